What follows belongs to an exercise in optimizing a design on an open flow for small area; a production flow would make more cautious choices.
Only simulation tests tie the RTL to the original design; equivalence was not proved.
Order is by start time. A run may have started before the one above it ended, and the first run may already hold edits.
The series may have gaps, and a smaller design here may also do less where the tests do not look.
Power figures rest on the tool's default switching activity, not on a simulated workload.

===== run.sh =====
#!/bin/bash
# synth_recipe.tcl (not shown) runs the flow's synth.tcl, then flattens the netlist and writes it again
# the make line also repeats each setting of config.mk as NAME=value (left out here)
make -C /OpenROAD-flow-scripts/flow DESIGN_CONFIG=/design/flow/config.mk WORK_HOME=/design/flow/orfs CLKGATE_MAP_FILE= SYNTH_SCRIPT=/design/flow/synth_recipe.tcl finish

===== config.mk =====
export PLATFORM = sky130hd
export DESIGN_NAME = debug_display_top
export DESIGN_NICKNAME = debug_display_top
export VERILOG_FILES = /design/flow/design.v
export SDC_FILE = /design/flow/constraint.sdc
export NUM_CORES = 4
export LEC_CHECK = 0
export CAP_MARGIN = 20
export CORE_AREA = 5 5 655 655
export DIE_AREA = 0 0 660 660
export PLACE_DENSITY = 0.3
export SLEW_MARGIN = 20

===== constraint.sdc =====
create_clock -name core_clock -period 10.0 [get_ports {clock_50}]
set_input_delay 2.0000 -clock core_clock [delete_from_list [all_inputs] [get_ports {clock_50}]]
set_output_delay 2.0000 -clock core_clock [all_outputs]
set_load 0.01 [all_outputs]

===== design.v =====
`default_nettype none
package debug_display_pkg;
    localparam int PAGE_WIDTH  = 128;
    localparam int BLOCK_WIDTH = 384;
    typedef logic [3:0] page_sel_t;
    typedef struct packed {
        logic [BLOCK_WIDTH-1:0] query_data;
        logic [BLOCK_WIDTH-1:0] subject_data;
        logic [87:0]            misc_debug;
        logic [BLOCK_WIDTH-1:0] query_debug;
        logic [BLOCK_WIDTH-1:0] subject_debug;
    } debug_src_t;
    typedef logic [6:0] seg_t;
    localparam logic [111:0] SEG_FONT = {
        7'b0001110, 7'b0000110, 7'b0100001, 7'b1000110,
        7'b0000011, 7'b0001000, 7'b0011000, 7'b0000000,
        7'b1111000, 7'b0000010, 7'b0010010, 7'b0011001,
        7'b0110000, 7'b0100100, 7'b1111001, 7'b1000000
    };
endpackage
`default_nettype wire
`default_nettype none
package lcd_pkg;
    typedef struct packed {
        logic [7:0] data;
        logic       rs;
        logic       rw;
        logic       en;
        logic       on;
    } lcd_bus_t;
    typedef logic [31:0][7:0] lcd_text_t;
    localparam logic [7:0] CMD_FUNCTION_SET = 8'h38;
    localparam logic [7:0] CMD_DISPLAY_ON   = 8'h0C;
    localparam logic [7:0] CMD_CLEAR        = 8'h01;
    localparam logic [7:0] CMD_ENTRY_MODE   = 8'h06;
    localparam logic [7:0] CMD_LINE1        = 8'h80;
    localparam logic [7:0] CMD_LINE2        = 8'hC0;
endpackage
`default_nettype wire
`timescale 1ns/1ps
`default_nettype none
module reset_delay #(
    parameter int RESET_DELAY_CYCLES = 1000
) (
    input  wire logic clock_50,
    input  wire logic reset,
    input  wire logic write_lcd,
    output logic      lcd_reset
);
    localparam int CNT_W = $clog2(RESET_DELAY_CYCLES + 1);
    logic [CNT_W-1:0] count;
    always_ff @(posedge clock_50) begin
        if (reset || write_lcd) begin
            count <= '0;
        end else if (count != CNT_W'(RESET_DELAY_CYCLES)) begin
            count <= count + 1'b1;
        end
    end
    assign lcd_reset = (count != CNT_W'(RESET_DELAY_CYCLES));
endmodule
`default_nettype wire
`timescale 1ns/1ps
`default_nettype none
module page_select (
    input  wire logic                                   clock_50,
    input  wire logic                                   reset,
    input  wire debug_display_pkg::page_sel_t           sel,
    input  wire debug_display_pkg::debug_src_t          debug,
    output logic [debug_display_pkg::PAGE_WIDTH-1:0]    page
);
    localparam int PW = debug_display_pkg::PAGE_WIDTH;
    logic [PW-1:0] page_next;
    always_comb begin
        case (sel)
            4'd0:    page_next = debug.query_data[0*PW +: PW];
            4'd1:    page_next = debug.query_data[1*PW +: PW];
            4'd2:    page_next = debug.query_data[2*PW +: PW];
            4'd3:    page_next = debug.subject_data[0*PW +: PW];
            4'd4:    page_next = debug.subject_data[1*PW +: PW];
            4'd5:    page_next = debug.subject_data[2*PW +: PW];
            4'd6:    page_next = PW'(debug.misc_debug);
            4'd7:    page_next = debug.query_debug[0*PW +: PW];
            4'd8:    page_next = debug.query_debug[1*PW +: PW];
            4'd9:    page_next = debug.query_debug[2*PW +: PW];
            4'd10:   page_next = debug.subject_debug[0*PW +: PW];
            4'd11:   page_next = debug.subject_debug[1*PW +: PW];
            4'd12:   page_next = debug.subject_debug[2*PW +: PW];
            default: page_next = '0;
        endcase
    end
    always_ff @(posedge clock_50) begin
        if (reset) begin
            page <= '0;
        end else begin
            page <= page_next;
        end
    end
endmodule
`default_nettype wire
`timescale 1ns/1ps
`default_nettype none
module hex_ascii_encoder (
    input  wire logic [debug_display_pkg::PAGE_WIDTH-1:0] page,
    output logic [255:0]                                 text
);
    localparam int NIBBLES = debug_display_pkg::PAGE_WIDTH / 4;
    function automatic logic [7:0] nibble_to_ascii(input logic [3:0] nib);
        if (nib < 4'd10) begin
            nibble_to_ascii = {4'h3, nib};
        end else begin
            nibble_to_ascii = 8'h37 + {4'h0, nib};
        end
    endfunction
    for (genvar k = 0; k < NIBBLES; k++) begin : g_char
        assign text[8*k +: 8] = nibble_to_ascii(page[4*(NIBBLES-1-k) +: 4]);
    end
endmodule
`default_nettype wire
`timescale 1ns/1ps
`default_nettype none
module seven_seg_bank (
    input  wire logic                          clock_50,
    input  wire logic                          reset,
    input  wire logic                          show_id,
    input  wire logic [31:0]                   subject_id,
    input  wire logic [31:0]                   subject_length,
    output debug_display_pkg::seg_t [7:0]      hex
);
    logic [31:0] word;
    assign word = show_id ? subject_id : subject_length;
    always_ff @(posedge clock_50) begin
        if (reset) begin
            hex <= '1;
        end else begin
            for (int k = 0; k < 8; k++) begin
                hex[k] <= debug_display_pkg::SEG_FONT[7*word[4*k +: 4] +: 7];
            end
        end
    end
endmodule
`default_nettype wire
`timescale 1ns/1ps
`default_nettype none
module status_leds #(
    parameter int HEARTBEAT_HALF = 100_000
) (
    input  wire logic        clock_50,
    input  wire logic        reset,
    input  wire logic [25:0] status,
    output logic      [17:0] ledr,
    output logic      [8:0]  ledg
);
    localparam int CNT_W = $clog2(HEARTBEAT_HALF + 1);
    logic [CNT_W-1:0] beat_count;
    logic             beat;
    logic [7:0]       status_low;
    always_ff @(posedge clock_50) begin
        ledr       <= status[25:8];
        status_low <= status[7:0];
    end
    always_ff @(posedge clock_50) begin
        if (reset) begin
            beat_count <= '0;
            beat       <= 1'b0;
        end else if (beat_count == CNT_W'(HEARTBEAT_HALF - 1)) begin
            beat_count <= '0;
            beat       <= ~beat;
        end else begin
            beat_count <= beat_count + 1'b1;
        end
    end
    assign ledg = {beat, status_low};
endmodule
`default_nettype wire
`timescale 1ns/1ps
`default_nettype none
module lcd_controller #(
    parameter int EN_CYCLES  = 12,
    parameter int GAP_CYCLES = 2000
) (
    input  wire logic               clock_50,
    input  wire logic               lcd_reset,
    input  wire logic [255:0]       text,
    output lcd_pkg::lcd_bus_t       lcd
);
    localparam int TOTAL   = EN_CYCLES + GAP_CYCLES;
    localparam int TIMER_W = $clog2(TOTAL);
    typedef enum logic [1:0] {
        PH_INIT,
        PH_LINE1,
        PH_LINE2,
        PH_HOME
    } phase_t;
    phase_t             phase;
    logic [4:0]         idx;
    logic [TIMER_W-1:0] timer;
    logic [7:0]         next_byte;
    logic               next_rs;
    logic [7:0]         data_q;
    logic               rs_q;
    logic               en_q;
    always_comb begin
        next_byte = lcd_pkg::CMD_LINE1;
        next_rs   = 1'b0;
        case (phase)
            PH_INIT: begin
                case (idx[1:0])
                    2'd0:    next_byte = lcd_pkg::CMD_FUNCTION_SET;
                    2'd1:    next_byte = lcd_pkg::CMD_DISPLAY_ON;
                    2'd2:    next_byte = lcd_pkg::CMD_CLEAR;
                    default: next_byte = lcd_pkg::CMD_ENTRY_MODE;
                endcase
            end
            PH_LINE1: begin
                if (idx == 5'd16) begin
                    next_byte = lcd_pkg::CMD_LINE2;
                end else begin
                    next_byte = text[8*{1'b0, idx[3:0]} +: 8];
                    next_rs   = 1'b1;
                end
            end
            PH_LINE2: begin
                next_byte = text[8*{1'b1, idx[3:0]} +: 8];
                next_rs   = 1'b1;
            end
            default: next_byte = lcd_pkg::CMD_LINE1;
        endcase
    end
    always_ff @(posedge clock_50) begin
        if (lcd_reset) begin
            phase  <= PH_INIT;
            idx    <= '0;
            timer  <= '0;
            data_q <= '0;
            rs_q   <= 1'b0;
            en_q   <= 1'b0;
        end else begin
            if (timer == '0) begin
                data_q <= next_byte;
                rs_q   <= next_rs;
                en_q   <= 1'b1;
            end
            if (timer == TIMER_W'(EN_CYCLES)) begin
                en_q <= 1'b0;
            end
            if (timer == TIMER_W'(TOTAL - 1)) begin
                timer <= '0;
                idx   <= idx + 1'b1;
                case (phase)
                    PH_INIT: if (idx == 5'd3) begin
                        phase <= PH_LINE1;
                        idx   <= '0;
                    end
                    PH_LINE1: if (idx == 5'd16) begin
                        phase <= PH_LINE2;
                        idx   <= '0;
                    end
                    PH_LINE2: if (idx == 5'd15) begin
                        phase <= PH_HOME;
                        idx   <= '0;
                    end
                    default: begin
                        phase <= PH_LINE1;
                        idx   <= '0;
                    end
                endcase
            end else begin
                timer <= timer + 1'b1;
            end
        end
    end
    assign lcd = {data_q, rs_q, 1'b0, en_q, 1'b1};
endmodule
`default_nettype wire
`timescale 1ns/1ps
`default_nettype none
module debug_display_top #(
    parameter int RESET_DELAY_CYCLES = 1000,
    parameter int EN_CYCLES          = 12,
    parameter int GAP_CYCLES         = 2000,
    parameter int HEARTBEAT_HALF     = 100_000
) (
    input  wire logic                          clock_50,
    input  wire logic                          reset,
    input  wire logic [17:0]                   sw,
    input  wire debug_display_pkg::debug_src_t debug,
    input  wire logic [31:0]                   subject_id,
    input  wire logic [31:0]                   subject_length,
    input  wire logic [25:0]                   status,
    input  wire logic                          write_lcd,
    output debug_display_pkg::seg_t [7:0]      hex,
    output logic [17:0]                        ledr,
    output logic [8:0]                         ledg,
    output lcd_pkg::lcd_bus_t                  lcd
);
    logic [debug_display_pkg::PAGE_WIDTH-1:0] page;
    logic [255:0]                             text;
    logic                                     lcd_reset;
    reset_delay #(.RESET_DELAY_CYCLES(RESET_DELAY_CYCLES)) reset_delay_i (
        .clock_50  (clock_50),
        .reset     (reset),
        .write_lcd (write_lcd),
        .lcd_reset (lcd_reset)
    );
    page_select page_select_i (
        .clock_50 (clock_50),
        .reset    (reset),
        .sel      (sw[17:14]),
        .debug    (debug),
        .page     (page)
    );
    hex_ascii_encoder hex_ascii_encoder_i (
        .page (page),
        .text (text)
    );
    lcd_controller #(
        .EN_CYCLES  (EN_CYCLES),
        .GAP_CYCLES (GAP_CYCLES)
    ) lcd_controller_i (
        .clock_50  (clock_50),
        .lcd_reset (lcd_reset),
        .text      (text),
        .lcd       (lcd)
    );
    seven_seg_bank seven_seg_bank_i (
        .clock_50       (clock_50),
        .reset          (reset),
        .show_id        (sw[10]),
        .subject_id     (subject_id),
        .subject_length (subject_length),
        .hex            (hex)
    );
    status_leds #(.HEARTBEAT_HALF(HEARTBEAT_HALF)) status_leds_i (
        .clock_50 (clock_50),
        .reset    (reset),
        .status   (status),
        .ledr     (ledr),
        .ledg     (ledg)
    );
endmodule
`default_nettype wire

==> flow_summary_export.csv, run 1 <==
group,metric,value,unit
sta,setup_viol,0,
clocking,post_cts_buffers,0,
global_routing,use_met2,34.6,%
die,die_area,0.436,mm²
synth,synth_comb_area_leader,"compound AO/OA/AOI/OAI gates",
critical_path,cp_data_required_time,10.53,ns
clocking,cts_buffer_depth,3,
critical_path,startpoint_type,"primary input",
synth,synthArstFlopShare,0,%
die,io_pins,1830,
critical_path,timing.rr.start,"lcd_controller_i.idx[0]",
synth,ys_warn_count,6,
die,die_h,660,µm
global_routing,grt_most_used_layer,"met2",
sta,finalHoldViolCount,0,
sta,period_minus_slack,5.34,ns
global_routing,grt_pass1_wl,559000,µm
synth,netlist_instances,2713,
synth,yosys.cell_types.count,74,
pwr,leakagePower,15.5,nW
synth,ys_seq_elements,266,
global_routing,grt_max_degree,65,
hold_path,holdPathStages,2,
placed_design,dp_hpwl,431000,µm
synth,synth_xor_xnor_area_share,2.48,%
layout,n_fill_cell,48700,
clocking,cts_made_buffers,44,
clocking,post_cts_resized,0,
clocking,cts_hold_buf,0,
drt,dr_total_vias,37200,
drt,route.detailed.drc,0,
pwr,ir_drop,123,µV
layout,drive_gt1_share,5.77,%
sta,finClkSkew,0.0534,ns
sta,fmax,0.187,GHz
synth,synthFlopType,"dfxtp_1",
synth,synth_compound_area_share,46.3,%
synth,netlist_area,0.0219,mm²
layout,area_growth,126,%
sta,slew-limit-headroom,4.74,%
global_routing,use_met1,24.2,%
synth,synthAdderAreaFrac,5.14,%
critical_path,arrival,5.87,ns
critical_path,path_max_fanout,46,
hold_path,hp-class,"flop to flop",
sta,rsz0062_at_grt,"false",
die,initial_core_util,5.21,%
critical_path,worstSetupPathType,"primary input to flop",
sta,worst_pin_slew,1.43,ns
global_routing,grt_pass1_vias,35300,
job,cap_violations,0,
drt,avgViaCountPerCell,3.59,
die,die_x,660,µm
clocking,cts_tree,"done",
global_routing,track_usage,21.0,%
synth,synthSimpleGateAreaFrac,11.5,%
critical_path,critPathLaunch,"sw[17]",
pwr,powerDensity,93.5,mW/mm²
layout,final_cell_mix,"clkdlybuf4s50_1, a221oi_1, dfxtp_1",
clocking,clock-root-buffer,"clkbuf_16",
die,fp-row-count,238,
layout,final_common_cell,"clkdlybuf4s50_1",
synth,syn_avg_cell_area,8.08,µm²
synth,ys_seq_area_share,24.3,%
placed_design,gp_congestion,1.03,
drt,dr.pass1.iters,6,
global_routing,antenna_found_initial,567,
drt,drt.antenna.violating_nets,0,
sta,finalMaxSlewViolations,0,
synth,synth_edf_count,0,
die,core_area,0.420,mm²
status,status,"timing/DRC/antenna clean",
global_routing,use_met3,8.15,%
sta,finalCritPeriodShare,53.4,%
hold_path,min-delay-start,"lcd_controller_i.rs_q",
clocking,path_clk_slew,0.06,ns
clocking,htreeDepth,2,
critical_path,ff2ff_path_depth,9,
sta,finalSetupTns,0,ns
clocking,clock_latency,0.69,ns
layout,fin_util,11.8,%
synth,synthMuxAreaShare,3.81,%
critical_path,crit_path_end_kind,"flop",
global_routing,overflow,0,
drt,drt_iter0_markers,4358,
placed_design,portBuffers,1814,
clocking,cts.sinks,266,
layout,fin_nets,6264,
drt,wl,481000,µm
drt,wire_per_inst,46.3,µm
-- critical path, stage by stage --
cell and delay [ns]:
clkdlybuf4s50_1 0.67, nand2b_1 0.39, nor2_4 0.22, buf_12 0.22, buf_12 0.18, a22oi_1 0.80
nand2_1 0.09, a221oi_1 0.72, buf_4 0.30, a31oi_1 0.10
-- flip-flops by register name, summed over array words and instances (netlist names), 5 cells and up --
| signal | count |
|---|---|
| page_select_i.page | 128 |
| seven_seg_bank_i.hex | 56 |
| status_leds_i.ledr | 18 |
| status_leds_i.beat_count | 17 |
| lcd_controller_i.timer | 11 |
| reset_delay_i.count | 10 |
| lcd_controller_i.data_q | 8 |
| status_leds_i.status_low | 8 |
| lcd_controller_i.idx | 5 |
-- cells by family (layout without fill, tap and decap cells) --
family                     count (synthesis)  in the layout
adders and majority gates                 90             90
and+or+nand+nor                          535            535
muxes                                     65             65
xor gates and xnor gates                  62             62
buffers and inverters                    358           2118
DFF                                      266            266
other                                      2            271
AOI/OAI and AO/OA                       1335           1335
-- path summary, 6_finish.rpt --
path                                      to  slack, ns
setup / recovery      page_select_i.page[66]       4.66
hold reg to reg        lcd_controller_i.rs_q       0.46
hold / removal         lcd_controller_i.rs_q       0.46
setup reg to reg  lcd_controller_i.data_q[1]       6.20
-- Yosys cell counts (5+ instances only) --
cell type	n	area (µm²)
nand4_1	14	87.6
o211ai_1	16	120
a221oi_1	300	2630
mux2_2	17	191
clkbuf_1	186	698
a21oi_1	146	731
nand2_1	205	769
buf_1	33	124
a22oi_1	177	1330
or2_2	5	31.3
mux4_2	13	293
o21ai_0	88	440
a31oi_1	159	995
ha_1	90	1130
a211o_1	9	78.8
a2111oi_0	8	70.1
nand3_1	27	135
o21bai_1	18	135
a21boi_0	8	60.1
a211oi_1	45	338
or3_1	22	138
nand2b_1	14	87.6
nor2b_1	24	150
buf_4	5	37.5
mux2i_1	35	350
o22ai_1	12	75.1
a22o_1	211	1850
nor4_1	11	68.8
o221ai_1	9	78.8
nor2_1	125	469
o31ai_1	10	75.1
xnor2_1	42	368
buf_2	20	100
dfxtp_1	266	5330
a221o_1	5	50.1
inv_1	112	420
nor3_1	50	250
xor2_1	20	175
a222oi_1	89	891
and3_1	7	43.8
-- routing by layer --
layer,part of all wire [%],up-vias,routed length (µm)
met1,39,18400,187000
met2,47,2656,224000
met3,9.4,996,45400
met5,0.30,-,1460
met4,4.7,220,22600
li1,-,14900,-
-- stage by stage --
stage	hold WS (ns)	power (mW)	instances	instance area, µm²	worst slack (ns)
6_report	0.461	4.63	10400	49600	4.66
5_1_grt	0.482	4.84	10300	49300	4.71
4_1_cts	0.464	4.75	10100	48900	4.96
3_5_place_dp	0.456	2.92	10000	47400	4.20
3_3_place_gp	0.445	2.92	10000	47300	3.96
2_1_floorplan	0.430	1.63	2713	21900	5.97
-- layout make-up --
class	count	area, µm²	share of cell area (%)
Timing Repair Buffer	1926	19200	38.8
Clock inverter	25	317	0.638
Antenna cell	269	673	1.36
Sequential cell	266	5330	10.7
Clock buffer	55	1210	2.45
Multi-Input combinational cell	2089	15300	30.9
Tap cell	5640	7060	14.2
Inverter	112	420	0.848
-- report_power, final --
group / internal [mW] / switching [mW]
logic: 0.883 / 0.789
registers: 1.14 / 0.0938
clock network: 0.977 / 0.756
==> inputs of run 2 (changes only) <==
==> design.v (replaced) <==
`default_nettype none
package debug_display_pkg;
    localparam int PAGE_WIDTH  = 128;
    localparam int BLOCK_WIDTH = 384;
    typedef logic [3:0] page_sel_t;
    typedef struct packed {
        logic [BLOCK_WIDTH-1:0] query_data;
        logic [BLOCK_WIDTH-1:0] subject_data;
        logic [87:0]            misc_debug;
        logic [BLOCK_WIDTH-1:0] query_debug;
        logic [BLOCK_WIDTH-1:0] subject_debug;
    } debug_src_t;
    typedef logic [6:0] seg_t;
    localparam logic [111:0] SEG_FONT = {
        7'b0001110, 7'b0000110, 7'b0100001, 7'b1000110,
        7'b0000011, 7'b0001000, 7'b0011000, 7'b0000000,
        7'b1111000, 7'b0000010, 7'b0010010, 7'b0011001,
        7'b0110000, 7'b0100100, 7'b1111001, 7'b1000000
    };
endpackage
`default_nettype wire
`default_nettype none
package lcd_pkg;
    typedef struct packed {
        logic [7:0] data;
        logic       rs;
        logic       rw;
        logic       en;
        logic       on;
    } lcd_bus_t;
    typedef logic [31:0][7:0] lcd_text_t;
    localparam logic [7:0] CMD_FUNCTION_SET = 8'h38;
    localparam logic [7:0] CMD_DISPLAY_ON   = 8'h0C;
    localparam logic [7:0] CMD_CLEAR        = 8'h01;
    localparam logic [7:0] CMD_ENTRY_MODE   = 8'h06;
    localparam logic [7:0] CMD_LINE1        = 8'h80;
    localparam logic [7:0] CMD_LINE2        = 8'hC0;
endpackage
`default_nettype wire
`timescale 1ns/1ps
`default_nettype none
module reset_delay #(
    parameter int RESET_DELAY_CYCLES = 1000,
    parameter int EN_CYCLES          = 12,
    parameter int GAP_CYCLES         = 2000
) (
    input  wire logic clock_50,
    input  wire logic reset,
    input  wire logic write_lcd,
    output logic      lcd_run,
    output logic      xfer_start,
    output logic      en_end
);
    localparam int TOTAL = EN_CYCLES + GAP_CYCLES;
    localparam bit USE_LFSR = (RESET_DELAY_CYCLES == 1000) &&
                              (EN_CYCLES == 12) && (GAP_CYCLES == 2000);
    localparam int BIN_W = ($clog2(TOTAL) > $clog2(RESET_DELAY_CYCLES)) ?
                           $clog2(TOTAL) : $clog2(RESET_DELAY_CYCLES);
    localparam int CNT_W = (BIN_W > 11) ? BIN_W : 11;
    localparam logic [CNT_W-1:0] DELAY_LAST =
        USE_LFSR ? CNT_W'(11'b10001101100) : CNT_W'(RESET_DELAY_CYCLES - 1);
    localparam logic [CNT_W-1:0] EN_LAST    =
        USE_LFSR ? CNT_W'(11'b11111111001) : CNT_W'(EN_CYCLES);
    localparam logic [CNT_W-1:0] XFER_LAST  =
        USE_LFSR ? CNT_W'(11'b01011000101) : CNT_W'(TOTAL - 1);
    logic [CNT_W-1:0] count;
    logic             wrap;
    logic [CNT_W-1:0] step;
    assign step = USE_LFSR ? {count[CNT_W-2:0], ~(count[10] ^ count[8])}
                           : count + 1'b1;
    assign wrap = lcd_run ? (count == XFER_LAST) : (count == DELAY_LAST);
    always_ff @(posedge clock_50) begin
        if (reset || write_lcd) begin
            lcd_run <= 1'b0;
            count   <= '0;
        end else begin
            if (wrap) lcd_run <= 1'b1;
            count <= wrap ? '0 : step;
        end
    end
    assign xfer_start = (count == '0);
    assign en_end     = (count == EN_LAST);
endmodule
`default_nettype wire
`timescale 1ns/1ps
`default_nettype none
module sel_aoi3 (
    input  wire logic [2:0] d,
    input  wire logic [2:0] s,
    output logic            y_n
);
    assign y_n = ~|(d & s);
endmodule
module page_select (
    input  wire logic                          clock_50,
    input  wire debug_display_pkg::page_sel_t  sel,
    input  wire debug_display_pkg::debug_src_t debug,
    input  wire logic [4:0]                    chr,
    output logic [3:0]                         nib
);
    localparam int PW = debug_display_pkg::PAGE_WIDTH;
    localparam int NG = 11;
    logic [12:0][PW-1:0]     pages;
    logic [12:0]             page_oh;
    logic [32:0]             chr_oh;
    logic [12:0][3:0][NG-1:0] y_n;
    logic [12:0][3:0]        col;
    logic [3:0]              nib_next;
    assign pages[0]  = debug.query_data[0*PW +: PW];
    assign pages[1]  = debug.query_data[1*PW +: PW];
    assign pages[2]  = debug.query_data[2*PW +: PW];
    assign pages[3]  = debug.subject_data[0*PW +: PW];
    assign pages[4]  = debug.subject_data[1*PW +: PW];
    assign pages[5]  = debug.subject_data[2*PW +: PW];
    assign pages[6]  = PW'(debug.misc_debug);
    assign pages[7]  = debug.query_debug[0*PW +: PW];
    assign pages[8]  = debug.query_debug[1*PW +: PW];
    assign pages[9]  = debug.query_debug[2*PW +: PW];
    assign pages[10] = debug.subject_debug[0*PW +: PW];
    assign pages[11] = debug.subject_debug[1*PW +: PW];
    assign pages[12] = debug.subject_debug[2*PW +: PW];
    always_comb begin
        for (int p = 0; p < 13; p++) page_oh[p] = (sel == 4'(p));
        for (int n = 0; n < 32; n++) chr_oh[n] = (chr == 5'(31 - n));
        chr_oh[32] = 1'b0;
    end
    for (genvar p = 0; p < 13; p++) begin : g_page
        localparam int NN = (p == 6) ? 22 : 32;
        for (genvar b = 0; b < 4; b++) begin : g_bit
            for (genvar g = 0; g < NG; g++) begin : g_gate
                logic [2:0] d;
                logic [2:0] s;
                for (genvar j = 0; j < 3; j++) begin : g_in
                    if (3*g + j < NN) begin : g_used
                        assign d[j] = pages[p][4*(3*g + j) + b];
                        assign s[j] = chr_oh[3*g + j];
                    end else begin : g_pad
                        assign d[j] = 1'b0;
                        assign s[j] = 1'b0;
                    end
                end
                if (3*g < NN) begin : g_real
                    sel_aoi3 u_aoi (.d(d), .s(s), .y_n(y_n[p][b][g]));
                end else begin : g_none
                    assign y_n[p][b][g] = 1'b1;
                end
            end
            assign col[p][b] = ~&y_n[p][b];
        end
    end
    always_comb begin
        nib_next = '0;
        for (int p = 0; p < 13; p++) nib_next |= {4{page_oh[p]}} & col[p];
    end
    always_ff @(posedge clock_50) nib <= nib_next;
endmodule
`default_nettype wire
`timescale 1ns/1ps
`default_nettype none
module hex_ascii_encoder (
    input  wire logic [3:0] nib,
    output logic [7:0]      ascii
);
    always_comb begin
        if (nib < 4'd10) begin
            ascii = {4'h3, nib};
        end else begin
            ascii = 8'h37 + {4'h0, nib};
        end
    end
endmodule
`default_nettype wire
`timescale 1ns/1ps
`default_nettype none
module seven_seg_bank (
    input  wire logic                          clock_50,
    input  wire logic                          reset,
    input  wire logic                          show_id,
    input  wire logic [31:0]                   subject_id,
    input  wire logic [31:0]                   subject_length,
    output debug_display_pkg::seg_t [7:0]      hex
);
    logic [31:0] word_q;
    logic        blank_q;
    always_ff @(posedge clock_50) begin
        word_q  <= show_id ? subject_id : subject_length;
        blank_q <= reset;
    end
    function automatic debug_display_pkg::seg_t font(input logic [3:0] nib);
        font = '1;
        for (int i = 0; i < 16; i++) begin
            if (nib == 4'(i)) font = debug_display_pkg::SEG_FONT[7*i +: 7];
        end
    endfunction
    always_comb begin
        for (int k = 0; k < 8; k++) begin
            hex[k] = font(word_q[4*k +: 4]) | {7{blank_q}};
        end
    end
endmodule
`default_nettype wire
`timescale 1ns/1ps
`default_nettype none
module status_leds #(
    parameter int HEARTBEAT_HALF = 100_000
) (
    input  wire logic        clock_50,
    input  wire logic        reset,
    input  wire logic [25:0] status,
    output logic      [17:0] ledr,
    output logic      [8:0]  ledg
);
    localparam bit USE_LFSR = (HEARTBEAT_HALF == 100_000);
    localparam int BIN_W    = $clog2(HEARTBEAT_HALF + 1);
    localparam int CNT_W    = (BIN_W > 17) ? BIN_W : 17;
    localparam logic [CNT_W-1:0] BEAT_LAST =
        USE_LFSR ? CNT_W'(17'b00101010001101011) : CNT_W'(HEARTBEAT_HALF - 1);
    logic [CNT_W-1:0] beat_count;
    logic             beat;
    logic [7:0]       status_low;
    logic [CNT_W-1:0] step;
    assign step = USE_LFSR ? {beat_count[CNT_W-2:0], ~(beat_count[16] ^ beat_count[13])}
                           : beat_count + 1'b1;
    always_ff @(posedge clock_50) begin
        ledr       <= status[25:8];
        status_low <= status[7:0];
    end
    always_ff @(posedge clock_50) begin
        if (reset) begin
            beat_count <= '0;
            beat       <= 1'b0;
        end else if (beat_count == BEAT_LAST) begin
            beat_count <= '0;
            beat       <= ~beat;
        end else begin
            beat_count <= step;
        end
    end
    assign ledg = {beat, status_low};
endmodule
`default_nettype wire
`timescale 1ns/1ps
`default_nettype none
module lcd_controller (
    input  wire logic         clock_50,
    input  wire logic         lcd_run,
    input  wire logic         xfer_start,
    input  wire logic         en_end,
    input  wire logic [7:0]   ascii,
    output logic [4:0]        chr,
    output lcd_pkg::lcd_bus_t lcd
);
    logic [5:0] slot;
    logic [5:0] slot_next;
    logic [7:0] next_byte;
    logic [7:0] data_q;
    logic       rs_q;
    logic       en_q;
    assign chr = slot[4:0];
    always_comb begin
        case (slot[2:0])
            3'd0:    next_byte = lcd_pkg::CMD_FUNCTION_SET;
            3'd1:    next_byte = lcd_pkg::CMD_DISPLAY_ON;
            3'd2:    next_byte = lcd_pkg::CMD_CLEAR;
            3'd3:    next_byte = lcd_pkg::CMD_ENTRY_MODE;
            3'd4:    next_byte = lcd_pkg::CMD_LINE2;
            default: next_byte = lcd_pkg::CMD_LINE1;
        endcase
        if (!slot[5]) next_byte = ascii;
        if (slot == 6'd15)      slot_next = 6'd36;
        else if (slot == 6'd36) slot_next = 6'd16;
        else if (slot == 6'd31) slot_next = 6'd37;
        else if (slot == 6'd37) slot_next = 6'd0;
        else if (slot == 6'd35) slot_next = 6'd0;
        else                    slot_next = slot + 1'b1;
    end
    always_ff @(posedge clock_50) begin
        if (!lcd_run) begin
            slot   <= 6'd32;
            data_q <= '0;
            rs_q   <= 1'b0;
            en_q   <= 1'b0;
        end else begin
            if (xfer_start) begin
                slot   <= slot_next;
                data_q <= next_byte;
                rs_q   <= !slot[5];
                en_q   <= 1'b1;
            end
            if (en_end) begin
                en_q <= 1'b0;
            end
        end
    end
    assign lcd = {data_q, rs_q, 1'b0, en_q, 1'b1};
endmodule
`default_nettype wire
`timescale 1ns/1ps
`default_nettype none
module debug_display_top #(
    parameter int RESET_DELAY_CYCLES = 1000,
    parameter int EN_CYCLES          = 12,
    parameter int GAP_CYCLES         = 2000,
    parameter int HEARTBEAT_HALF     = 100_000
) (
    input  wire logic                          clock_50,
    input  wire logic                          reset,
    input  wire logic [17:0]                   sw,
    input  wire debug_display_pkg::debug_src_t debug,
    input  wire logic [31:0]                   subject_id,
    input  wire logic [31:0]                   subject_length,
    input  wire logic [25:0]                   status,
    input  wire logic                          write_lcd,
    output debug_display_pkg::seg_t [7:0]      hex,
    output logic [17:0]                        ledr,
    output logic [8:0]                         ledg,
    output lcd_pkg::lcd_bus_t                  lcd
);
    logic       lcd_run;
    logic       xfer_start;
    logic       en_end;
    logic [4:0] chr;
    logic [3:0] nib;
    logic [7:0] ascii;
    reset_delay #(
        .RESET_DELAY_CYCLES (RESET_DELAY_CYCLES),
        .EN_CYCLES          (EN_CYCLES),
        .GAP_CYCLES         (GAP_CYCLES)
    ) reset_delay_i (
        .clock_50   (clock_50),
        .reset      (reset),
        .write_lcd  (write_lcd),
        .lcd_run    (lcd_run),
        .xfer_start (xfer_start),
        .en_end     (en_end)
    );
    page_select page_select_i (
        .clock_50 (clock_50),
        .sel      (sw[17:14]),
        .debug    (debug),
        .chr      (chr),
        .nib      (nib)
    );
    hex_ascii_encoder hex_ascii_encoder_i (
        .nib   (nib),
        .ascii (ascii)
    );
    lcd_controller lcd_controller_i (
        .clock_50   (clock_50),
        .lcd_run    (lcd_run),
        .xfer_start (xfer_start),
        .en_end     (en_end),
        .ascii      (ascii),
        .chr        (chr),
        .lcd        (lcd)
    );
    seven_seg_bank seven_seg_bank_i (
        .clock_50       (clock_50),
        .reset          (reset),
        .show_id        (sw[10]),
        .subject_id     (subject_id),
        .subject_length (subject_length),
        .hex            (hex)
    );
    status_leds #(.HEARTBEAT_HALF(HEARTBEAT_HALF)) status_leds_i (
        .clock_50 (clock_50),
        .reset    (reset),
        .status   (status),
        .ledr     (ledr),
        .ledg     (ledg)
    );
endmodule
`default_nettype wire
==> flow/run.sh (new file) <==
#!/bin/bash
# The standard layout, with the smallest buffer on every input and output
# port instead of the delay buffer buffer_ports picks by default.
set -euo pipefail
bash standard.sh "BUFFER_PORTS_ARGS=-buffer_cell sky130_fd_sc_hd__buf_1" finish > standard_flow.log 2>&1
==> standard.sh (new file) <==
#!/bin/bash
# synth_recipe.tcl (not shown) runs the flow's synth.tcl, then flattens the netlist and writes it again
# the make line also repeats each setting of config.mk as NAME=value (left out here)
make -C /OpenROAD-flow-scripts/flow DESIGN_CONFIG=/design/flow/config.mk WORK_HOME=/design/flow/orfs CLKGATE_MAP_FILE= SYNTH_SCRIPT=/design/flow/synth_recipe.tcl "${@:-finish}"
--- a/config.mk
+++ b/config.mk
@@ -6,7 +6,11 @@
 export NUM_CORES = 4
 export LEC_CHECK = 0
 export CAP_MARGIN = 20
-export CORE_AREA = 5 5 655 655
-export DIE_AREA = 0 0 660 660
+export CORE_AREA = 5 5 535 535
+export CTS_CLUSTER_DIAMETER = 60
+export CTS_CLUSTER_SIZE = 10
+export DIE_AREA = 0 0 540 540
 export PLACE_DENSITY = 0.3
 export SLEW_MARGIN = 20
+export SYNTH_HIERARCHICAL = 1
+export SYNTH_MINIMUM_KEEP_SIZE = 0
removed: run.sh
==> flow_summary_export.csv, run 2 <==
group,metric,value,unit
layout,final_common_cell,"buf_1",
critical_path,cp_data_required_time,10.28,ns
synth,synthFlopType,"dfxtp_1",
die,io_pins,1830,
clocking,clock_latency,0.40,ns
layout,regMostFlops,"seven_seg_bank_i.word_q",
drt,avgViaCountPerCell,3.89,
sta,fmax,0.172,GHz
die,die_h,540,µm
synth,syn_avg_cell_area,8.76,µm²
synth,netlist_area,0.0129,mm²
pwr,ir_drop,83.5,µV
status,status,"timing/DRC/antenna clean",
global_routing,grt_max_degree,51,
synth,ys_warn_count,12,
synth,synthArstFlopShare,0,%
layout,final_cell_mix,"buf_1, a222oi_1, buf_4",
pwr,powerDensity,55.1,mW/mm²
synth,netlist_instances,1474,
layout,fin_nets,5249,
placed_design,dp_slack,3.85,ns
clocking,cts_buffer_depth,2,
drt,route.detailed.drc,0,
global_routing,track_usage,17.0,%
sta,finalHoldViolCount,0,
synth,ys_seq_elements,109,
sta,period_minus_slack,5.83,ns
sta,slew-limit-headroom,7.55,%
global_routing,antenna_found_initial,116,
synth,synth_edf_count,0,
synth,yosys.cell_types.count,74,
pwr,p_int,0.876,mW
sta,worst_pin_slew,1.39,ns
drt,drt_iter0_markers,6192,
clocking,htreeDepth,3,
clocking,clock-root-buffer,"clkbuf_16",
job,cap_violations,0,
die,die_area,0.292,mm²
sta,finalMaxSlewViolations,0,
hold_path,hp-class,"flop to flop",
synth,synth_common_cells,"a222oi_1, nand4_1, dfxtp_1",
clocking,cts_made_buffers,9,
placed_design,gp_congestion,0.976,
synth,synth_top_area_share,43.4,%
layout,area_growth,105,%
synth,synth_top_area_cell,"a222oi_1",
drt,wl,266000,µm
hold_path,holdPathStages,1,
global_routing,grt_pass1_wl,319000,µm
pwr,seq_power_share,33.9,%
sta,finalCritPeriodShare,58.3,%
clocking,path_clk_slew,0.10,ns
die,die_x,540,µm
placed_design,dp_hpwl,230000,µm
critical_path,crit_path_end_kind,"flop",
sta,layout_setup_ws,4.17,ns
synth,synthTopCellsByArea,"a222oi_1, dfxtp_1, nand4_1",
layout,register_area,0.00218,mm²
pwr,clockPowerShare,26.7,%
critical_path,startpoint_type,"flop",
clocking,cts.sinks,109,
clocking,post_cts_buffers,0,
pwr,p_comb_share,39.3,%
layout,top_regs,"seven_seg_bank_i.word_q (32), status_leds_i.ledr (18), status_leds_i.beat_count (17)",
die,core_area,0.280,mm²
clocking,cts_hold_buf,0,
pwr,power.share.switching,40.0,%
pwr,power_switching,0.585,mW
drt,drt.antenna.violating_nets,0,
global_routing,overflow,0,
clocking,cts_tree,"done",
critical_path,arrival,6.11,ns
critical_path,path_max_fanout,13,
layout,largest_reg_flops,32,
drt,dr.pass1.iters,13,
critical_path,ff2ff_path_depth,10,
synth,ys_seq_area_share,16.9,%
critical_path,worstSetupPathType,"flop to flop",
sta,finalSetupTns,0,ns
sta,finClkSkew,0.0165,ns
layout,n_fill_cell,33300,
drt,wire_per_inst,36.5,µm
die,fp-row-count,194,
drt,dr_total_vias,28400,
pwr,leakagePower,7.55,nW
global_routing,grt_pass1_vias,28000,
clocking,post_cts_resized,0,
synth,synth_most_common_cell,"a222oi_1",
layout,drive_gt1_share,8.40,%
sta,rsz0062_at_grt,"false",
die,initial_core_util,4.62,%
placed_design,portBuffers,1814,
layout,multi_input_area,0.0110,mm²
sta,setup_viol,0,
## run 2: cell families after synthesis
group                      synth area share (%)
and+or+nand+nor                            19.6
other                                     0.116
xor gates and xnor gates                  0.746
AOI/OAI and AO/OA                          55.6
muxes                                      2.95
DFF                                        16.9
adders and majority gates                 0.581
buffers and inverters                      3.57
## run 2: modules after synthesis, one instance, submodules excluded, a selection
| module | flops+latches | times used |
|---|---|---|
| hex_ascii_encoder | 0 | 1 |
| lcd_controller | 16 | 1 |
| seven_seg_bank | 33 | 1 |
| page_select | 4 | 1 |
| sel_aoi3 | 0 | 560 |
## run 2: critical path, stage by stage (launching register included)
cell      delay (ns)
dfxtp_1         0.47
nand2b_1        0.76
nor2_4          0.36
buf_4           0.37
buf_4           0.28
a222oi_1        0.73
buf_4           0.37
nand4_1         0.50
o31ai_2         0.63
nand4_1         0.57
or4_1           0.61
## run 2: power groups by stage
stage	combinational [mW]	sequential, mW	clock (mW)
2_1_floorplan	0.167	0.476	0
3_5_place_dp	0.579	0.506	0
5_1_grt	0.620	0.501	0.437
6_report	0.574	0.496	0.391
4_1_cts	0.583	0.496	0.429
3_3_place_gp	0.578	0.506	0
## run 2: per-layer routing
layer	routed length, µm	global-route usage, %	vias to the layer above
met4	12300	6.63	28
met3	22900	4.11	495
met1	97300	19.1	13800
met2	133000	30.8	2583
li1	-	-	11400
met5	184	0	-
## run 2: layout make-up
class / instances / area share (%)
clock inverters: 6 / 0.194
inverters: 19 / 0.269
clock buffers: 10 / 0.902
well taps: 3724 / 17.6
flip-flops and latches: 109 / 8.24
repair buffers: 1979 / 30.8
multi-input cells: 1390 / 41.5
diodes: 56 / 0.529
## run 2: final timing paths
kind | start | endpoint | slack [ns]
worst max-delay path | lcd_controller_i.slot[1] | page_select_i.nib[3] | 4.17
worst min-delay path | status_leds_i.beat_count[15] | status_leds_i.beat_count[16] | 0.45
worst max register to register | lcd_controller_i.slot[1] | page_select_i.nib[3] | 4.17
worst min register to register | status_leds_i.beat_count[15] | status_leds_i.beat_count[16] | 0.45
## run 2: per-stage QoR
stage                     cell area (µm²)  total power [mW]  cells  hold slack, ns  util, %
after floorplan                     13300             0.643   1585           0.420        -
after global placement              25900              1.08   7211           0.435     9.26
after detailed placement            26100              1.09   7220           0.443     9.32
after CTS                           26300              1.51   7236           0.439     9.42
after global routing                26400              1.56   7260           0.469     9.44
final                               26500              1.46   7293           0.445     9.47
==> inputs of run 3 (changes only) <==
--- a/design.v
+++ b/design.v
@@ -91,6 +91,20 @@
 );
     assign y_n = ~|(d & s);
 endmodule
+module sel_aoi2 (
+    input  wire logic [1:0] d,
+    input  wire logic [1:0] s,
+    output logic            y_n
+);
+    assign y_n = ~|(d & s);
+endmodule
+module sel_nand1 (
+    input  wire logic d,
+    input  wire logic s,
+    output logic      y_n
+);
+    assign y_n = ~(d & s);
+endmodule
 module page_select (
     input  wire logic                          clock_50,
     input  wire debug_display_pkg::page_sel_t  sel,
@@ -102,7 +116,7 @@
     localparam int NG = 11;
     logic [12:0][PW-1:0]     pages;
     logic [12:0]             page_oh;
-    logic [32:0]             chr_oh;
+    logic [31:0]             chr_oh;
     logic [12:0][3:0][NG-1:0] y_n;
     logic [12:0][3:0]        col;
     logic [3:0]              nib_next;
@@ -122,25 +136,29 @@
     always_comb begin
         for (int p = 0; p < 13; p++) page_oh[p] = (sel == 4'(p));
         for (int n = 0; n < 32; n++) chr_oh[n] = (chr == 5'(31 - n));
-        chr_oh[32] = 1'b0;
     end
     for (genvar p = 0; p < 13; p++) begin : g_page
         localparam int NN = (p == 6) ? 22 : 32;
         for (genvar b = 0; b < 4; b++) begin : g_bit
             for (genvar g = 0; g < NG; g++) begin : g_gate
-                logic [2:0] d;
-                logic [2:0] s;
-                for (genvar j = 0; j < 3; j++) begin : g_in
-                    if (3*g + j < NN) begin : g_used
-                        assign d[j] = pages[p][4*(3*g + j) + b];
-                        assign s[j] = chr_oh[3*g + j];
-                    end else begin : g_pad
-                        assign d[j] = 1'b0;
-                        assign s[j] = 1'b0;
-                    end
-                end
-                if (3*g < NN) begin : g_real
-                    sel_aoi3 u_aoi (.d(d), .s(s), .y_n(y_n[p][b][g]));
+                if (3*g + 2 < NN) begin : g_three
+                    sel_aoi3 u_aoi (
+                        .d   ({pages[p][4*(3*g+2) + b], pages[p][4*(3*g+1) + b], pages[p][4*(3*g) + b]}),
+                        .s   (chr_oh[3*g +: 3]),
+                        .y_n (y_n[p][b][g])
+                    );
+                end else if (3*g + 1 < NN) begin : g_two
+                    sel_aoi2 u_aoi (
+                        .d   ({pages[p][4*(3*g+1) + b], pages[p][4*(3*g) + b]}),
+                        .s   (chr_oh[3*g +: 2]),
+                        .y_n (y_n[p][b][g])
+                    );
+                end else if (3*g < NN) begin : g_one
+                    sel_nand1 u_aoi (
+                        .d   (pages[p][4*(3*g) + b]),
+                        .s   (chr_oh[3*g]),
+                        .y_n (y_n[p][b][g])
+                    );
                 end else begin : g_none
                     assign y_n[p][b][g] = 1'b1;
                 end
@@ -172,6 +190,150 @@
 `default_nettype wire
 `timescale 1ns/1ps
 `default_nettype none
+module c_a31oi_1 (
+    input  wire logic A1,
+    input  wire logic A2,
+    input  wire logic A3,
+    input  wire logic B1,
+    output logic      Y
+);
+    assign Y = (~A1&~B1) | (~A2&~B1) | (~A3&~B1);
+endmodule
+module c_clkinv_1 (
+    input  wire logic A,
+    output logic      Y
+);
+    assign Y = (~A);
+endmodule
+module c_nand2_1 (
+    input  wire logic A,
+    input  wire logic B,
+    output logic      Y
+);
+    assign Y = (~A) | (~B);
+endmodule
+module c_nand3_1 (
+    input  wire logic A,
+    input  wire logic B,
+    input  wire logic C,
+    output logic      Y
+);
+    assign Y = (~A) | (~B) | (~C);
+endmodule
+module c_nand3b_1 (
+    input  wire logic A_N,
+    input  wire logic B,
+    input  wire logic C,
+    output logic      Y
+);
+    assign Y = (A_N) | (~B) | (~C);
+endmodule
+module c_nand4_1 (
+    input  wire logic A,
+    input  wire logic B,
+    input  wire logic C,
+    input  wire logic D,
+    output logic      Y
+);
+    assign Y = (~A) | (~B) | (~C) | (~D);
+endmodule
+module c_nor2_1 (
+    input  wire logic A,
+    input  wire logic B,
+    output logic      Y
+);
+    assign Y = (~A&~B);
+endmodule
+module c_o211ai_1 (
+    input  wire logic A1,
+    input  wire logic A2,
+    input  wire logic B1,
+    input  wire logic C1,
+    output logic      Y
+);
+    assign Y = (~A1&~A2) | (~B1) | (~C1);
+endmodule
+module c_o21a_1 (
+    input  wire logic A1,
+    input  wire logic A2,
+    input  wire logic B1,
+    output logic      X
+);
+    assign X = (A1&B1) | (A2&B1);
+endmodule
+module c_o21ai_1 (
+    input  wire logic A1,
+    input  wire logic A2,
+    input  wire logic B1,
+    output logic      Y
+);
+    assign Y = (~A1&~A2) | (~B1);
+endmodule
+module c_o221ai_1 (
+    input  wire logic A1,
+    input  wire logic A2,
+    input  wire logic B1,
+    input  wire logic B2,
+    input  wire logic C1,
+    output logic      Y
+);
+    assign Y = (~B1&~B2) | (~A1&~A2) | (~C1);
+endmodule
+module seg_font_dec (n, blank, seg);
+    input [3:0] n;
+    input blank;
+    output [6:0] seg;
+    wire [3:0] n;
+    wire blank;
+    wire [6:0] seg;
+    wire _00_;
+    wire _01_;
+    wire _02_;
+    wire _03_;
+    wire _04_;
+    wire _05_;
+    wire _06_;
+    wire _07_;
+    wire _08_;
+    wire _09_;
+    wire _10_;
+    wire _11_;
+    wire _12_;
+    wire _13_;
+    wire _14_;
+    wire _15_;
+    wire _16_;
+    wire _17_;
+    wire _18_;
+    wire _19_;
+    c_clkinv_1 u_20_ (.A(n[3]), .Y(_00_));
+    c_clkinv_1 u_21_ (.A(n[2]), .Y(_01_));
+    c_nand2_1 u_22_ (.A(_01_), .B(n[0]), .Y(_02_));
+    c_clkinv_1 u_23_ (.A(n[0]), .Y(_03_));
+    c_nand2_1 u_24_ (.A(_03_), .B(n[2]), .Y(_04_));
+    c_nand2_1 u_25_ (.A(_02_), .B(_04_), .Y(_05_));
+    c_clkinv_1 u_26_ (.A(_05_), .Y(_06_));
+    c_nand2_1 u_27_ (.A(_06_), .B(n[1]), .Y(_07_));
+    c_nand2_1 u_28_ (.A(_07_), .B(_02_), .Y(_08_));
+    c_nand2_1 u_29_ (.A(_08_), .B(_00_), .Y(_09_));
+    c_clkinv_1 u_30_ (.A(n[1]), .Y(_10_));
+    c_nand4_1 u_31_ (.A(_10_), .B(n[0]), .C(n[2]), .D(n[3]), .Y(_11_));
+    c_nand3b_1 u_32_ (.A_N(blank), .B(_09_), .C(_11_), .Y(seg[5]));
+    c_nand2_1 u_33_ (.A(_00_), .B(n[0]), .Y(_12_));
+    c_nand2_1 u_34_ (.A(_10_), .B(n[0]), .Y(_13_));
+    c_a31oi_1 u_35_ (.A1(_05_), .A2(_10_), .A3(_00_), .B1(blank), .Y(_14_));
+    c_o21a_1 u_36_ (.A1(n[2]), .A2(_13_), .B1(_14_), .X(_15_));
+    c_nand2_1 u_37_ (.A(_15_), .B(_12_), .Y(seg[4]));
+    c_nor2_1 u_38_ (.A(n[0]), .B(_09_), .Y(_16_));
+    c_o21ai_1 u_39_ (.A1(_07_), .A2(_16_), .B1(_15_), .Y(seg[3]));
+    c_a31oi_1 u_40_ (.A1(_13_), .A2(n[2]), .A3(n[3]), .B1(blank), .Y(_17_));
+    c_o21ai_1 u_41_ (.A1(n[0]), .A2(_09_), .B1(_17_), .Y(seg[2]));
+    c_o221ai_1 u_42_ (.A1(_08_), .A2(_12_), .B1(_06_), .B2(seg[4]), .C1(_17_), .Y(seg[1]));
+    c_o211ai_1 u_43_ (.A1(_02_), .A2(seg[4]), .B1(_11_), .C1(_14_), .Y(seg[0]));
+    c_nand3_1 u_44_ (.A(_13_), .B(n[2]), .C(n[3]), .Y(_18_));
+    c_a31oi_1 u_45_ (.A1(_10_), .A2(_01_), .A3(_00_), .B1(blank), .Y(_19_));
+    c_o221ai_1 u_46_ (.A1(n[1]), .A2(_18_), .B1(_12_), .B2(_07_), .C1(_19_), .Y(seg[6]));
+endmodule
 module seven_seg_bank (
     input  wire logic                          clock_50,
     input  wire logic                          reset,
@@ -186,16 +348,12 @@
         word_q  <= show_id ? subject_id : subject_length;
         blank_q <= reset;
     end
-    function automatic debug_display_pkg::seg_t font(input logic [3:0] nib);
-        font = '1;
-        for (int i = 0; i < 16; i++) begin
-            if (nib == 4'(i)) font = debug_display_pkg::SEG_FONT[7*i +: 7];
-        end
-    endfunction
-    always_comb begin
-        for (int k = 0; k < 8; k++) begin
-            hex[k] = font(word_q[4*k +: 4]) | {7{blank_q}};
-        end
+    for (genvar k = 0; k < 8; k++) begin : g_digit
+        seg_font_dec u_dec (
+            .n     (word_q[4*k +: 4]),
+            .blank (blank_q),
+            .seg   (hex[k])
+        );
     end
 endmodule
 `default_nettype wire
==> flow/run.sh (replaced) <==
#!/bin/bash
# The standard layout with two changes: the smallest buffer on every input
# and output port instead of the delay buffer buffer_ports picks by
# default, and every combinational cell of the synthesized netlist set to
# drive strength 1 before floorplanning (flow/downsize.tcl).
set -euo pipefail
here=$(pwd)
bash standard.sh \
  "BUFFER_PORTS_ARGS=-buffer_cell sky130_fd_sc_hd__buf_1" \
  "POST_SYNTH_TCL=$here/flow/downsize.tcl" \
  finish > standard_flow.log 2>&1
==> flow/downsize.tcl (new file) <==
# Sourced by ORFS after synthesis (POST_SYNTH_TCL), before 1_synth.odb is
# written: every combinational cell that synthesis picked in a drive
# strength above 1 goes back to its drive-1 version. Placement's repair
# steps size up again where slew, capacitance or timing need it.
# Flip-flops, latches and tie cells keep the cell synthesis gave them.
set db [ord::get_db]
set swapped 0
foreach inst [[ord::get_db_block] getInsts] {
  set m [[$inst getMaster] getName]
  if {![regexp {^sky130_fd_sc_hd__(\w+)_(\d+)$} $m -> base drive]} { continue }
  if {$drive <= 1} { continue }
  if {[regexp {^(df|sdf|edf|sedf|dl|sdl|conb)} $base]} { continue }
  set new [$db findMaster sky130_fd_sc_hd__${base}_1]
  if {$new eq "NULL"} { continue }
  $inst swapMaster $new
  incr swapped
}
puts "downsize.tcl: $swapped cells set to drive strength 1"
==> flow_summary_export.csv, run 3 <==
group,metric,value,unit
synth,netlist_area,0.0120,mm²
sta,slew-limit-headroom,13.0,%
pwr,powerDensity,55.9,mW/mm²
placed_design,dp_slack,4.23,ns
layout,drive_gt1_share,5.91,%
global_routing,grt_max_degree,53,
die,io_pins,1830,
clocking,cts_hold_buf,0,
pwr,power.share.switching,38.3,%
pwr,power_switching,0.540,mW
clocking,clock_latency,0.40,ns
synth,ys_warn_count,12,
clocking,path_clk_slew,0.09,ns
layout,regMostFlops,"seven_seg_bank_i.word_q",
synth,netlist_instances,1401,
die,initial_core_util,4.29,%
layout,stdcell_area,0.0252,mm²
layout,final_common_cell,"buf_1",
layout,final_cell_mix,"buf_1, a222oi_1, nand4_1, buf_4, dfxtp_1",
pwr,leakagePower,7.07,nW
layout,stdcell_count,7123,
placed_design,portBuffers,1814,
clocking,cts_tree,"done",
placed_design,post-place-cells,7041,
clocking,clock-root-buffer,"clkbuf_16",
pwr,seq_power_share,33.8,%
global_routing,overflow,0,
critical_path,rrSetupSlack,4.32,ns
critical_path,path_delay_family,"simple AND/OR/NAND/NOR gates",
die,die_x,540,µm
clocking,post_cts_resized,0,
global_routing,antenna_found_initial,121,
clocking,cts.sinks,109,
clocking,post_cts_buffers,0,
drt,avgViaCountPerCell,3.85,
sta,finClkSkew,0.0168,ns
layout,largest_reg_flops,32,
placed_design,gp_congestion,1.03,
pwr,p_int,0.870,mW
drt,wire_per_inst,35.6,µm
critical_path,worstSetupPathType,"flop to flop",
drt,dr.pass1.iters,15,
layout,top_regs,"seven_seg_bank_i.word_q (32), status_leds_i.ledr (18), status_leds_i.beat_count (17)",
drt,wl,253000,µm
sta,finalMaxSlewViolations,0,
global_routing,grt_pass1_vias,27500,
sta,finalHoldViolCount,0,
global_routing,track_usage,16.2,%
clocking,cts_made_buffers,9,
critical_path,cp_common_cell,"buf_4",
sta,setup_viol,0,
hold_path,hp-class,"flop to flop",
critical_path,cp_num_buf_inv,3,
sta,period_minus_slack,5.68,ns
clocking,cts_buffer_depth,2,
sta,fmax,0.176,GHz
drt,drt_iter0_markers,5513,
sta,finalSetupTns,0,ns
global_routing,grt_pass1_wl,307000,µm
sta,whs,0.448,ns
placed_design,placed_cell_area,0.0247,mm²
sta,worst_pin_slew,1.30,ns
sta,layout_setup_ws,4.32,ns
sta,rsz0062_at_grt,"false",
drt,dr_total_vias,27400,
drt,route.detailed.drc,0,
pwr,p_comb_share,37.3,%
die,die_h,540,µm
sta,finalCritPeriodShare,56.8,%
layout,fin_util,9.02,%
critical_path,cp_data_required_time,10.28,ns
job,cap_violations,0,
critical_path,critPathSlowestCell,"a222oi_1",
critical_path,startpoint_type,"flop",
die,core_area,0.280,mm²
pwr,ir_drop,94.9,µV
die,die_area,0.292,mm²
critical_path,critical_path.cell_chain,"nand2b_1 > nor2_4 > buf_4 > a222oi_1 > buf_4 > nand4_1 > o31ai_2 > buf_4 > nand4_1 > or4_1",
layout,area_growth,110,%
critical_path,crit_path_end_kind,"flop",
critical_path,arrival,5.97,ns
die,fp-row-count,194,
layout,fin_nets,5070,
status,status,"timing/DRC/antenna clean",
pwr,clockPowerShare,28.9,%
clocking,htreeDepth,3,
critical_path,crit_path_max_incr_delay,0.94,ns
pwr,total_power,1.41,mW
drt,drt.antenna.violating_nets,0,
placed_design,dp_hpwl,218000,µm
synth,syn_avg_cell_area,8.56,µm²
critical_path,path_max_fanout,39,
-- run 3: final timing paths --
kind	startpoint	to	cells after the start
worst min-delay path	status_leds_i.beat_count[12]	status_leds_i.beat_count[13]	1
worst min register to register	status_leds_i.beat_count[12]	status_leds_i.beat_count[13]	1
worst max register to register	lcd_controller_i.slot[1]	page_select_i.nib[1]	10
worst max-delay path	lcd_controller_i.slot[1]	page_select_i.nib[1]	10
-- run 3: power by group through the flow --
stage	sequential (mW)	clock, mW	combinational, mW
after detailed placement	0.487	0	0.520
after CTS	0.477	0.439	0.523
final	0.477	0.407	0.527
after global placement	0.487	0	0.520
after floorplan	0.482	0	0.111
after global routing	0.481	0.447	0.563
-- run 3: cell type report --
type / instances / area, µm²
Antenna cell: 65 / 163
Inverter: 48 / 180
Tap cell: 3724 / 4660
Multi-Input combinational cell: 1213 / 9810
Sequential cell: 109 / 2180
Clock buffer: 10 / 239
Fill cell: 33300 / 254000
Clock inverter: 6 / 68.8
Timing Repair Buffer: 1948 / 7910
-- run 3: worst reg2reg max path, cell delays in order (launching register included) --
cell      delay (ns)
dfxtp_1         0.61
nand2b_1        0.75
nor2_4          0.32
buf_4           0.43
a222oi_1        1.01
buf_4           0.35
nand4_1         0.41
o31ai_2         0.39
buf_4           0.31
nand4_1         0.45
or4_1           0.56
-- run 3: routing by layer --
layer  track usage, %  vias to the layer above  part of all wire (%)  wire [µm]
met4             7.80                       30                   5.4      13700
met1             17.3                    13400                    35      88500
li1                 -                    11000                     -          -
met3             4.19                      483                   8.6      21800
met5           0.0162                        -                 0.076        193
met2             29.7                     2536                    51     129000
==> inputs of run 4 (changes only) <==
--- a/design.v
+++ b/design.v
@@ -39,6 +39,165 @@
 `default_nettype wire
 `timescale 1ns/1ps
 `default_nettype none
+module t_a21oi_1 (
+    input  wire logic A1,
+    input  wire logic A2,
+    input  wire logic B1,
+    output logic      Y
+);
+    assign Y = (~A1&~B1) | (~A2&~B1);
+endmodule
+module t_clkinv_1 (
+    input  wire logic A,
+    output logic      Y
+);
+    assign Y = (~A);
+endmodule
+module t_nand2_1 (
+    input  wire logic A,
+    input  wire logic B,
+    output logic      Y
+);
+    assign Y = (~A) | (~B);
+endmodule
+module t_nand3_1 (
+    input  wire logic A,
+    input  wire logic B,
+    input  wire logic C,
+    output logic      Y
+);
+    assign Y = (~A) | (~B) | (~C);
+endmodule
+module t_nand4_1 (
+    input  wire logic A,
+    input  wire logic B,
+    input  wire logic C,
+    input  wire logic D,
+    output logic      Y
+);
+    assign Y = (~A) | (~B) | (~C) | (~D);
+endmodule
+module t_nor2_1 (
+    input  wire logic A,
+    input  wire logic B,
+    output logic      Y
+);
+    assign Y = (~A&~B);
+endmodule
+module t_nor3_1 (
+    input  wire logic A,
+    input  wire logic B,
+    input  wire logic C,
+    output logic      Y
+);
+    assign Y = (~A&~B&~C);
+endmodule
+module t_nor4_1 (
+    input  wire logic A,
+    input  wire logic B,
+    input  wire logic C,
+    input  wire logic D,
+    output logic      Y
+);
+    assign Y = (~A&~B&~C&~D);
+endmodule
+module t_o21ai_1 (
+    input  wire logic A1,
+    input  wire logic A2,
+    input  wire logic B1,
+    output logic      Y
+);
+    assign Y = (~A1&~A2) | (~B1);
+endmodule
+module t_xor2_1 (
+    input  wire logic A,
+    input  wire logic B,
+    output logic      X
+);
+    assign X = (A&~B) | (~A&B);
+endmodule
+module timer_next (clear, run, count, run_d, count_d, start, en_end);
+    input clear;
+    input run;
+    input [10:0] count;
+    output run_d;
+    output [10:0] count_d;
+    output start;
+    output en_end;
+    wire clear;
+    wire run;
+    wire [10:0] count;
+    wire run_d;
+    wire [10:0] count_d;
+    wire start;
+    wire en_end;
+    wire _00_;
+    wire _01_;
+    wire _02_;
+    wire _03_;
+    wire _04_;
+    wire _05_;
+    wire _06_;
+    wire _07_;
+    wire _08_;
+    wire _09_;
+    wire _10_;
+    wire _11_;
+    wire _12_;
+    wire _13_;
+    wire _14_;
+    wire _15_;
+    wire _16_;
+    wire _17_;
+    wire _18_;
+    wire _19_;
+    wire _20_;
+    wire _21_;
+    wire _22_;
+    wire _23_;
+    wire _24_;
+    wire [10:0] step;
+    t_clkinv_1 u_25_ (.A(count[8]), .Y(_00_));
+    t_nor2_1 u_26_ (.A(clear), .B(_00_), .Y(count_d[9]));
+    t_clkinv_1 u_27_ (.A(count[7]), .Y(_01_));
+    t_clkinv_1 u_28_ (.A(clear), .Y(_02_));
+    t_clkinv_1 u_29_ (.A(run), .Y(_03_));
+    t_nand3_1 u_30_ (.A(count[3]), .B(count[5]), .C(count[10]), .Y(_04_));
+    t_clkinv_1 u_31_ (.A(count[0]), .Y(_05_));
+    t_clkinv_1 u_32_ (.A(count[1]), .Y(_06_));
+    t_clkinv_1 u_33_ (.A(count[9]), .Y(_07_));
+    t_nand4_1 u_34_ (.A(_05_), .B(_06_), .C(_01_), .D(_07_), .Y(_08_));
+    t_o21ai_1 u_35_ (.A1(_04_), .A2(_08_), .B1(_03_), .Y(_09_));
+    t_clkinv_1 u_36_ (.A(count[2]), .Y(_10_));
+    t_clkinv_1 u_37_ (.A(count[6]), .Y(_11_));
+    t_nor4_1 u_38_ (.A(count[4]), .B(count[8]), .C(_10_), .D(_11_), .Y(_12_));
+    t_clkinv_1 u_39_ (.A(count[5]), .Y(_13_));
+    t_nor2_1 u_40_ (.A(count[3]), .B(count[10]), .Y(_14_));
+    t_nand2_1 u_41_ (.A(_14_), .B(_13_), .Y(_15_));
+    t_nand4_1 u_42_ (.A(_06_), .B(count[0]), .C(count[7]), .D(count[9]), .Y(_16_));
+    t_o21ai_1 u_43_ (.A1(_16_), .A2(_15_), .B1(run), .Y(_17_));
+    t_nand3_1 u_44_ (.A(_09_), .B(_17_), .C(_12_), .Y(_18_));
+    t_nand2_1 u_45_ (.A(_18_), .B(_02_), .Y(_19_));
+    t_nor2_1 u_46_ (.A(_01_), .B(_19_), .Y(count_d[8]));
+    t_nor2_1 u_47_ (.A(_11_), .B(_19_), .Y(count_d[7]));
+    t_nor2_1 u_48_ (.A(_13_), .B(_19_), .Y(count_d[6]));
+    t_clkinv_1 u_49_ (.A(count[4]), .Y(_20_));
+    t_nor2_1 u_50_ (.A(clear), .B(_20_), .Y(count_d[5]));
+    t_clkinv_1 u_51_ (.A(count[3]), .Y(_21_));
+    t_nor2_1 u_52_ (.A(_21_), .B(_19_), .Y(count_d[4]));
+    t_nor2_1 u_53_ (.A(_10_), .B(_19_), .Y(count_d[3]));
+    t_nor2_1 u_54_ (.A(_06_), .B(_19_), .Y(count_d[2]));
+    t_nor2_1 u_55_ (.A(_05_), .B(_19_), .Y(count_d[1]));
+    t_xor2_1 u_56_ (.A(count[8]), .B(count[10]), .X(_22_));
+    t_nor2_1 u_57_ (.A(_22_), .B(_19_), .Y(count_d[0]));
+    t_nand4_1 u_58_ (.A(_10_), .B(_20_), .C(_11_), .D(_00_), .Y(_23_));
+    t_nor3_1 u_59_ (.A(_15_), .B(_08_), .C(_23_), .Y(start));
+    t_nor2_1 u_60_ (.A(_07_), .B(_19_), .Y(count_d[10]));
+    t_a21oi_1 u_61_ (.A1(_18_), .A2(_03_), .B1(clear), .Y(run_d));
+    t_nand4_1 u_62_ (.A(_10_), .B(count[4]), .C(count[6]), .D(count[8]), .Y(_24_));
+    t_nor3_1 u_63_ (.A(_04_), .B(_16_), .C(_24_), .Y(en_end));
+    assign step[10:1] = count[9:0];
+endmodule
 module reset_delay #(
     parameter int RESET_DELAY_CYCLES = 1000,
     parameter int EN_CYCLES          = 12,
@@ -57,29 +216,32 @@
     localparam int BIN_W = ($clog2(TOTAL) > $clog2(RESET_DELAY_CYCLES)) ?
                            $clog2(TOTAL) : $clog2(RESET_DELAY_CYCLES);
     localparam int CNT_W = (BIN_W > 11) ? BIN_W : 11;
-    localparam logic [CNT_W-1:0] DELAY_LAST =
-        USE_LFSR ? CNT_W'(11'b10001101100) : CNT_W'(RESET_DELAY_CYCLES - 1);
-    localparam logic [CNT_W-1:0] EN_LAST    =
-        USE_LFSR ? CNT_W'(11'b11111111001) : CNT_W'(EN_CYCLES);
-    localparam logic [CNT_W-1:0] XFER_LAST  =
-        USE_LFSR ? CNT_W'(11'b01011000101) : CNT_W'(TOTAL - 1);
     logic [CNT_W-1:0] count;
-    logic             wrap;
-    logic [CNT_W-1:0] step;
-    assign step = USE_LFSR ? {count[CNT_W-2:0], ~(count[10] ^ count[8])}
-                           : count + 1'b1;
-    assign wrap = lcd_run ? (count == XFER_LAST) : (count == DELAY_LAST);
+    logic [CNT_W-1:0] count_d;
+    logic             run_d;
+    if (USE_LFSR) begin : g_lfsr
+        timer_next u_next (
+            .clear   (reset | write_lcd),
+            .run     (lcd_run),
+            .count   (count),
+            .run_d   (run_d),
+            .count_d (count_d),
+            .start   (xfer_start),
+            .en_end  (en_end)
+        );
+    end else begin : g_bin
+        logic wrap;
+        assign wrap = lcd_run ? (count == CNT_W'(TOTAL - 1))
+                              : (count == CNT_W'(RESET_DELAY_CYCLES - 1));
+        assign run_d      = !(reset || write_lcd) && (lcd_run || wrap);
+        assign count_d    = (reset || write_lcd || wrap) ? '0 : count + 1'b1;
+        assign xfer_start = (count == '0);
+        assign en_end     = (count == CNT_W'(EN_CYCLES));
+    end
     always_ff @(posedge clock_50) begin
-        if (reset || write_lcd) begin
-            lcd_run <= 1'b0;
-            count   <= '0;
-        end else begin
-            if (wrap) lcd_run <= 1'b1;
-            count <= wrap ? '0 : step;
-        end
+        lcd_run <= run_d;
+        count   <= count_d;
     end
-    assign xfer_start = (count == '0);
-    assign en_end     = (count == EN_LAST);
 endmodule
 `default_nettype wire
 `timescale 1ns/1ps
@@ -175,22 +337,43 @@
 `default_nettype wire
 `timescale 1ns/1ps
 `default_nettype none
-module hex_ascii_encoder (
-    input  wire logic [3:0] nib,
-    output logic [7:0]      ascii
+module l_a211oi_1 (
+    input  wire logic A1,
+    input  wire logic A2,
+    input  wire logic B1,
+    input  wire logic C1,
+    output logic      Y
 );
-    always_comb begin
-        if (nib < 4'd10) begin
-            ascii = {4'h3, nib};
-        end else begin
-            ascii = 8'h37 + {4'h0, nib};
-        end
-    end
+    assign Y = (~A1&~B1&~C1) | (~A2&~B1&~C1);
 endmodule
-`default_nettype wire
-`timescale 1ns/1ps
-`default_nettype none
-module c_a31oi_1 (
+module l_a21oi_1 (
+    input  wire logic A1,
+    input  wire logic A2,
+    input  wire logic B1,
+    output logic      Y
+);
+    assign Y = (~A1&~B1) | (~A2&~B1);
+endmodule
+module l_a221oi_1 (
+    input  wire logic A1,
+    input  wire logic A2,
+    input  wire logic B1,
+    input  wire logic B2,
+    input  wire logic C1,
+    output logic      Y
+);
+    assign Y = (~A1&~B1&~C1) | (~A1&~B2&~C1) | (~A2&~B1&~C1) | (~A2&~B2&~C1);
+endmodule
+module l_a22o_2 (
+    input  wire logic A1,
+    input  wire logic A2,
+    input  wire logic B1,
+    input  wire logic B2,
+    output logic      X
+);
+    assign X = (B1&B2) | (A1&A2);
+endmodule
+module l_a31oi_1 (
     input  wire logic A1,
     input  wire logic A2,
     input  wire logic A3,
@@ -199,43 +382,270 @@
 );
     assign Y = (~A1&~B1) | (~A2&~B1) | (~A3&~B1);
 endmodule
-module c_clkinv_1 (
+module l_a32o_1 (
+    input  wire logic A1,
+    input  wire logic A2,
+    input  wire logic A3,
+    input  wire logic B1,
+    input  wire logic B2,
+    output logic      X
+);
+    assign X = (A1&A2&A3) | (B1&B2);
+endmodule
+module l_a41oi_1 (
+    input  wire logic A1,
+    input  wire logic A2,
+    input  wire logic A3,
+    input  wire logic A4,
+    input  wire logic B1,
+    output logic      Y
+);
+    assign Y = (~A1&~B1) | (~A2&~B1) | (~A3&~B1) | (~A4&~B1);
+endmodule
+module l_clkinv_1 (
     input  wire logic A,
     output logic      Y
 );
     assign Y = (~A);
 endmodule
-module c_nand2_1 (
+module l_nand2_1 (
     input  wire logic A,
     input  wire logic B,
     output logic      Y
 );
     assign Y = (~A) | (~B);
 endmodule
-module c_nand3_1 (
+module l_nor2_1 (
     input  wire logic A,
     input  wire logic B,
-    input  wire logic C,
     output logic      Y
 );
-    assign Y = (~A) | (~B) | (~C);
+    assign Y = (~A&~B);
 endmodule
-module c_nand3b_1 (
-    input  wire logic A_N,
+module l_nor3_1 (
+    input  wire logic A,
     input  wire logic B,
     input  wire logic C,
     output logic      Y
 );
-    assign Y = (A_N) | (~B) | (~C);
+    assign Y = (~A&~B&~C);
+endmodule
+module l_o21a_1 (
+    input  wire logic A1,
+    input  wire logic A2,
+    input  wire logic B1,
+    output logic      X
+);
+    assign X = (A1&B1) | (A2&B1);
+endmodule
+module l_o21ai_1 (
+    input  wire logic A1,
+    input  wire logic A2,
+    input  wire logic B1,
+    output logic      Y
+);
+    assign Y = (~A1&~A2) | (~B1);
+endmodule
+module lcd_next (run, start, en_end, slot, cur, en, nib, slot_d, cur_d, en_d, data);
+    input run;
+    input start;
+    input en_end;
+    input [5:0] slot;
+    input [4:0] cur;
+    input en;
+    input [3:0] nib;
+    output [5:0] slot_d;
+    output [4:0] cur_d;
+    output en_d;
+    output [7:0] data;
+    wire run;
+    wire start;
+    wire en_end;
+    wire [5:0] slot;
+    wire [4:0] cur;
+    wire en;
+    wire [3:0] nib;
+    wire [5:0] slot_d;
+    wire [4:0] cur_d;
+    wire en_d;
+    wire [7:0] data;
+    wire _000_;
+    wire _001_;
+    wire _002_;
+    wire _003_;
+    wire _004_;
+    wire _005_;
+    wire _006_;
+    wire _007_;
+    wire _008_;
+    wire _009_;
+    wire _010_;
+    wire _011_;
+    wire _012_;
+    wire _013_;
+    wire _014_;
+    wire _015_;
+    wire _016_;
+    wire _017_;
+    wire _018_;
+    wire _019_;
+    wire _020_;
+    wire _021_;
+    wire _022_;
+    wire _023_;
+    wire _024_;
+    wire _025_;
+    wire _026_;
+    wire _027_;
+    wire _028_;
+    wire _029_;
+    wire _030_;
+    wire _031_;
+    wire _032_;
+    wire _033_;
+    wire _034_;
+    wire _035_;
+    wire _036_;
+    wire _037_;
+    wire _038_;
+    wire _039_;
+    wire _040_;
+    wire _041_;
+    wire _042_;
+    wire _043_;
+    wire _044_;
+    wire _045_;
+    wire [6:0] ascii;
+    wire [7:0] cmd;
+    l_clkinv_1 u_046_ (.A(_023_), .Y(_024_));
+    l_nor2_1 u_047_ (.A(_017_), .B(_024_), .Y(_025_));
+    l_clkinv_1 u_048_ (.A(_020_), .Y(_026_));
+    l_nor2_1 u_049_ (.A(nib[2]), .B(_026_), .Y(_027_));
+    l_a221oi_1 u_050_ (.A1(_009_), .A2(_018_), .B1(_025_), .B2(_021_), .C1(_027_), .Y(cur_d[2]));
+    l_clkinv_1 u_051_ (.A(slot[1]), .Y(_028_));
+    l_nor2_1 u_052_ (.A(nib[1]), .B(_026_), .Y(_029_));
+    l_a221oi_1 u_053_ (.A1(_011_), .A2(_018_), .B1(_025_), .B2(_028_), .C1(_029_), .Y(cur_d[1]));
+    l_nand2_1 u_054_ (.A(start), .B(slot[0]), .Y(_030_));
+    l_nor2_1 u_055_ (.A(nib[0]), .B(_026_), .Y(_031_));
+    l_nor3_1 u_056_ (.A(cur[0]), .B(start), .C(_017_), .Y(_032_));
+    l_a211oi_1 u_057_ (.A1(_025_), .A2(_030_), .B1(_032_), .C1(_031_), .Y(cur_d[0]));
+    l_nor2_1 u_058_ (.A(_028_), .B(_030_), .Y(_033_));
+    l_nor2_1 u_059_ (.A(slot[2]), .B(_033_), .Y(_034_));
+    l_nor3_1 u_060_ (.A(_017_), .B(_034_), .C(_024_), .Y(_035_));
+    l_a21oi_1 u_061_ (.A1(start), .A2(slot[0]), .B1(slot[1]), .Y(_036_));
+    l_nor3_1 u_062_ (.A(_021_), .B(_028_), .C(_030_), .Y(_037_));
+    l_nand2_1 u_063_ (.A(_037_), .B(slot[3]), .Y(_038_));
+    l_a32o_1 u_064_ (.A1(slot[4]), .A2(_024_), .A3(_038_), .B1(_035_), .B2(_036_), .X(slot_d[4]));
+    l_nand2_1 u_065_ (.A(_038_), .B(_024_), .Y(_039_));
+    l_nor2_1 u_066_ (.A(slot[3]), .B(_037_), .Y(_040_));
+    l_nor2_1 u_067_ (.A(_040_), .B(_039_), .Y(slot_d[3]));
+    l_clkinv_1 u_068_ (.A(slot[3]), .Y(_041_));
+    l_a211oi_1 u_069_ (.A1(_037_), .A2(_041_), .B1(_023_), .C1(_034_), .Y(slot_d[2]));
+    l_a21oi_1 u_070_ (.A1(run), .A2(_021_), .B1(_024_), .Y(_042_));
+    l_nor3_1 u_071_ (.A(_033_), .B(_036_), .C(_042_), .Y(slot_d[1]));
+    l_nor2_1 u_072_ (.A(start), .B(slot[0]), .Y(_043_));
+    l_a41oi_1 u_073_ (.A1(slot[2]), .A2(slot[1]), .A3(slot[4]), .A4(slot[3]), .B1(_030_), .Y(_044_));
+    l_nor3_1 u_074_ (.A(_043_), .B(_044_), .C(_042_), .Y(slot_d[0]));
+    l_nor2_1 u_075_ (.A(cur[1]), .B(_014_), .Y(data[7]));
+    l_clkinv_1 u_076_ (.A(en_end), .Y(_045_));
+    l_nand2_1 u_077_ (.A(_045_), .B(en), .Y(_000_));
+    l_a21oi_1 u_078_ (.A1(_000_), .A2(_019_), .B1(_017_), .Y(en_d));
+    l_a21oi_1 u_079_ (.A1(_007_), .A2(_019_), .B1(_023_), .Y(cur_d[4]));
+    l_a31oi_1 u_080_ (.A1(run), .A2(_022_), .A3(_038_), .B1(_035_), .Y(slot_d[5]));
+    l_clkinv_1 u_081_ (.A(cur[3]), .Y(_001_));
+    l_nor2_1 u_082_ (.A(cur[1]), .B(cur[2]), .Y(_002_));
+    l_a21oi_1 u_083_ (.A1(_001_), .A2(cur[4]), .B1(_002_), .Y(_003_));
+    l_a21oi_1 u_084_ (.A1(_001_), .A2(cur[4]), .B1(cur[0]), .Y(_004_));
+    l_clkinv_1 u_085_ (.A(_004_), .Y(_005_));
+    l_nor2_1 u_086_ (.A(cur[1]), .B(_005_), .Y(_006_));
+    l_o21a_1 u_087_ (.A1(cur[4]), .A2(_006_), .B1(_003_), .X(data[6]));
+    l_clkinv_1 u_088_ (.A(cur[4]), .Y(_007_));
+    l_a21oi_1 u_089_ (.A1(cur[0]), .A2(_007_), .B1(_003_), .Y(data[4]));
+    l_o21a_1 u_090_ (.A1(cur[3]), .A2(_007_), .B1(_002_), .X(data[3]));
+    l_a21oi_1 u_091_ (.A1(_007_), .A2(cur[0]), .B1(cur[2]), .Y(_008_));
+    l_clkinv_1 u_092_ (.A(cur[2]), .Y(_009_));
+    l_nor2_1 u_093_ (.A(cur[4]), .B(_009_), .Y(_010_));
+    l_nor3_1 u_094_ (.A(_008_), .B(_010_), .C(_006_), .Y(data[2]));
+    l_clkinv_1 u_095_ (.A(cur[1]), .Y(_011_));
+    l_nor2_1 u_096_ (.A(_011_), .B(_004_), .Y(_012_));
+    l_nor2_1 u_097_ (.A(_012_), .B(_006_), .Y(_013_));
+    l_clkinv_1 u_098_ (.A(_010_), .Y(_014_));
+    l_o21ai_1 u_099_ (.A1(cur[1]), .A2(cur[2]), .B1(_014_), .Y(_015_));
+    l_nor2_1 u_100_ (.A(_015_), .B(_013_), .Y(data[1]));
+    l_nand2_1 u_101_ (.A(data[4]), .B(cur[0]), .Y(_016_));
+    l_o21ai_1 u_102_ (.A1(_005_), .A2(_015_), .B1(_016_), .Y(data[0]));
+    l_clkinv_1 u_103_ (.A(run), .Y(_017_));
+    l_nor2_1 u_104_ (.A(start), .B(_017_), .Y(_018_));
+    l_clkinv_1 u_105_ (.A(start), .Y(_019_));
+    l_nor3_1 u_106_ (.A(slot[5]), .B(_019_), .C(_017_), .Y(_020_));
+    l_a22o_2 u_107_ (.A1(cur[3]), .A2(_018_), .B1(_020_), .B2(nib[3]), .X(cur_d[3]));
+    l_clkinv_1 u_108_ (.A(slot[2]), .Y(_021_));
+    l_clkinv_1 u_109_ (.A(slot[5]), .Y(_022_));
+    l_o21ai_1 u_110_ (.A1(_019_), .A2(_022_), .B1(run), .Y(_023_));
+    assign ascii[5] = ascii[4];
+    assign cmd[5] = cmd[4];
+    assign data[5] = data[4];
+endmodule
+`default_nettype wire
+`timescale 1ns/1ps
+`default_nettype none
+module c_a21oi_1 (
+    input  wire logic A1,
+    input  wire logic A2,
+    input  wire logic B1,
+    output logic      Y
+);
+    assign Y = (~A1&~B1) | (~A2&~B1);
+endmodule
+module c_a221oi_1 (
+    input  wire logic A1,
+    input  wire logic A2,
+    input  wire logic B1,
+    input  wire logic B2,
+    input  wire logic C1,
+    output logic      Y
+);
+    assign Y = (~A1&~B1&~C1) | (~A1&~B2&~C1) | (~A2&~B1&~C1) | (~A2&~B2&~C1);
 endmodule
-module c_nand4_1 (
+module c_a31oi_1 (
+    input  wire logic A1,
+    input  wire logic A2,
+    input  wire logic A3,
+    input  wire logic B1,
+    output logic      Y
+);
+    assign Y = (~A1&~B1) | (~A2&~B1) | (~A3&~B1);
+endmodule
+module c_a41oi_1 (
+    input  wire logic A1,
+    input  wire logic A2,
+    input  wire logic A3,
+    input  wire logic A4,
+    input  wire logic B1,
+    output logic      Y
+);
+    assign Y = (~A1&~B1) | (~A2&~B1) | (~A3&~B1) | (~A4&~B1);
+endmodule
+module c_clkinv_1 (
+    input  wire logic A,
+    output logic      Y
+);
+    assign Y = (~A);
+endmodule
+module c_nand2_1 (
+    input  wire logic A,
+    input  wire logic B,
+    output logic      Y
+);
+    assign Y = (~A) | (~B);
+endmodule
+module c_nand3_1 (
     input  wire logic A,
     input  wire logic B,
     input  wire logic C,
-    input  wire logic D,
     output logic      Y
 );
-    assign Y = (~A) | (~B) | (~C) | (~D);
+    assign Y = (~A) | (~B) | (~C);
 endmodule
 module c_nor2_1 (
     input  wire logic A,
@@ -253,14 +663,6 @@
 );
     assign Y = (~A1&~A2) | (~B1) | (~C1);
 endmodule
-module c_o21a_1 (
-    input  wire logic A1,
-    input  wire logic A2,
-    input  wire logic B1,
-    output logic      X
-);
-    assign X = (A1&B1) | (A2&B1);
-endmodule
 module c_o21ai_1 (
     input  wire logic A1,
     input  wire logic A2,
@@ -269,21 +671,19 @@
 );
     assign Y = (~A1&~A2) | (~B1);
 endmodule
-module c_o221ai_1 (
+module c_o21bai_1 (
     input  wire logic A1,
     input  wire logic A2,
-    input  wire logic B1,
-    input  wire logic B2,
-    input  wire logic C1,
+    input  wire logic B1_N,
     output logic      Y
 );
-    assign Y = (~B1&~B2) | (~A1&~A2) | (~C1);
+    assign Y = (~A1&~A2) | (B1_N);
 endmodule
-module seg_font_dec (n, blank, seg);
-    input [3:0] n;
+module seg_font_dec (nn, blank, seg);
+    input [3:0] nn;
     input blank;
     output [6:0] seg;
-    wire [3:0] n;
+    wire [3:0] nn;
     wire blank;
     wire [6:0] seg;
     wire _00_;
@@ -306,33 +706,37 @@
     wire _17_;
     wire _18_;
     wire _19_;
-    c_clkinv_1 u_20_ (.A(n[3]), .Y(_00_));
-    c_clkinv_1 u_21_ (.A(n[2]), .Y(_01_));
-    c_nand2_1 u_22_ (.A(_01_), .B(n[0]), .Y(_02_));
-    c_clkinv_1 u_23_ (.A(n[0]), .Y(_03_));
-    c_nand2_1 u_24_ (.A(_03_), .B(n[2]), .Y(_04_));
-    c_nand2_1 u_25_ (.A(_02_), .B(_04_), .Y(_05_));
-    c_clkinv_1 u_26_ (.A(_05_), .Y(_06_));
-    c_nand2_1 u_27_ (.A(_06_), .B(n[1]), .Y(_07_));
-    c_nand2_1 u_28_ (.A(_07_), .B(_02_), .Y(_08_));
-    c_nand2_1 u_29_ (.A(_08_), .B(_00_), .Y(_09_));
-    c_clkinv_1 u_30_ (.A(n[1]), .Y(_10_));
-    c_nand4_1 u_31_ (.A(_10_), .B(n[0]), .C(n[2]), .D(n[3]), .Y(_11_));
-    c_nand3b_1 u_32_ (.A_N(blank), .B(_09_), .C(_11_), .Y(seg[5]));
-    c_nand2_1 u_33_ (.A(_00_), .B(n[0]), .Y(_12_));
-    c_nand2_1 u_34_ (.A(_10_), .B(n[0]), .Y(_13_));
-    c_a31oi_1 u_35_ (.A1(_05_), .A2(_10_), .A3(_00_), .B1(blank), .Y(_14_));
-    c_o21a_1 u_36_ (.A1(n[2]), .A2(_13_), .B1(_14_), .X(_15_));
-    c_nand2_1 u_37_ (.A(_15_), .B(_12_), .Y(seg[4]));
-    c_nor2_1 u_38_ (.A(n[0]), .B(_09_), .Y(_16_));
-    c_o21ai_1 u_39_ (.A1(_07_), .A2(_16_), .B1(_15_), .Y(seg[3]));
-    c_a31oi_1 u_40_ (.A1(_13_), .A2(n[2]), .A3(n[3]), .B1(blank), .Y(_17_));
-    c_o21ai_1 u_41_ (.A1(n[0]), .A2(_09_), .B1(_17_), .Y(seg[2]));
-    c_o221ai_1 u_42_ (.A1(_08_), .A2(_12_), .B1(_06_), .B2(seg[4]), .C1(_17_), .Y(seg[1]));
-    c_o211ai_1 u_43_ (.A1(_02_), .A2(seg[4]), .B1(_11_), .C1(_14_), .Y(seg[0]));
-    c_nand3_1 u_44_ (.A(_13_), .B(n[2]), .C(n[3]), .Y(_18_));
-    c_a31oi_1 u_45_ (.A1(_10_), .A2(_01_), .A3(_00_), .B1(blank), .Y(_19_));
-    c_o221ai_1 u_46_ (.A1(n[1]), .A2(_18_), .B1(_12_), .B2(_07_), .C1(_19_), .Y(seg[6]));
+    wire _20_;
+    wire _21_;
+    c_clkinv_1 u_22_ (.A(nn[0]), .Y(_00_));
+    c_clkinv_1 u_23_ (.A(nn[2]), .Y(_01_));
+    c_nor2_1 u_24_ (.A(nn[3]), .B(_01_), .Y(_02_));
+    c_clkinv_1 u_25_ (.A(_02_), .Y(_03_));
+    c_nand2_1 u_26_ (.A(_01_), .B(nn[3]), .Y(_04_));
+    c_a41oi_1 u_27_ (.A1(_03_), .A2(_00_), .A3(nn[1]), .A4(_04_), .B1(blank), .Y(_05_));
+    c_clkinv_1 u_28_ (.A(nn[1]), .Y(_06_));
+    c_nand2_1 u_29_ (.A(_00_), .B(nn[1]), .Y(_07_));
+    c_nor2_1 u_30_ (.A(nn[1]), .B(_00_), .Y(_08_));
+    c_clkinv_1 u_31_ (.A(nn[3]), .Y(_09_));
+    c_nor2_1 u_32_ (.A(_09_), .B(_08_), .Y(_10_));
+    c_nand3_1 u_33_ (.A(_03_), .B(_07_), .C(_04_), .Y(_11_));
+    c_o21ai_1 u_34_ (.A1(_06_), .A2(_11_), .B1(_10_), .Y(_12_));
+    c_nor2_1 u_35_ (.A(_00_), .B(_12_), .Y(_13_));
+    c_nor2_1 u_36_ (.A(nn[0]), .B(nn[1]), .Y(_14_));
+    c_a221oi_1 u_37_ (.A1(_01_), .A2(_14_), .B1(_02_), .B2(_08_), .C1(_13_), .Y(_15_));
+    c_o211ai_1 u_38_ (.A1(nn[3]), .A2(_07_), .B1(_01_), .C1(_15_), .Y(_16_));
+    c_nand3_1 u_39_ (.A(_16_), .B(_06_), .C(nn[3]), .Y(_17_));
+    c_nand2_1 u_40_ (.A(_17_), .B(_05_), .Y(seg[5]));
+    c_a31oi_1 u_41_ (.A1(_00_), .A2(nn[1]), .A3(nn[2]), .B1(blank), .Y(_18_));
+    c_nand2_1 u_42_ (.A(_12_), .B(_18_), .Y(seg[4]));
+    c_nand2_1 u_43_ (.A(_15_), .B(_18_), .Y(seg[3]));
+    c_o21bai_1 u_44_ (.A1(_10_), .A2(_11_), .B1_N(blank), .Y(seg[2]));
+    c_a21oi_1 u_45_ (.A1(_14_), .A2(_09_), .B1(blank), .Y(_19_));
+    c_nand2_1 u_46_ (.A(_16_), .B(_19_), .Y(seg[1]));
+    c_nand2_1 u_47_ (.A(_02_), .B(_14_), .Y(_20_));
+    c_o211ai_1 u_48_ (.A1(_00_), .A2(_12_), .B1(_05_), .C1(_20_), .Y(seg[0]));
+    c_nand2_1 u_49_ (.A(seg[5]), .B(seg[3]), .Y(_21_));
+    c_o21ai_1 u_50_ (.A1(_06_), .A2(_11_), .B1(_21_), .Y(seg[6]));
 endmodule
 module seven_seg_bank (
     input  wire logic                          clock_50,
@@ -342,15 +746,15 @@
     input  wire logic [31:0]                   subject_length,
     output debug_display_pkg::seg_t [7:0]      hex
 );
-    logic [31:0] word_q;
+    logic [31:0] word_nq;
     logic        blank_q;
     always_ff @(posedge clock_50) begin
-        word_q  <= show_id ? subject_id : subject_length;
+        word_nq <= ~(show_id ? subject_id : subject_length);
         blank_q <= reset;
     end
     for (genvar k = 0; k < 8; k++) begin : g_digit
         seg_font_dec u_dec (
-            .n     (word_q[4*k +: 4]),
+            .nn    (word_nq[4*k +: 4]),
             .blank (blank_q),
             .seg   (hex[k])
         );
@@ -359,6 +763,150 @@
 `default_nettype wire
 `timescale 1ns/1ps
 `default_nettype none
+module b_a21oi_1 (
+    input  wire logic A1,
+    input  wire logic A2,
+    input  wire logic B1,
+    output logic      Y
+);
+    assign Y = (~A1&~B1) | (~A2&~B1);
+endmodule
+module b_clkinv_1 (
+    input  wire logic A,
+    output logic      Y
+);
+    assign Y = (~A);
+endmodule
+module b_nand2_1 (
+    input  wire logic A,
+    input  wire logic B,
+    output logic      Y
+);
+    assign Y = (~A) | (~B);
+endmodule
+module b_nand4_1 (
+    input  wire logic A,
+    input  wire logic B,
+    input  wire logic C,
+    input  wire logic D,
+    output logic      Y
+);
+    assign Y = (~A) | (~B) | (~C) | (~D);
+endmodule
+module b_nor2_1 (
+    input  wire logic A,
+    input  wire logic B,
+    output logic      Y
+);
+    assign Y = (~A&~B);
+endmodule
+module b_nor4_1 (
+    input  wire logic A,
+    input  wire logic B,
+    input  wire logic C,
+    input  wire logic D,
+    output logic      Y
+);
+    assign Y = (~A&~B&~C&~D);
+endmodule
+module b_or2_2 (
+    input  wire logic A,
+    input  wire logic B,
+    output logic      X
+);
+    assign X = (A) | (B);
+endmodule
+module b_xnor2_1 (
+    input  wire logic A,
+    input  wire logic B,
+    output logic      Y
+);
+    assign Y = (~A&~B) | (A&B);
+endmodule
+module beat_next (reset, cnt, beat, cnt_d, beat_d);
+    input reset;
+    input [16:0] cnt;
+    input beat;
+    output [16:0] cnt_d;
+    output beat_d;
+    wire reset;
+    wire [16:0] cnt;
+    wire beat;
+    wire [16:0] cnt_d;
+    wire beat_d;
+    wire _00_;
+    wire _01_;
+    wire _02_;
+    wire _03_;
+    wire _04_;
+    wire _05_;
+    wire _06_;
+    wire _07_;
+    wire _08_;
+    wire _09_;
+    wire _10_;
+    wire _11_;
+    wire _12_;
+    wire _13_;
+    wire _14_;
+    wire _15_;
+    wire _16_;
+    wire _17_;
+    wire _18_;
+    wire _19_;
+    wire _20_;
+    wire _21_;
+    wire _22_;
+    wire _23_;
+    wire _24_;
+    wire _25_;
+    wire _26_;
+    b_clkinv_1 u_27_ (.A(cnt[5]), .Y(_00_));
+    b_clkinv_1 u_28_ (.A(cnt[15]), .Y(_01_));
+    b_clkinv_1 u_29_ (.A(cnt[16]), .Y(_02_));
+    b_clkinv_1 u_30_ (.A(cnt[6]), .Y(_03_));
+    b_nor4_1 u_31_ (.A(cnt[7]), .B(cnt[9]), .C(cnt[8]), .D(_03_), .Y(_04_));
+    b_nand4_1 u_32_ (.A(_04_), .B(_01_), .C(cnt[14]), .D(_02_), .Y(_05_));
+    b_clkinv_1 u_33_ (.A(cnt[3]), .Y(_06_));
+    b_nor4_1 u_34_ (.A(cnt[2]), .B(cnt[4]), .C(_06_), .D(_00_), .Y(_07_));
+    b_clkinv_1 u_35_ (.A(cnt[10]), .Y(_08_));
+    b_clkinv_1 u_36_ (.A(cnt[12]), .Y(_09_));
+    b_nor4_1 u_37_ (.A(cnt[11]), .B(cnt[13]), .C(_08_), .D(_09_), .Y(_10_));
+    b_nand4_1 u_38_ (.A(_07_), .B(_10_), .C(cnt[0]), .D(cnt[1]), .Y(_11_));
+    b_nor2_1 u_39_ (.A(_05_), .B(_11_), .Y(_12_));
+    b_or2_2 u_40_ (.A(reset), .B(_12_), .X(_13_));
+    b_nor2_1 u_41_ (.A(_00_), .B(_13_), .Y(cnt_d[6]));
+    b_clkinv_1 u_42_ (.A(cnt[4]), .Y(_14_));
+    b_nor2_1 u_43_ (.A(_14_), .B(_13_), .Y(cnt_d[5]));
+    b_nor2_1 u_44_ (.A(_06_), .B(_13_), .Y(cnt_d[4]));
+    b_clkinv_1 u_45_ (.A(cnt[2]), .Y(_15_));
+    b_nor2_1 u_46_ (.A(_15_), .B(_13_), .Y(cnt_d[3]));
+    b_clkinv_1 u_47_ (.A(cnt[1]), .Y(_16_));
+    b_nor2_1 u_48_ (.A(_16_), .B(_13_), .Y(cnt_d[2]));
+    b_clkinv_1 u_49_ (.A(cnt[0]), .Y(_17_));
+    b_nor2_1 u_50_ (.A(_17_), .B(_13_), .Y(cnt_d[1]));
+    b_clkinv_1 u_51_ (.A(cnt[13]), .Y(_18_));
+    b_nand2_1 u_52_ (.A(_18_), .B(_02_), .Y(_19_));
+    b_nand2_1 u_53_ (.A(cnt[13]), .B(cnt[16]), .Y(_20_));
+    b_a21oi_1 u_54_ (.A1(_19_), .A2(_20_), .B1(_13_), .Y(cnt_d[0]));
+    b_clkinv_1 u_55_ (.A(cnt[14]), .Y(_21_));
+    b_nor2_1 u_56_ (.A(_21_), .B(_13_), .Y(cnt_d[15]));
+    b_nor2_1 u_57_ (.A(_18_), .B(_13_), .Y(cnt_d[14]));
+    b_nor2_1 u_58_ (.A(_09_), .B(_13_), .Y(cnt_d[13]));
+    b_clkinv_1 u_59_ (.A(cnt[11]), .Y(_22_));
+    b_nor2_1 u_60_ (.A(_22_), .B(_13_), .Y(cnt_d[12]));
+    b_nor2_1 u_61_ (.A(_08_), .B(_13_), .Y(cnt_d[11]));
+    b_clkinv_1 u_62_ (.A(cnt[9]), .Y(_23_));
+    b_nor2_1 u_63_ (.A(_23_), .B(_13_), .Y(cnt_d[10]));
+    b_clkinv_1 u_64_ (.A(cnt[8]), .Y(_24_));
+    b_nor2_1 u_65_ (.A(_24_), .B(_13_), .Y(cnt_d[9]));
+    b_clkinv_1 u_66_ (.A(cnt[7]), .Y(_25_));
+    b_nor2_1 u_67_ (.A(_25_), .B(_13_), .Y(cnt_d[8]));
+    b_nor2_1 u_68_ (.A(_03_), .B(_13_), .Y(cnt_d[7]));
+    b_xnor2_1 u_69_ (.A(beat), .B(_12_), .Y(_26_));
+    b_nor2_1 u_70_ (.A(reset), .B(_26_), .Y(beat_d));
+    b_nor2_1 u_71_ (.A(_01_), .B(_13_), .Y(cnt_d[16]));
+endmodule
 module status_leds #(
     parameter int HEARTBEAT_HALF = 100_000
 ) (
@@ -371,28 +919,32 @@
     localparam bit USE_LFSR = (HEARTBEAT_HALF == 100_000);
     localparam int BIN_W    = $clog2(HEARTBEAT_HALF + 1);
     localparam int CNT_W    = (BIN_W > 17) ? BIN_W : 17;
-    localparam logic [CNT_W-1:0] BEAT_LAST =
-        USE_LFSR ? CNT_W'(17'b00101010001101011) : CNT_W'(HEARTBEAT_HALF - 1);
     logic [CNT_W-1:0] beat_count;
+    logic [CNT_W-1:0] count_d;
     logic             beat;
+    logic             beat_d;
     logic [7:0]       status_low;
-    logic [CNT_W-1:0] step;
-    assign step = USE_LFSR ? {beat_count[CNT_W-2:0], ~(beat_count[16] ^ beat_count[13])}
-                           : beat_count + 1'b1;
     always_ff @(posedge clock_50) begin
         ledr       <= status[25:8];
         status_low <= status[7:0];
     end
+    if (USE_LFSR) begin : g_lfsr
+        beat_next u_next (
+            .reset  (reset),
+            .cnt    (beat_count),
+            .beat   (beat),
+            .cnt_d  (count_d),
+            .beat_d (beat_d)
+        );
+    end else begin : g_bin
+        logic last;
+        assign last    = (beat_count == CNT_W'(HEARTBEAT_HALF - 1));
+        assign count_d = (reset || last) ? '0 : beat_count + 1'b1;
+        assign beat_d  = !reset && (beat ^ last);
+    end
     always_ff @(posedge clock_50) begin
-        if (reset) begin
-            beat_count <= '0;
-            beat       <= 1'b0;
-        end else if (beat_count == BEAT_LAST) begin
-            beat_count <= '0;
-            beat       <= ~beat;
-        end else begin
-            beat_count <= step;
-        end
+        beat_count <= count_d;
+        beat       <= beat_d;
     end
     assign ledg = {beat, status_low};
 endmodule
@@ -404,53 +956,37 @@
     input  wire logic         lcd_run,
     input  wire logic         xfer_start,
     input  wire logic         en_end,
-    input  wire logic [7:0]   ascii,
+    input  wire logic [3:0]   nib,
     output logic [4:0]        chr,
     output lcd_pkg::lcd_bus_t lcd
 );
     logic [5:0] slot;
-    logic [5:0] slot_next;
-    logic [7:0] next_byte;
-    logic [7:0] data_q;
-    logic       rs_q;
+    logic [5:0] slot_d;
+    logic [4:0] cur;
+    logic [4:0] cur_d;
     logic       en_q;
-    assign chr = slot[4:0];
-    always_comb begin
-        case (slot[2:0])
-            3'd0:    next_byte = lcd_pkg::CMD_FUNCTION_SET;
-            3'd1:    next_byte = lcd_pkg::CMD_DISPLAY_ON;
-            3'd2:    next_byte = lcd_pkg::CMD_CLEAR;
-            3'd3:    next_byte = lcd_pkg::CMD_ENTRY_MODE;
-            3'd4:    next_byte = lcd_pkg::CMD_LINE2;
-            default: next_byte = lcd_pkg::CMD_LINE1;
-        endcase
-        if (!slot[5]) next_byte = ascii;
-        if (slot == 6'd15)      slot_next = 6'd36;
-        else if (slot == 6'd36) slot_next = 6'd16;
-        else if (slot == 6'd31) slot_next = 6'd37;
-        else if (slot == 6'd37) slot_next = 6'd0;
-        else if (slot == 6'd35) slot_next = 6'd0;
-        else                    slot_next = slot + 1'b1;
-    end
+    logic       en_d;
+    logic [7:0] data;
+    lcd_next u_next (
+        .run    (lcd_run),
+        .start  (xfer_start),
+        .en_end (en_end),
+        .slot   (slot),
+        .cur    (cur),
+        .en     (en_q),
+        .nib    (nib),
+        .slot_d (slot_d),
+        .cur_d  (cur_d),
+        .en_d   (en_d),
+        .data   (data)
+    );
     always_ff @(posedge clock_50) begin
-        if (!lcd_run) begin
-            slot   <= 6'd32;
-            data_q <= '0;
-            rs_q   <= 1'b0;
-            en_q   <= 1'b0;
-        end else begin
-            if (xfer_start) begin
-                slot   <= slot_next;
-                data_q <= next_byte;
-                rs_q   <= !slot[5];
-                en_q   <= 1'b1;
-            end
-            if (en_end) begin
-                en_q <= 1'b0;
-            end
-        end
+        slot <= slot_d;
+        cur  <= cur_d;
+        en_q <= en_d;
     end
-    assign lcd = {data_q, rs_q, 1'b0, en_q, 1'b1};
+    assign chr = slot[4:0];
+    assign lcd = {data, cur[4], 1'b0, en_q, 1'b1};
 endmodule
 `default_nettype wire
 `timescale 1ns/1ps
@@ -479,7 +1015,6 @@
     logic       en_end;
     logic [4:0] chr;
     logic [3:0] nib;
-    logic [7:0] ascii;
     reset_delay #(
         .RESET_DELAY_CYCLES (RESET_DELAY_CYCLES),
         .EN_CYCLES          (EN_CYCLES),
@@ -499,16 +1034,12 @@
         .chr      (chr),
         .nib      (nib)
     );
-    hex_ascii_encoder hex_ascii_encoder_i (
-        .nib   (nib),
-        .ascii (ascii)
-    );
     lcd_controller lcd_controller_i (
         .clock_50   (clock_50),
         .lcd_run    (lcd_run),
         .xfer_start (xfer_start),
         .en_end     (en_end),
-        .ascii      (ascii),
+        .nib        (nib),
         .chr        (chr),
         .lcd        (lcd)
     );
==> flow_summary_export.csv, run 4 <==
group,metric,value,unit
layout,regMostFlops,"seven_seg_bank_i.word_nq",
clocking,clock-root-buffer,"clkbuf_16",
synth,netlist_instances,1389,
clocking,htreeDepth,3,
sta,finalMaxSlewViolations,0,
clocking,cts_hold_buf,0,
die,fp-row-count,194,
hold_path,holdPathStages,2,
status,status,"timing/DRC/antenna clean",
die,initial_core_util,4.11,%
drt,wire_per_inst,36.9,µm
critical_path,worstSetupPathType,"flop to flop",
global_routing,antenna_found_initial,100,
pwr,ir_drop,78.1,µV
placed_design,dp_hpwl,231000,µm
drt,wl,263000,µm
die,core_area,0.280,mm²
sta,fmax,0.184,GHz
critical_path,startpoint_type,"flop",
layout,final_common_cell,"buf_1",
layout,fin_nets,5077,
clocking,post_cts_buffers,0,
sta,setup_viol,0,
global_routing,track_usage,16.8,%
global_routing,grt_max_degree,47,
global_routing,grt_pass1_vias,26900,
placed_design,gp_congestion,1.03,
critical_path,arrival,5.70,ns
placed_design,portBuffers,1814,
critical_path,rrSetupSlack,4.58,ns
layout,final_cell_mix,"buf_1, a222oi_1, buf_4",
drt,drt_iter0_markers,5400,
clocking,path_clk_slew,0.08,ns
drt,dr_total_vias,26900,
global_routing,grt_pass1_wl,316000,µm
critical_path,cp_data_required_time,10.28,ns
synth,syn_avg_cell_area,8.28,µm²
layout,top_regs,"seven_seg_bank_i.word_nq (32), status_leds_i.ledr (18), status_leds_i.beat_count (17)",
sta,slew-limit-headroom,22.6,%
pwr,powerDensity,55.6,mW/mm²
critical_path,path_max_fanout,30,
drt,dr.pass1.iters,14,
sta,period_minus_slack,5.42,ns
sta,finalSetupTns,0,ns
layout,fin_util,8.86,%
clocking,cts_made_buffers,9,
clocking,post_cts_resized,0,
critical_path,ff2ff_path_depth,10,
sta,finalHoldViolCount,0,
synth,netlist_area,0.0115,mm²
drt,drt.antenna.violating_nets,0,
sta,rsz0062_at_grt,"false",
sta,worst_pin_slew,1.16,ns
sta,finalCritPeriodShare,54.2,%
hold_path,hp-class,"flop to flop",
die,die_h,540,µm
clocking,cts_tree,"done",
die,io_pins,1830,
die,die_area,0.292,mm²
clocking,cts_buffer_depth,2,
drt,avgViaCountPerCell,3.77,
critical_path,crit_path_end_kind,"flop",
clocking,clock_latency,0.39,ns
synth,ys_warn_count,11,
drt,route.detailed.drc,0,
job,cap_violations,0,
global_routing,overflow,0,
sta,finClkSkew,0.00661,ns
layout,area_growth,116,%
pwr,total_power,1.38,mW
die,die_x,540,µm
layout,drive_gt1_share,6.18,%
layout,largest_reg_flops,32,
clocking,cts.sinks,105,
pwr,leakagePower,7.04,nW
[run 4: area by class of cell]
| type | instances | area (µm²) |
|---|---|---|
| fillers | 33500 | 255000 |
| multi-input cells | 1178 | 9280 |
| repair buffers | 1964 | 8000 |
| well taps | 3724 | 4660 |
| flip-flops and latches | 105 | 2100 |
| inverters | 84 | 315 |
| clock buffers | 11 | 243 |
| diodes | 51 | 128 |
| clock inverters | 5 | 45.0 |
[run 4: critical path: stages (launching register included)]
cell and delay (ns):
dfxtp_1 0.43, nand2b_1 0.77, nor2_4 0.05, buf_4 0.24, buf_4 0.25, buf_4 0.31, a222oi_1 0.80, nand4_1 0.60
o31ai_1 0.62, nand4_1 0.47, or4_1 0.64
[run 4: stage by stage]
| stage | std cells | instance area (µm²) | hold slack (ns) | setup WS, ns |
|---|---|---|---|---|
| 2_1_floorplan | 1389 | 11500 | 0.403 | 6.35 |
| 3_3_place_gp | 7048 | 24300 | 0.419 | 3.81 |
| 3_5_place_dp | 7054 | 24400 | 0.415 | 4.00 |
| 4_1_cts | 7070 | 24600 | 0.423 | 4.40 |
| 5_1_grt | 7089 | 24700 | 0.443 | 4.38 |
| 6_report | 7122 | 24800 | 0.426 | 4.58 |
[run 4: final timing paths]
kind	startpoint	to
setup reg to reg	lcd_controller_i.slot[0]	page_select_i.nib[3]
hold reg to reg	status_leds_i.beat_count[12]	status_leds_i.beat_count[13]
hold / removal	status_leds_i.beat_count[12]	status_leds_i.beat_count[13]
setup / recovery	lcd_controller_i.slot[0]	page_select_i.nib[3]
[run 4: per-layer routing]
metal | GRT usage, % | wire (µm) | vias up
met5 | 0 | 264 | -
met4 | 6.11 | 11100 | 38
met3 | 3.71 | 21400 | 349
met2 | 31.0 | 133000 | 2297
met1 | 18.9 | 96500 | 13300
li1 | - | - | 10900
[run 4: power by group]
part / switching, mW / internal [mW] / total [mW] / leakage [nW]
Sequential: 0.0170 / 0.438 / 0.455 / 0.871
Combinational: 0.334 / 0.209 / 0.544 / 6.03
Clock: 0.198 / 0.180 / 0.378 / 0.139
Total: 0.549 / 0.827 / 1.38 / 7.04
==> inputs of run 5 (changes only) <==
--- a/config.mk
+++ b/config.mk
@@ -10,7 +10,7 @@
 export CTS_CLUSTER_DIAMETER = 60
 export CTS_CLUSTER_SIZE = 10
 export DIE_AREA = 0 0 540 540
-export PLACE_DENSITY = 0.3
+export PLACE_DENSITY = 0.6
 export SLEW_MARGIN = 20
 export SYNTH_HIERARCHICAL = 1
 export SYNTH_MINIMUM_KEEP_SIZE = 0
==> flow_summary_export.csv, run 5 <==
group,metric,value,unit
placed_design,gp_congestion,1.03,
layout,stdcell_area,0.0247,mm²
critical_path,timing.rr.start,"lcd_controller_i.slot[0]",
sta,finClkSkew,0.0262,ns
sta,finalSetupTns,0,ns
clocking,clock_latency,0.41,ns
layout,top_regs,"seven_seg_bank_i.word_nq (32), status_leds_i.ledr (18), status_leds_i.beat_count (17)",
global_routing,overflow,0,
global_routing,track_usage,17.1,%
layout,area_growth,115,%
hold_path,min-delay-start,"status_leds_i.beat_count[9]",
pwr,total_power,1.41,mW
sta,setup_viol,0,
layout,fin_nets,5050,
clocking,cts_tree,"done",
pwr,p_comb_share,38.8,%
critical_path,path_max_fanout,33,
global_routing,grt_max_degree,53,
drt,wl,268000,µm
clocking,post_cts_buffers,0,
drt,drt.antenna.violating_nets,0,
drt,drt_iter0_markers,6193,
layout,regMostFlops,"seven_seg_bank_i.word_nq",
placed_design,post-place-cells,7026,
placed_design,portBuffers,1814,
sta,finalHoldViolCount,0,
clocking,path_clk_slew,0.11,ns
drt,wire_per_inst,37.5,µm
drt,avgViaCountPerCell,3.87,
die,die_area,0.292,mm²
clocking,cts_hold_buf,0,
global_routing,antenna_found_initial,162,
hold_path,hp-class,"flop to flop",
sta,period_minus_slack,5.75,ns
sta,slew-limit-headroom,9.75,%
critical_path,critPathLaunch,"lcd_controller_i.slot[0]",
die,io_pins,1830,
sta,fmax,0.174,GHz
sta,rsz0062_at_grt,"false",
pwr,seq_power_share,32.3,%
clocking,cts_made_buffers,9,
die,core_area,0.280,mm²
layout,stdcell_count,7155,
critical_path,cp_data_required_time,10.28,ns
critical_path,crit_path_end_kind,"flop",
synth,syn_avg_cell_area,8.28,µm²
status,status,"timing/DRC/antenna clean",
pwr,power.share.switching,41.5,%
global_routing,grt_pass1_wl,318000,µm
clocking,post_cts_resized,0,
pwr,power_switching,0.585,mW
layout,fin_util,8.85,%
critical_path,startpoint_type,"flop",
layout,final_common_cell,"buf_1",
synth,ys_warn_count,11,
sta,worst_pin_slew,1.35,ns
pwr,ir_drop,104,µV
clocking,cts_buffer_depth,2,
sta,whs,0.389,ns
synth,netlist_instances,1389,
placed_design,placed_cell_area,0.0241,mm²
placed_design,dp_hpwl,228000,µm
job,cap_violations,0,
placed_design,dp_slack,4.08,ns
layout,drive_gt1_share,5.60,%
clocking,clock-root-buffer,"clkbuf_16",
sta,finalMaxSlewViolations,0,
critical_path,arrival,6.04,ns
die,initial_core_util,4.11,%
clocking,htreeDepth,3,
layout,largest_reg_flops,32,
sta,finalCritPeriodShare,57.5,%
clocking,cts.sinks,105,
synth,netlist_area,0.0115,mm²
pwr,leakagePower,6.92,nW
sta,layout_setup_ws,4.25,ns
layout,final_cell_mix,"buf_1, a222oi_1, nand4_1",
die,die_h,540,µm
drt,route.detailed.drc,0,
drt,dr_total_vias,27700,
critical_path,worstSetupPathType,"flop to flop",
pwr,powerDensity,57.0,mW/mm²
die,fp-row-count,194,
die,die_x,540,µm
global_routing,grt_pass1_vias,26200,
pwr,p_int,0.826,mW
drt,dr.pass1.iters,21,
pwr,clockPowerShare,28.9,%
## run 5: power by group through the flow
| stage | Sequential (mW) | Clock [mW] | Combinational [mW] |
|---|---|---|---|
| floorplan | 0.461 | 0 | 0.109 |
| global placement | 0.466 | 0 | 0.534 |
| detailed placement | 0.465 | 0 | 0.535 |
| CTS | 0.456 | 0.440 | 0.539 |
| global route | 0.459 | 0.446 | 0.581 |
| finish | 0.456 | 0.408 | 0.547 |
## run 5: layout make-up
type	count	area (µm²)
Multi-Input combinational cell	1178	9280
Clock inverter	7	86.3
Clock buffer	9	225
Antenna cell	111	278
Timing Repair Buffer	1937	7800
Tap cell	3724	4660
Sequential cell	105	2100
Fill cell	33200	255000
Inverter	84	315
## run 5: layer usage
metal  wire (µm)  vias up  part of all wire, %  GRT usage (%)
li1            -    10900                    -              -
met1       93300    13300                   35           18.2
met2      132000     2755                   49           30.1
met3       24100      663                  9.0           4.79
met4       18700       62                  7.0           10.4
met5         415        -                 0.15              0
## run 5: worst max-delay path, cell delays in order (launching register included)
cell and delay, ns:
dfxtp_1 0.43, nand2b_1 0.73, nor2_4 0.26, buf_4 0.38
buf_4 0.35, a222oi_1 0.44, nand4_1 0.73, o31ai_1 1.14
nand4_1 0.46, or4_1 0.60
## run 5: path summary, 6_finish.rpt
path | cells after the start | endpoint | slack, ns
hold reg to reg | 2 | status_leds_i.beat_count[10] | 0.39
setup reg to reg | 9 | page_select_i.nib[3] | 4.25
setup / recovery | 9 | page_select_i.nib[3] | 4.25
hold / removal | 2 | status_leds_i.beat_count[10] | 0.39

## port drivers added, routing unchanged
The results above use ideal ports. As a check the final layouts listed here were re-extracted and re-timed, cells and wires unchanged. Step 1: set_driving_cell puts a clkbuf_16 on clock_50 and a buf_2 on each other input, an assumption about the parent block. Step 2 adds t to the input delays and takes it off the output delays; t is the mean of the earliest and latest rising clock arrival at the registers after step 1. Input paths then give back, and output paths get back, about the clock's delay inside the block. Slacks: ideal / step 1 / step 2; pairs: ideal / step 1.
| run | t, ns | setup slack, ns | worst data-port slew with drivers (ns) |
|---|---|---|---|
| run 1 | 0.751 | 4.660 / 4.648 / 3.897 | 0.71 |
| run 2 | 0.465 | 4.170 / 4.170 / 4.170 | 0.42 |
| run 3 | 0.479 | 4.317 / 4.317 / 4.317 | 0.54 |
| run 4 | 0.462 | 4.575 / 4.575 / 4.260 | 0.51 |
| run 5 | 0.450 | 4.248 / 4.248 / 4.140 | 0.48 |
After both steps setup and hold are still met in every run listed. For run 1, which loses most, drivers alone change the setup slack by -0.012 ns; drivers and shift together by -0.763 ns.
